What follows belongs to an exercise in optimizing a design on an open flow for small area, a short achievable clock period and few clock cycles per item; a production flow would make more cautious choices.
In this exercise RTL edits were held to simulation tests only and were not proved equivalent to the original.
The runs stand in the order in which they began. Some may have run side by side, so a run need not build on the results above it, and the first need not be the original design.
Not every run is shown, and edits may drop behaviour that the tests do not exercise.

<file path="flow/config.mk">
export PLATFORM = sky130hd
export DESIGN_NAME = priority_schedule_timing
export DESIGN_NICKNAME = priority_schedule_timing
export VERILOG_FILES = /design/flow/design.v
export SDC_FILE = /design/flow/constraint.sdc
export NUM_CORES = 4
export LEC_CHECK = 0
export CAP_MARGIN = 20
export CORE_MARGIN = 2
export CORE_UTILIZATION = 40
export SLEW_MARGIN = 20
</file>
<file path="flow/constraint.sdc">
create_clock -name core_clock -period 6.0 [get_ports {clk}]
set_input_delay 1.2000 -clock core_clock [delete_from_list [all_inputs] [get_ports {clk}]]
set_output_delay 1.2000 -clock core_clock [all_outputs]
set_load 0.01 [all_outputs]
</file>
<file path="flow/design.v">
package pst_pkg;
  localparam int BURST_W = 16;
  localparam int PRIO_W  = 8;
  localparam int ID_W    = 4;
  localparam int TIME_W  = 20;
  localparam int AVG_W   = 28;
  localparam int FRAC_W  = 8;
  localparam logic [TIME_W-1:0] TIME_MAX = '1;
  localparam logic [AVG_W-1:0]  AVG_MAX  = '1;
  typedef struct packed {
    logic              valid;
    logic [PRIO_W-1:0]  prio;
    logic [BURST_W-1:0] burst;
    logic [ID_W-1:0]    id;
  } job_t;
  typedef enum logic [1:0] {
    CELL_HOLD,
    CELL_INSERT,
    CELL_SHIFT
  } cell_op_t;
endpackage
import pst_pkg::*;
module pst_cell (
  input  logic     clk,
  input  logic     rst_n,
  input  pst_pkg::cell_op_t op,
  input  pst_pkg::job_t     new_job,
  input  pst_pkg::job_t     left_job,
  input  logic     left_gb,
  input  pst_pkg::job_t     right_job,
  output pst_pkg::job_t     job,
  output logic     gb
);
  pst_pkg::job_t job_r, job_nxt;
  assign gb  = job_r.valid && (new_job.prio < job_r.prio);
  assign job = job_r;
  always_comb begin
    job_nxt = job_r;
    case (op)
      CELL_INSERT: begin
        if (left_gb) begin
          job_nxt = left_job;
        end else if (gb) begin
          job_nxt = new_job;
        end else if (!job_r.valid && left_job.valid) begin
          job_nxt = new_job;
        end
      end
      CELL_SHIFT: job_nxt = right_job;
      default:    job_nxt = job_r;
    endcase
  end
  always_ff @(posedge clk) begin
    if (!rst_n) begin
      job_r <= '0;
    end else begin
      job_r <= job_nxt;
    end
  end
endmodule
module pst_div #(
  parameter int DW = 32,
  parameter int NW = 5
) (
  input  logic          clk,
  input  logic          rst_n,
  input  logic          start,
  input  logic [DW-1:0] dividend,
  input  logic [NW-1:0] divisor,
  output logic          done,
  output logic [DW-1:0] quotient
);
  localparam int CW = $clog2(DW + 1);
  logic [DW-1:0] quo_r;
  logic [NW-1:0] rem_r;
  logic [NW-1:0] den_r;
  logic [CW-1:0] cnt_r;
  logic          busy_r;
  logic          done_r;
  logic [NW:0]   rem_sh;
  logic [NW:0]   diff;
  logic          ge;
  assign rem_sh   = {rem_r, quo_r[DW-1]};
  assign diff     = rem_sh - {1'b0, den_r};
  assign ge       = rem_sh >= {1'b0, den_r};
  assign done     = done_r;
  assign quotient = quo_r;
  always_ff @(posedge clk) begin
    if (!rst_n) begin
      busy_r <= 1'b0;
      done_r <= 1'b0;
      cnt_r  <= '0;
    end else if (start) begin
      busy_r <= 1'b1;
      done_r <= 1'b0;
      cnt_r  <= CW'(DW);
      quo_r  <= dividend;
      rem_r  <= '0;
      den_r  <= divisor;
    end else if (busy_r) begin
      quo_r <= {quo_r[DW-2:0], ge};
      rem_r <= ge ? diff[NW-1:0] : rem_sh[NW-1:0];
      cnt_r <= cnt_r - 1'b1;
      if (cnt_r == CW'(1)) begin
        busy_r <= 1'b0;
        done_r <= 1'b1;
      end
    end
  end
endmodule
import pst_pkg::*;
module priority_schedule_timing #(
  parameter int MAX_JOBS = 16
) (
  input  logic               clk,
  input  logic               rst_n,
  input  logic               in_valid,
  output logic               in_ready,
  input  logic [BURST_W-1:0] in_burst_time,
  input  logic [PRIO_W-1:0]  in_priority_req,
  input  logic               in_last_job,
  output logic               out_valid,
  input  logic               out_ready,
  output logic [ID_W-1:0]    out_job_id,
  output logic [PRIO_W-1:0]  out_job_priority,
  output logic [BURST_W-1:0] out_job_burst,
  output logic [TIME_W-1:0]  out_wait_time,
  output logic [TIME_W-1:0]  out_turnaround_time,
  output logic               out_last_row,
  output logic [AVG_W-1:0]   out_avg_wait_q8,
  output logic [AVG_W-1:0]   out_avg_turnaround_q8,
  output logic               out_jobs_dropped
);
  localparam int NW  = $clog2(MAX_JOBS + 1);
  localparam int EW  = BURST_W + NW;
  localparam int SW  = TIME_W + NW;
  localparam int DW  = SW + FRAC_W;
  localparam int IXW = $clog2(MAX_JOBS);
  localparam int JW  = 1 + PRIO_W + BURST_W + ID_W;
  typedef enum logic [1:0] {S_LOAD, S_SUM, S_DIV, S_EMIT} state_t;
  state_t        state_r;
  logic [NW-1:0] count_r;
  logic          ovf_r;
  logic [NW-1:0] left_r;
  logic [IXW-1:0] idx_r;
  logic [EW-1:0] el_r;
  logic [SW-1:0] wsum_r;
  logic [SW-1:0] tsum_r;
  logic          div_start;
  logic          div_go_r;
  logic          wdone, tdone;
  logic [DW-1:0] wq, tq;
  logic [MAX_JOBS*JW-1:0] chain;
  logic [MAX_JOBS-1:0] gbv;
  pst_pkg::job_t     head;
  pst_pkg::job_t     new_job;
  pst_pkg::job_t     tail_in;
  pst_pkg::cell_op_t op;
  logic in_acc;
  logic out_load;
  logic [TIME_W-1:0] w_cur;
  logic [TIME_W:0]   t_raw;
  logic [TIME_W-1:0] t_cur;
  logic               out_v_r;
  logic [ID_W-1:0]    o_id_r;
  logic [PRIO_W-1:0]  o_prio_r;
  logic [BURST_W-1:0] o_burst_r;
  logic [TIME_W-1:0]  o_wait_r, o_turn_r;
  logic               o_last_r, o_drop_r;
  logic [AVG_W-1:0]   o_aw_r, o_at_r;
  assign in_ready    = (state_r == S_LOAD);
  assign in_acc      = in_valid && in_ready;
  assign out_load    = (state_r == S_EMIT) && (!out_v_r || out_ready);
  assign new_job = {1'b1, in_priority_req, in_burst_time, ID_W'(count_r)};
  always_comb begin
    op = CELL_HOLD;
    if (in_acc && (count_r < NW'(MAX_JOBS))) begin
      op = CELL_INSERT;
    end else if (state_r == S_SUM || out_load) begin
      op = CELL_SHIFT;
    end
  end
  assign head = chain[0 +: JW];
  always_comb begin
    tail_in = head;
    if (state_r != S_SUM) begin
      tail_in.valid = 1'b0;
    end
  end
  for (genvar i = 0; i < MAX_JOBS; i++) begin : g_cell
    pst_pkg::job_t lj, rj;
    logic lg;
    if (i == 0) begin : g_head
      always_comb begin
        lj       = new_job;
        lj.valid = 1'b1;
      end
      assign lg = 1'b0;
    end else begin : g_mid
      assign lj = chain[(i-1)*JW +: JW];
      assign lg = gbv[i-1];
    end
    if (i == MAX_JOBS - 1) begin : g_tail
      assign rj = tail_in;
    end else begin : g_body
      assign rj = chain[(i+1)*JW +: JW];
    end
    pst_cell u_cell (
      .clk      (clk),
      .rst_n    (rst_n),
      .op       (op),
      .new_job  (new_job),
      .left_job (lj),
      .left_gb  (lg),
      .right_job(rj),
      .job      (chain[i*JW +: JW]),
      .gb       (gbv[i])
    );
  end
  assign w_cur = (el_r > EW'(TIME_MAX)) ? TIME_MAX : TIME_W'(el_r);
  assign t_raw = {1'b0, w_cur} + (TIME_W + 1)'(head.burst);
  assign t_cur = t_raw[TIME_W] ? TIME_MAX : t_raw[TIME_W-1:0];
  assign div_start = (state_r == S_SUM) && (idx_r == IXW'(MAX_JOBS - 1));
  pst_div #(.DW(DW), .NW(NW)) u_wdiv (
    .clk(clk), .rst_n(rst_n), .start(div_go_r),
    .dividend({wsum_r, FRAC_W'(0)}), .divisor(count_r),
    .done(wdone), .quotient(wq)
  );
  pst_div #(.DW(DW), .NW(NW)) u_tdiv (
    .clk(clk), .rst_n(rst_n), .start(div_go_r),
    .dividend({tsum_r, FRAC_W'(0)}), .divisor(count_r),
    .done(tdone), .quotient(tq)
  );
  always_ff @(posedge clk) begin
    if (!rst_n) begin
      state_r  <= S_LOAD;
      count_r  <= '0;
      ovf_r    <= 1'b0;
      out_v_r  <= 1'b0;
      idx_r    <= '0;
      left_r   <= '0;
      div_go_r <= 1'b0;
    end else begin
      div_go_r <= div_start;
      if (out_load) begin
        out_v_r <= 1'b1;
      end else if (out_ready) begin
        out_v_r <= 1'b0;
      end
      case (state_r)
        S_LOAD: begin
          if (in_acc) begin
            if (count_r < NW'(MAX_JOBS)) begin
              count_r <= count_r + 1'b1;
            end else begin
              ovf_r <= 1'b1;
            end
            if (in_last_job) begin
              state_r <= S_SUM;
              idx_r   <= '0;
              el_r    <= '0;
              wsum_r  <= '0;
              tsum_r  <= '0;
            end
          end
        end
        S_SUM: begin
          if (head.valid) begin
            el_r   <= el_r + EW'(head.burst);
            wsum_r <= wsum_r + SW'(w_cur);
            tsum_r <= tsum_r + SW'(t_cur);
          end
          idx_r <= idx_r + 1'b1;
          if (div_start) begin
            state_r <= S_DIV;
          end
        end
        S_DIV: begin
          if (!div_go_r && wdone && tdone) begin
            state_r <= S_EMIT;
            el_r    <= '0;
            left_r  <= count_r;
          end
        end
        S_EMIT: begin
          if (out_load) begin
            el_r   <= el_r + EW'(head.burst);
            left_r <= left_r - 1'b1;
            if (left_r == NW'(1)) begin
              state_r <= S_LOAD;
              count_r <= '0;
              ovf_r   <= 1'b0;
            end
          end
        end
        default: state_r <= S_LOAD;
      endcase
      if (out_load) begin
        o_id_r    <= head.id;
        o_prio_r  <= head.prio;
        o_burst_r <= head.burst;
        o_wait_r  <= w_cur;
        o_turn_r  <= t_cur;
        o_last_r  <= (left_r == NW'(1));
        o_drop_r  <= ovf_r;
        if (left_r == NW'(1)) begin
          o_aw_r <= (wq > DW'(AVG_MAX)) ? AVG_MAX : AVG_W'(wq);
          o_at_r <= (tq > DW'(AVG_MAX)) ? AVG_MAX : AVG_W'(tq);
        end else begin
          o_aw_r <= '0;
          o_at_r <= '0;
        end
      end
    end
  end
  assign out_valid             = out_v_r;
  assign out_job_id            = o_id_r;
  assign out_job_priority      = o_prio_r;
  assign out_job_burst         = o_burst_r;
  assign out_wait_time         = o_wait_r;
  assign out_turnaround_time   = o_turn_r;
  assign out_last_row          = o_last_r;
  assign out_avg_wait_q8       = o_aw_r;
  assign out_avg_turnaround_q8 = o_at_r;
  assign out_jobs_dropped      = o_drop_r;
endmodule
</file>
<file path="flow/run.sh">
#!/bin/bash
# synth_recipe.tcl (not shown) runs the flow's synth.tcl, then flattens the netlist and writes it again
# the make line also repeats each setting of config.mk as NAME=value (left out here)
make -C /OpenROAD-flow-scripts/flow DESIGN_CONFIG=/design/flow/config.mk WORK_HOME=/design/flow/orfs CLKGATE_MAP_FILE= SYNTH_SCRIPT=/design/flow/synth_recipe.tcl finish
</file>
==> flow_summary.ini, run 1 <==
[layout]
n_fill_cell = 10100
num_antenna_cells = 0
layout.nets = 4760
drive_gt1_share_pct = 9.55
final-seq-area_um2 = 18300
multi_input_area_um2 = 22600
area_growth_pct = 13.9
final_cell_mix = 541 x nor2_1, 498 x dfxtp_1, 409 x a21oi_1
layout_commonest_cell = nor2_1

[yosys]
synth_area_leaders = dfxtp_1 23%, edfxtp_1 19%, mux2i_1 7.8%
synth-edff-count = 278
netlist_area_um2 = 43100
synth_cell_types = 93
synth.top_cell.area_share_pct = 23.2
synth_top_flop_cell = dfxtp_1
syn-num-nets = 4729
synth_area_leader_cell = dfxtp_1
yosysWarningCount = 3
ys_seq_elements = 777
avgSynthCellArea_um2 = 9.60
yosysSeqAreaShare_pct = 42.6
synthCells = 4488
async_flop_share_pct = 0

[cts]
clk_latency_ps = 670
clk_root_buffer_cell = clkbuf_16
cts_resized = 0
clkSinkCount = 777
cts_setup_buffers = 0
path_clk_slew_ps = 60
hold_buffers = 0
cts_buffers = 89
htreeDepth = 3
clk_path_buf_depth = 3
cts_tree = built

[timing]
period_needed_ps = 5290
drv_slew = 0
finalClockSkew_ps = 24.4
max-slew-margin-rel_pct = 27.4
tightest_slew_ps = 1090
fin_crit_sh_pct = 88.2
hold_violations = 0
max_freq_ghz = 0.189
setup_violations = 0
grt_setup_unrepaired = no
setup_tns_ps = 0

[placed_design]
io_buffers = 156
detailed_place_hpwl_mm = 85.7
gp_congestion = 0.873

[worst_setup_path]
arrival_ps = 5710
worstPathRequired_ps = 6420
crit_path_start_kind = flop
worst_setup_path_end_kind = flop
cp_max_fo = 22
criticalPathCategory = reg2reg

[floorplan]
die-area_um2 = 110000
initial_core_util_pct = 40.3
ioPinCount = 157
die_h_um = 332
die_w_um = 332
coreArea_um2 = 107000
rows = 120

[routing]
vias_per_cell = 5.68
routed_wl_mm = 125
drtAntennaViolNets = 0
wl_per_cell_um = 20.9
drcViolationCount = 0
firstDrtPassIters = 5
dr.first_iter.drc_count = 2789
via_count = 34100

[status]
status = no timing/DRC/antenna violations

[global_route]
grt_first_pass_wirelength_mm = 197
grt_start_max_net_pins = 107
grt_usage_pct = 22.0
grt_antenna_before_repair = 0
grt_pass1_vias = 32600
grt-ovfl-total = 0

[run]
drv_cap = 0

[worst_hold_path]
min_path_type = reg2reg
-- cells in the mapped netlist, drive strengths merged, types with 42 or more instances --
library cell,count
mux2i,337
inv,175
edfxtp,278
mux2,92
a21oi,414
nand2b,44
o21ai,231
ha,206
nor3,89
nand2,265
buf,159
o21a,79
nor2b,43
clkbuf,168
nor2,553
a311oi,87
a22o,309
dfxtp,499
a21o,58
a32o,42
-- critical path, cell delays in order, from the launching register on --
cell	delay, ps
edfxtp_1	400
buf_4	220
or2_2	320
ha_1	350
nand2b_1	90
a21oi_1	260
o211ai_1	180
a21oi_1	310
nand3_1	130
nand2_1	120
o21ai_1	140
buf_4	230
and2_1	180
fa_1	410
nor2b_1	190
o31a_1	210
nor3_1	100
o21ai_0	180
nand3_1	190
o21ai_0	520
nand3_1	160
mux2i_1	140
-- layout make-up --
class,instances,area share (%)
clock buffer,119,5.14
multi-input combinational,3208,46.1
tap,1403,3.58
inverter,176,1.35
sequential,777,37.4
clock inverter,48,1.20
timing repair buffer,267,5.24
-- per-stage QoR --
step	worst slack [ps]	area, µm²	hold slack [ps]	util [%]	instances
final	706	49100	458	45.9	5998
after global routing	208	49100	489	45.9	5998
after CTS	744	49100	460	45.9	5998
after detailed placement	781	45900	445	43.0	5831
after global placement	812	45900	433	43.0	5831
after floorplan	753	43100	406	-	4488
-- kinds of logic (layout without fill, tap and decap cells) --
family | count (synthesis) | in the layout | synth area share, %
compound gates | 1370 | 1370 | 22.6
simple gates | 1128 | 1128 | 11.5
flops | 777 | 777 | 42.6
buf+inv | 503 | 610 | 5.37
mux | 429 | 429 | 10.2
fa+ha+maj | 212 | 212 | 6.26
xor+xnor | 69 | 69 | 1.40
-- path summary, 6_finish.rpt --
| kind | start | end | slack, ps | cells past startpoint |
|---|---|---|---|---|
| max | el_r[20] | tsum_r[22] | 710 | 21 |
| min reg2reg | g_cell[1].u_cell.job_r[23] | g_cell[1].u_cell.job_r[23] | 460 | 2 |
| max reg2reg | el_r[20] | tsum_r[22] | 710 | 21 |
| min | g_cell[1].u_cell.job_r[23] | g_cell[1].u_cell.job_r[23] | 460 | 2 |
-- metal layers --
layer	wire [µm]	track usage (%)	vias to the layer above
met1	60300	31.5	16500
met2	56600	35.3	848
met4	2630	5.72	0
met3	5700	2.59	166
li1	-	-	16600
met5	0	0	-
-- registers in the layout, indices dropped and copies added (netlist names), 8 cells and up --
| register | count |
|---|---|
| el_r | 21 |
| g_cell.u_cell.job_r | 464 |
| tsum_r | 25 |
| o_at_r | 28 |
| u_wdiv.quo_r | 33 |
| u_tdiv.quo_r | 33 |
| o_prio_r | 8 |
| o_turn_r | 20 |
| o_aw_r | 28 |
| o_wait_r | 20 |
| wsum_r | 25 |
| o_burst_r | 16 |
Testbench counts, summed over its fixed seeds: cycles 21,600, jobs 2,636.
Power of run 1 is not shown: the default activity estimate is doubtful for this run.
==> inputs of run 2 (changes only) <==
==> flow/design.v (replaced) <==
package pst_pkg;
  localparam int BURST_W  = 16;
  localparam int PRIO_W   = 8;
  localparam int ID_W     = 4;
  localparam int TIME_W   = 20;
  localparam int AVG_W    = 28;
  localparam int FRAC_W   = 8;
  localparam int MAX_JOBS = 16;
  localparam int CNT_W    = 5;    
  localparam int RK_W     = 4;    
  localparam int TAG_W    = 2;    
  localparam int PTR_W    = 3;    
  localparam int SUM_W    = 24;   
endpackage
import pst_pkg::*;
module pst_cell (
  input  logic               clk,
  input  logic               rst_n,
  input  logic               ins_go,
  input  logic               alloc,
  input  logic [TAG_W-1:0]   tag_l,
  input  logic [PRIO_W-1:0]  new_prio,
  input  logic [BURST_W-1:0] new_burst,
  input  logic [ID_W-1:0]    new_id,
  input  logic               pend,
  input  logic [RK_W-1:0]    pend_rank,
  input  logic [TAG_W-1:0]   tag_s,
  input  logic [RK_W-2:0]    pr_s,     
  input  logic [TAG_W-1:0]   tag_e,
  input  logic [RK_W-1:0]    rk_e,
  input  logic               emit_go,
  output logic               valid,
  output logic               inb,
  output logic               inc,
  output logic               sel_s0,
  output logic               sel_s1,
  output logic               sel_e,
  output logic [PRIO_W-1:0]  prio,
  output logic [BURST_W-1:0] burst,
  output logic [ID_W-1:0]    id
);
  logic               v_r;
  logic [TAG_W-1:0]   tag_r;
  logic [RK_W-1:0]    rank_r;
  logic [PRIO_W-1:0]  prio_r;
  logic [BURST_W-1:0] burst_r;
  logic [ID_W-1:0]    id_r;
  assign inb   = v_r && (tag_r == tag_l);
  assign inc   = inb && (new_prio < prio_r);
  assign sel_s0 = v_r && (tag_r == tag_s) && (rank_r[RK_W-1:1] == pr_s) && !rank_r[0];
  assign sel_s1 = v_r && (tag_r == tag_s) && (rank_r[RK_W-1:1] == pr_s) && rank_r[0];
  assign sel_e = v_r && (tag_r == tag_e) && (rank_r == rk_e);
  assign valid = v_r;
  assign prio  = prio_r;
  assign burst = burst_r;
  assign id    = id_r;
  always_ff @(posedge clk) begin
    if (!rst_n) begin
      v_r <= 1'b0;
    end else if (ins_go && alloc) begin
      v_r <= 1'b1;
    end else if (emit_go && sel_e) begin
      v_r <= 1'b0;
    end
  end
  always_ff @(posedge clk) begin
    if (ins_go && alloc) begin
      tag_r   <= tag_l;
      prio_r  <= new_prio;
      burst_r <= new_burst;
      id_r    <= new_id;
    end
    if (pend) begin
      rank_r  <= pend_rank + RK_W'(ins_go && inc);
    end else if (ins_go && inc) begin
      rank_r  <= rank_r + 1'b1;
    end
  end
endmodule
import pst_pkg::*;
module pst_div #(
  parameter int K = 4
) (
  input  logic             clk,
  input  logic             start,
  input  logic             step,
  input  logic [SUM_W-1:0] sum,
  input  logic [CNT_W-1:0] den,      
  output logic [AVG_W-1:0] quotient  
);
  localparam int NSTEP = (AVG_W + K - 1) / K;
  localparam int QB    = NSTEP * K;                        
  localparam int XB    = QB - AVG_W;                       
  localparam int RB    = 4;                                
  logic [RB-1:0] rem_r, rem_n;
  logic [QB-1:0] quo_r, quo_n;
  function automatic logic ge5(input logic [4:0] a, input logic [4:0] b);
    logic g;
    g = a[0] | ~b[0];
    for (int k = 1; k < 5; k++) g = (a[k] & ~b[k]) | (~(a[k] ^ b[k]) & g);
    ge5 = g;
  endfunction
  logic [4:0] rs;
  logic [4:0] df;
  logic       ge;
  always_comb begin
    rem_n = rem_r;
    quo_n = quo_r;
    for (int j = 0; j < K; j++) begin
      rs    = {rem_n, quo_n[QB-1]};
      ge    = ge5(rs, den);
      df    = rs - den;
      rem_n = ge ? df[RB-1:0] : rs[RB-1:0];
      quo_n = {quo_n[QB-2:0], ge};
    end
  end
  always_ff @(posedge clk) begin
    if (start) begin
      rem_r <= RB'(sum >> (SUM_W - 4 + XB));
      quo_r <= {sum[SUM_W-5+XB:0], FRAC_W'(0)};
    end else if (step) begin
      rem_r <= rem_n;
      quo_r <= quo_n;
    end
  end
  assign quotient = quo_n[AVG_W-1:0];
endmodule
import pst_pkg::*;
module priority_schedule_timing (
  input  logic               clk,
  input  logic               rst_n,
  input  logic               in_valid,
  output logic               in_ready,
  input  logic [BURST_W-1:0] in_burst_time,
  input  logic [PRIO_W-1:0]  in_priority_req,
  input  logic               in_last_job,
  output logic               out_valid,
  input  logic               out_ready,
  output logic [ID_W-1:0]    out_job_id,
  output logic [PRIO_W-1:0]  out_job_priority,
  output logic [BURST_W-1:0] out_job_burst,
  output logic [TIME_W-1:0]  out_wait_time,
  output logic [TIME_W-1:0]  out_turnaround_time,
  output logic               out_last_row,
  output logic [AVG_W-1:0]   out_avg_wait_q8,
  output logic [AVG_W-1:0]   out_avg_turnaround_q8,
  output logic               out_jobs_dropped
);
  localparam int P     = MAX_JOBS;
  localparam int DIV_K = 3;                  
  localparam int DIV_N = (AVG_W + DIV_K - 1) / DIV_K;          
  localparam int DCW   = $clog2(DIV_N);
  localparam int NB    = 1 << TAG_W;      
  logic [PTR_W-1:0] pl_r, ps_r, pe_r;        
  logic [PTR_W-1:0] plv_r;                   
  logic [CNT_W-1:0] cnt_r;                   
  logic             ovf_r;                   
  logic [NB*CNT_W-1:0] meta_n_r;             
  logic [NB-1:0]       meta_o_r;             
  logic [P-1:0]         v, inb, inc, sel_s0, sel_s1, sel_e, alloc;
  logic [P*PRIO_W-1:0]  prio_f;
  logic [P*BURST_W-1:0] burst_f;
  logic [P*ID_W-1:0]    id_f;
  logic             in_acc, ins_go, emit_go;
  logic [P-1:0]     pend_r;                  
  logic [P-1:0]     bmask_r;                 
  logic [RK_W-1:0]  pend_rank;
  logic [RK_W-2:0]  ks_r;                    
  logic [RK_W-1:0]  ke_r;                    
  logic seen;
  always_comb begin
    seen = 1'b0;
    for (int i = 0; i < P; i++) begin
      alloc[i] = !v[i] && !seen;
      seen     = seen || !v[i];
    end
  end
  assign in_ready = ((pl_r - pe_r) != PTR_W'(NB)) && (!(&v) || cnt_r[CNT_W-1]);
  assign in_acc   = in_valid && in_ready;
  assign ins_go   = in_acc && !cnt_r[CNT_W-1];
  always_ff @(posedge clk) begin
    if (!rst_n) begin
      pend_r <= '0;
    end else begin
      pend_r <= ins_go ? alloc : '0;
    end
  end
  always_ff @(posedge clk) begin
    bmask_r <= inb & ~inc;
  end
  logic [1:0] pc2 [8];
  logic [2:0] pc4 [4];
  logic [3:0] pc8 [2];
  logic [4:0] pc16;
  always_comb begin
    for (int i = 0; i < 8; i++) pc2[i] = {1'b0, bmask_r[2*i]} + {1'b0, bmask_r[2*i+1]};
    for (int i = 0; i < 4; i++) pc4[i] = {1'b0, pc2[2*i]} + {1'b0, pc2[2*i+1]};
    for (int i = 0; i < 2; i++) pc8[i] = {1'b0, pc4[2*i]} + {1'b0, pc4[2*i+1]};
    pc16 = {1'b0, pc8[0]} + {1'b0, pc8[1]};
  end
  assign pend_rank = pc16[RK_W-1:0];
  for (genvar i = 0; i < P; i++) begin : g_cell
    pst_cell u_cell (
      .clk      (clk),
      .rst_n    (rst_n),
      .ins_go   (ins_go),
      .alloc    (alloc[i]),
      .tag_l    (pl_r[TAG_W-1:0]),
      .new_prio (in_priority_req),
      .new_burst(in_burst_time),
      .new_id   (cnt_r[ID_W-1:0]),
      .pend     (pend_r[i]),
      .pend_rank(pend_rank),
      .tag_s    (ps_r[TAG_W-1:0]),
      .pr_s     (ks_r),
      .tag_e    (pe_r[TAG_W-1:0]),
      .rk_e     (ke_r),
      .emit_go  (emit_go),
      .valid    (v[i]),
      .inb      (inb[i]),
      .inc      (inc[i]),
      .sel_s0   (sel_s0[i]),
      .sel_s1   (sel_s1[i]),
      .sel_e    (sel_e[i]),
      .prio     (prio_f[i*PRIO_W +: PRIO_W]),
      .burst    (burst_f[i*BURST_W +: BURST_W]),
      .id       (id_f[i*ID_W +: ID_W])
    );
  end
  logic [CNT_W-1:0] cnt_inc;
  logic             ovf_inc;
  assign cnt_inc = cnt_r + CNT_W'(!cnt_r[CNT_W-1]);
  assign ovf_inc = ovf_r || cnt_r[CNT_W-1];
  always_ff @(posedge clk) begin
    if (!rst_n) begin
      pl_r  <= '0;
      plv_r <= '0;
      cnt_r <= '0;
      ovf_r <= 1'b0;
    end else begin
      plv_r <= pl_r;
      if (in_acc) begin
        if (in_last_job) begin
          pl_r  <= pl_r + 1'b1;
          cnt_r <= '0;
          ovf_r <= 1'b0;
        end else begin
          cnt_r <= cnt_inc;
          ovf_r <= ovf_inc;
        end
      end
    end
  end
  always_ff @(posedge clk) begin
    if (in_acc && in_last_job) begin
      meta_n_r[pl_r[TAG_W-1:0]*CNT_W +: CNT_W] <= cnt_inc;
      meta_o_r[pl_r[TAG_W-1:0]]                <= ovf_inc;
    end
  end
  logic [CNT_W-1:0]   ns;
  logic               sa_go, sa_last, sa_two, sb_hold;
  logic [BURST_W-1:0] sa_b0, sa_b1;
  logic [BURST_W-1:0] b0_r;
  logic [BURST_W:0]   s01_r;                   
  logic [BURST_W+1:0] c01_r;                   
  logic               bv_r, bfirst_r, blast_r, btwo_r;
  logic [CNT_W-1:0]   bn_r, dn_r;
  logic [TIME_W-1:0]  pw_r, pw_b, pw_n;
  logic [SUM_W-1:0]   w_r, w_b, w_n;
  logic [SUM_W-1:0]   t_r, t_b, t_n;
  logic [SUM_W-1:0]   pw_t;
  logic               sdone_r;
  logic               div_start, div_idle;
  assign ns      = meta_n_r[ps_r[TAG_W-1:0]*CNT_W +: CNT_W];
  assign sa_two  = ({ks_r, 1'b1} < ns);             
  assign sa_last = ({ks_r, 1'b0} + 2'd2 >= ns);     
  assign sb_hold = bv_r && sdone_r && !div_idle;
  assign sa_go   = (ps_r != plv_r) && !sb_hold;
  always_comb begin
    sa_b0 = '0;
    sa_b1 = '0;
    for (int i = 0; i < P; i++) begin
      sa_b0 = sa_b0 | (burst_f[i*BURST_W +: BURST_W] & {BURST_W{sel_s0[i]}});
      sa_b1 = sa_b1 | (burst_f[i*BURST_W +: BURST_W] & {BURST_W{sel_s1[i]}});
    end
  end
  always_ff @(posedge clk) begin
    if (!rst_n) begin
      ps_r <= '0;
      ks_r <= '0;
      bv_r <= 1'b0;
    end else if (!sb_hold) begin
      bv_r <= sa_go;
      if (sa_go) begin
        if (sa_last) begin
          ks_r <= '0;
          ps_r <= ps_r + 1'b1;
        end else begin
          ks_r <= ks_r + 1'b1;
        end
      end
    end
  end
  always_ff @(posedge clk) begin
    if (sa_go) begin
      b0_r     <= sa_b0;
      s01_r    <= {1'b0, sa_b0} + {1'b0, sa_b1};
      c01_r    <= sa_two ? {sa_b0, 1'b0} + {2'b0, sa_b1} : {2'b0, sa_b0};
      btwo_r   <= sa_two;
      bfirst_r <= (ks_r == '0);
      blast_r  <= sa_last;
      bn_r     <= ns;
    end
  end
  assign pw_b = bfirst_r ? '0 : pw_r;
  assign w_b  = bfirst_r ? '0 : w_r;
  assign t_b  = bfirst_r ? '0 : t_r;
  assign pw_t = btwo_r ? {pw_b, 1'b0} : SUM_W'(pw_b);
  assign w_n  = w_b + pw_t + (btwo_r ? SUM_W'(b0_r) : '0);
  assign t_n  = t_b + pw_t + SUM_W'(c01_r);
  assign pw_n = pw_b + TIME_W'(s01_r);
  always_ff @(posedge clk) begin
    if (!rst_n) begin
      sdone_r <= 1'b0;
    end else if (bv_r && blast_r && !sb_hold) begin
      sdone_r <= 1'b1;
    end else if (div_start) begin
      sdone_r <= 1'b0;
    end
  end
  always_ff @(posedge clk) begin
    if (bv_r && !sb_hold) begin
      pw_r <= pw_n;
      w_r  <= w_n;
      t_r  <= t_n;
      if (blast_r) dn_r <= bn_r;
    end
  end
  localparam int NU = 2;
  logic [NU-1:0]      dbusy_r, dstep, dstart, dlast;
  logic [NU*DCW-1:0]  dcnt_r;
  logic [NU*CNT_W-1:0] dden_r;
  logic [NU*AVG_W-1:0] qw, qt;
  logic               su_r;              
  logic               fu_r;              
  logic               hv_r, hs_r;        
  logic [AVG_W-1:0]   hw_r, ht_r;
  logic               h_show, h_take, h_fill;
  logic               h_free;
  assign h_free    = (!hv_r && !hs_r) || h_take;
  assign div_idle  = !dbusy_r[su_r];
  assign div_start = sdone_r && div_idle;
  for (genvar u = 0; u < NU; u++) begin : g_du
    logic [DCW-1:0] cnt;
    assign cnt      = dcnt_r[u*DCW +: DCW];
    assign dstart[u] = div_start && (su_r == u);
    assign dlast[u]  = dbusy_r[u] && (cnt == '0) && (fu_r == u) && h_free;
    assign dstep[u]  = dbusy_r[u] && ((cnt != '0) || dlast[u]);
    always_ff @(posedge clk) begin
      if (!rst_n) begin
        dbusy_r[u] <= 1'b0;
        dcnt_r[u*DCW +: DCW] <= '0;
      end else if (dstart[u]) begin
        dbusy_r[u] <= 1'b1;
        dcnt_r[u*DCW +: DCW] <= DCW'(DIV_N - 1);
      end else if (dstep[u]) begin
        dcnt_r[u*DCW +: DCW] <= cnt - 1'b1;
        if (cnt == '0) dbusy_r[u] <= 1'b0;
      end
    end
    always_ff @(posedge clk) begin
      if (dstart[u]) dden_r[u*CNT_W +: CNT_W] <= dn_r;
    end
    pst_div #(.K(DIV_K)) u_wdiv (
      .clk(clk), .start(dstart[u]), .step(dstep[u]),
      .sum(w_r), .den(dden_r[u*CNT_W +: CNT_W]), .quotient(qw[u*AVG_W +: AVG_W])
    );
    pst_div #(.K(DIV_K)) u_tdiv (
      .clk(clk), .start(dstart[u]), .step(dstep[u]),
      .sum(t_r), .den(dden_r[u*CNT_W +: CNT_W]), .quotient(qt[u*AVG_W +: AVG_W])
    );
  end
  assign h_fill = |dlast;
  always_ff @(posedge clk) begin
    if (!rst_n) begin
      su_r <= 1'b0;
      fu_r <= 1'b0;
      hv_r <= 1'b0;
      hs_r <= 1'b0;
    end else begin
      if (div_start) su_r <= !su_r;
      if (h_fill)    fu_r <= !fu_r;
      if (h_fill) begin
        hv_r <= 1'b1;
      end else if (h_show) begin
        hv_r <= 1'b0;
      end
      if (h_show) begin
        hs_r <= 1'b1;
      end else if (h_take) begin
        hs_r <= 1'b0;
      end
    end
  end
  always_ff @(posedge clk) begin
    if (h_fill) begin
      hw_r <= qw[fu_r*AVG_W +: AVG_W];
      ht_r <= qt[fu_r*AVG_W +: AVG_W];
    end
  end
  logic [CNT_W-1:0]   ne;
  logic               e_last, e_ok;
  logic [PRIO_W-1:0]  e_prio;
  logic [BURST_W-1:0] e_burst;
  logic [ID_W-1:0]    e_id;
  logic               out_v_r;
  logic [ID_W-1:0]    o_id_r;
  logic [PRIO_W-1:0]  o_prio_r;
  logic [BURST_W-1:0] o_burst_r;
  logic [TIME_W-1:0]  o_wait_r;
  logic               o_last_r, o_drop_r;
  logic [TIME_W-1:0]  o_turn_r;
  assign ne      = meta_n_r[pe_r[TAG_W-1:0]*CNT_W +: CNT_W];
  assign e_last  = ({1'b0, ke_r} == ne - 1'b1);
  assign e_ok    = (pe_r != pl_r) && ((ps_r != pe_r) || ({ks_r, 1'b0} > ke_r)) &&
                   (!e_last || hv_r);
  assign emit_go = e_ok && (!out_v_r || out_ready);
  assign h_show  = emit_go && e_last;
  assign h_take  = hs_r && out_v_r && out_ready;
  always_comb begin
    e_prio  = '0;
    e_burst = '0;
    e_id    = '0;
    for (int i = 0; i < P; i++) begin
      e_prio  = e_prio  | (prio_f[i*PRIO_W +: PRIO_W]    & {PRIO_W{sel_e[i]}});
      e_burst = e_burst | (burst_f[i*BURST_W +: BURST_W] & {BURST_W{sel_e[i]}});
      e_id    = e_id    | (id_f[i*ID_W +: ID_W]          & {ID_W{sel_e[i]}});
    end
  end
  logic [TIME_W-1:0]  e_wait;
  assign e_wait = (ke_r == '0) ? '0 : o_turn_r;
  always_ff @(posedge clk) begin
    if (!rst_n) begin
      out_v_r <= 1'b0;
      pe_r    <= '0;
      ke_r    <= '0;
    end else begin
      if (emit_go) begin
        out_v_r <= 1'b1;
      end else if (out_ready) begin
        out_v_r <= 1'b0;
      end
      if (emit_go) begin
        if (e_last) begin
          ke_r <= '0;
          pe_r <= pe_r + 1'b1;
        end else begin
          ke_r <= ke_r + 1'b1;
        end
      end
    end
  end
  always_ff @(posedge clk) begin
    if (emit_go) begin
      o_id_r    <= e_id;
      o_prio_r  <= e_prio;
      o_burst_r <= e_burst;
      o_wait_r  <= e_wait;
      o_turn_r  <= e_wait + TIME_W'(e_burst);
      o_last_r  <= e_last;
      o_drop_r  <= meta_o_r[pe_r[TAG_W-1:0]];
    end
  end
  assign out_valid             = out_v_r;
  assign out_job_id            = o_id_r;
  assign out_job_priority      = o_prio_r;
  assign out_job_burst         = o_burst_r;
  assign out_wait_time         = o_wait_r;
  assign out_turnaround_time   = o_turn_r;
  assign out_last_row          = o_last_r;
  assign out_avg_wait_q8       = o_last_r ? hw_r : '0;
  assign out_avg_turnaround_q8 = o_last_r ? ht_r : '0;
  assign out_jobs_dropped      = o_drop_r;
endmodule
==> run 2 against run 1 <==
Against the previous run:
- still clean on timing, DRC and antenna
- core utilization grew 0.59 points
- sequential share of layout area rose by 8.5 points
- fmax fell by 3.2%
- sequential cell count increased by 285
- final cell count is 19% higher
- critical path type unchanged
- critical endpoint is now o_turn_r[18]
- largest cell class is now registers
==> flow_summary.ini, run 2 <==
[timing]
period_needed_ps = 5470
hold_violations = 0
setup_tns_ps = 0
setup_violations = 0
grt_setup_unrepaired = no
tightest_slew_ps = 1140
max_freq_ghz = 0.183
finalClockSkew_ps = 53.6
drv_slew = 0
max-slew-margin-rel_pct = 23.5
fin_crit_sh_pct = 91.1

[floorplan]
die-area_um2 = 147000
die_h_um = 384
ioPinCount = 157
coreArea_um2 = 143000
die_w_um = 384
rows = 139
initial_core_util_pct = 40.2

[yosys]
netlist_area_um2 = 57700
synth_compound_area_share_pct = 14.0
synth_area_leaders = edfxtp_1 49%, ha_1 7.9%, dfxtp_1 4.5%
synth_xor_area_share_pct = 6.30
yosysMostFrequentCell = edfxtp_1
synthSimpleGateAreaFrac_pct = 10.2
synth_top_flop_cell = edfxtp_1
synth_cell_types = 75
muxShareOfSynthArea_pct = 2.32
ys_seq_elements = 1062
avgSynthCellArea_um2 = 11.9
syn-num-nets = 5309
synth_fa_ha_area_share_pct = 10.1
yosysWarningCount = 6
yosysSeqAreaShare_pct = 53.1
synth-edff-count = 932
async_flop_share_pct = 0
synth.top_cell.area_share_pct = 48.5
synthCells = 4854
synth_top_cells_by_count = 932 x edfxtp_1, 364 x ha_1, 359 x inv_1
synth_area_leader_cell = edfxtp_1
synth_comb_area_leader = compound AO/OA/AOI/OAI gates

[cts]
cts_buffers = 114
clk_latency_ps = 770
clk_path_buf_depth = 3
path_clk_slew_ps = 60
htreeDepth = 3
cts_tree = built
clkSinkCount = 1062
hold_buffers = 0
cts_resized = 0
cts_setup_buffers = 0
clk_root_buffer_cell = clkbuf_16

[worst_setup_path]
criticalPathCategory = reg2reg
reg2reg_depth = 21
r2r-end = o_turn_r[18]
arrival_ps = 5940
critPathCapture = o_turn_r[18]
crit_path_start_kind = flop
worstPathRequired_ps = 6480
cp_max_fo = 9
ff2ff_setup_slack_ps = 530
worst_setup_path_end_kind = flop
cp-startpoint = ke_r[2]
r2r_start = ke_r[2]

[routing]
routed_wl_mm = 188
drcViolationCount = 0
vias_per_cell = 5.92
drtAntennaViolNets = 0
firstDrtPassIters = 12
dr.first_iter.drc_count = 4811
wl_per_cell_um = 26.5
via_count = 42100

[layout]
reg_top3 = g_cell.u_cell.burst_r: 256 flops, g_cell.u_cell.prio_r: 128 flops
final_cell_mix = 932 x edfxtp_1, 364 x ha_1, 358 x inv_1
layout.nets = 5561
area_growth_pct = 15.6
largest_reg_flops = 256
top_register = g_cell.u_cell.burst_r
layout_commonest_cell = edfxtp_1
drive_gt1_share_pct = 10.9

[global_route]
grt_start_max_net_pins = 69
grt_usage_pct = 25.3
grt-ovfl-total = 0
grt_antenna_before_repair = 9
grt_first_pass_wirelength_mm = 277
grt_pass1_vias = 41400

[status]
status = no timing/DRC/antenna violations

[run]
drv_cap = 0

[worst_hold_path]
min_path_type = reg2reg
hold_path.startpoint = bn_r[4]

[placed_design]
io_buffers = 156
detailed_place_hpwl_mm = 127
gp_congestion = 0.960
run 2: cell types whose count changed after synthesis, sizes merged, moves of 182 or more:
cell,previous run,this run
edfxtp,278,932
nor2,553,187
xnor2,32,260
inv,175,361
dfxtp,499,130
mux2i,337,28
a221oi,4,186
run 2: cell families after synthesis:
family,after synthesis
AOI/OAI and AO/OA,1128
xor gates and xnor gates,415
adders and majority gates,430
buffers and inverters,587
DFF,1062
muxes,111
and+or+nand+nor,1121
run 2: metrics by stage:
stage / std cells / utilization [%] / hold WS, ps / setup WS, ps / area (µm²)
3_5_place_dp: 6893 / 43.7 / 405 / 433 / 62700
5_1_grt: 7112 / 46.5 / 423 / 19.0 / 66600
6_report: 7113 / 46.5 / 411 / 534 / 66600
3_3_place_gp: 6893 / 43.7 / 401 / 566 / 62700
4_1_cts: 7110 / 46.5 / 418 / 419 / 66600
2_1_floorplan: 4854 / - / 400 / 262 / 57700
run 2: critical path, cell delays in order (launching register included):
cell      delay, ps
dfxtp_1         580
buf_4           310
xnor2_1         100
nand4_1         110
nor4_2           80
a22o_1          240
a221oi_1        250
nand4_1         400
ha_1            400
fa_1            420
a21o_1          170
a21oi_1         220
o21bai_1         90
a21oi_1         240
o21bai_1         90
a21oi_1         230
o21bai_1        110
a21boi_0        350
nor3_1          150
o31ai_1         370
a21oi_1         140
xor2_1          150
run 2: worst min-delay path by stage:
stage / end / cells past startpoint
floorplan: dn_r[0] / 0
global placement: dn_r[2] / 0
detailed placement: dn_r[0] / 0
CTS: dn_r[4] / 0
global route: dn_r[0] / 0
finish: dn_r[4] / 0
run 2: metal layers:
metal  wire, µm  GRT usage [%]  vias up
li1           -              -    18700
met1      74100           32.4    20500
met2      85300           40.0     2243
met3      18400           6.43      652
met4      10500           11.8       12
met5         78              0        -
run 2: area by class of cell:
| class | instances | area (µm²) |
|---|---|---|
| timing repair buffer | 361 | 3190 |
| clock buffer | 138 | 3050 |
| tap | 1903 | 2380 |
| sequential | 1062 | 30600 |
| antenna | 3 | 7.51 |
| multi-input combinational | 3205 | 25200 |
| inverter | 362 | 1360 |
| fill | 12900 | 76700 |
| clock inverter | 79 | 893 |
Testbench counts for the RTL of run 2, summed over its fixed seeds: cycles 3,502, jobs 2,636.
Power of run 2 is not shown: the default activity estimate is doubtful for this run.
==> inputs of run 3 (changes only) <==
--- a/flow/design.v
+++ b/flow/design.v
@@ -264,17 +264,16 @@
   logic [BURST_W:0]   s01_r;                   
   logic [BURST_W+1:0] c01_r;                   
   logic               bv_r, bfirst_r, blast_r, btwo_r;
-  logic [CNT_W-1:0]   bn_r, dn_r;
+  logic [CNT_W-1:0]   bn_r;
   logic [TIME_W-1:0]  pw_r, pw_b, pw_n;
   logic [SUM_W-1:0]   w_r, w_b, w_n;
   logic [SUM_W-1:0]   t_r, t_b, t_n;
   logic [SUM_W-1:0]   pw_t;
-  logic               sdone_r;
   logic               div_start, div_idle;
   assign ns      = meta_n_r[ps_r[TAG_W-1:0]*CNT_W +: CNT_W];
   assign sa_two  = ({ks_r, 1'b1} < ns);             
   assign sa_last = ({ks_r, 1'b0} + 2'd2 >= ns);     
-  assign sb_hold = bv_r && sdone_r && !div_idle;
+  assign sb_hold = bv_r && blast_r && !div_idle;
   assign sa_go   = (ps_r != plv_r) && !sb_hold;
   always_comb begin
     sa_b0 = '0;
@@ -320,20 +319,10 @@
   assign t_n  = t_b + pw_t + SUM_W'(c01_r);
   assign pw_n = pw_b + TIME_W'(s01_r);
   always_ff @(posedge clk) begin
-    if (!rst_n) begin
-      sdone_r <= 1'b0;
-    end else if (bv_r && blast_r && !sb_hold) begin
-      sdone_r <= 1'b1;
-    end else if (div_start) begin
-      sdone_r <= 1'b0;
-    end
-  end
-  always_ff @(posedge clk) begin
     if (bv_r && !sb_hold) begin
       pw_r <= pw_n;
       w_r  <= w_n;
       t_r  <= t_n;
-      if (blast_r) dn_r <= bn_r;
     end
   end
   localparam int NU = 2;
@@ -349,7 +338,7 @@
   logic               h_free;
   assign h_free    = (!hv_r && !hs_r) || h_take;
   assign div_idle  = !dbusy_r[su_r];
-  assign div_start = sdone_r && div_idle;
+  assign div_start = bv_r && blast_r && div_idle;
   for (genvar u = 0; u < NU; u++) begin : g_du
     logic [DCW-1:0] cnt;
     assign cnt      = dcnt_r[u*DCW +: DCW];
@@ -369,15 +358,15 @@
       end
     end
     always_ff @(posedge clk) begin
-      if (dstart[u]) dden_r[u*CNT_W +: CNT_W] <= dn_r;
+      if (dstart[u]) dden_r[u*CNT_W +: CNT_W] <= bn_r;
     end
     pst_div #(.K(DIV_K)) u_wdiv (
       .clk(clk), .start(dstart[u]), .step(dstep[u]),
-      .sum(w_r), .den(dden_r[u*CNT_W +: CNT_W]), .quotient(qw[u*AVG_W +: AVG_W])
+      .sum(w_n), .den(dden_r[u*CNT_W +: CNT_W]), .quotient(qw[u*AVG_W +: AVG_W])
     );
     pst_div #(.K(DIV_K)) u_tdiv (
       .clk(clk), .start(dstart[u]), .step(dstep[u]),
-      .sum(t_r), .den(dden_r[u*CNT_W +: CNT_W]), .quotient(qt[u*AVG_W +: AVG_W])
+      .sum(t_n), .den(dden_r[u*CNT_W +: CNT_W]), .quotient(qt[u*AVG_W +: AVG_W])
     );
   end
   assign h_fill = |dlast;
@@ -390,16 +379,8 @@
     end else begin
       if (div_start) su_r <= !su_r;
       if (h_fill)    fu_r <= !fu_r;
-      if (h_fill) begin
-        hv_r <= 1'b1;
-      end else if (h_show) begin
-        hv_r <= 1'b0;
-      end
-      if (h_show) begin
-        hs_r <= 1'b1;
-      end else if (h_take) begin
-        hs_r <= 1'b0;
-      end
+      hv_r <= (hv_r || h_fill) && !h_show;
+      hs_r <= h_show || (hs_r && !h_take);
     end
   end
   always_ff @(posedge clk) begin
@@ -423,7 +404,7 @@
   assign ne      = meta_n_r[pe_r[TAG_W-1:0]*CNT_W +: CNT_W];
   assign e_last  = ({1'b0, ke_r} == ne - 1'b1);
   assign e_ok    = (pe_r != pl_r) && ((ps_r != pe_r) || ({ks_r, 1'b0} > ke_r)) &&
-                   (!e_last || hv_r);
+                   (!e_last || hv_r || h_fill);
   assign emit_go = e_ok && (!out_v_r || out_ready);
   assign h_show  = emit_go && e_last;
   assign h_take  = hs_r && out_v_r && out_ready;
==> run 3 against run 2 <==
Against the previous run:
- hold slack improved by 37 ps
- critical endpoint is now in_ready
- still clean
- clock skew fell by 15 ps
- synthesized cell count rose by 1.4%
==> flow_summary.ini, run 3 <==
[routing]
routed_wl_mm = 187
via_count = 42300
dr.first_iter.drc_count = 4600
wl_per_cell_um = 26.2
drcViolationCount = 0
drtAntennaViolNets = 0
firstDrtPassIters = 7
vias_per_cell = 5.92

[timing]
hold_violations = 0
whs_ps = 448
max_freq_ghz = 0.183
max-slew-margin-rel_pct = 18.0
period_needed_ps = 5460
setup_violations = 0
finalClockSkew_ps = 39.1
setup_tns_ps = 0
drv_slew = 0
grt_setup_unrepaired = no
tightest_slew_ps = 1220
fin_crit_sh_pct = 91.1

[layout]
reg_top3 = g_cell.u_cell.burst_r: 256 flops, g_cell.u_cell.prio_r: 128 flops
layout.nets = 5599
final_cell_area_um2 = 66600
area_growth_pct = 15.2
largest_reg_flops = 256
multi_input_area_um2 = 25500
final-seq-area_um2 = 30400
n_fill_cell = 13000
layout_commonest_cell = edfxtp_1
drive_gt1_share_pct = 10.4
final_cell_mix = 927 x edfxtp_1, 375 x inv_1, 366 x ha_1
top_register = g_cell.u_cell.burst_r

[floorplan]
die-area_um2 = 148000
coreArea_um2 = 143000
die_h_um = 384
die_w_um = 384
ioPinCount = 157
initial_core_util_pct = 40.3
rows = 139

[worst_hold_path]
min_path_type = reg2reg

[worst_setup_path]
cp_top_family = simple AND/OR/NAND/NOR gates
r2r_start = ps_r[0]
cp-startpoint = g_cell[0].u_cell.v_r
worst_setup_path_end_kind = primary output
critPathCapture = in_ready
crit_path_start_kind = flop
worstPathRequired_ps = 4800
path_buf_inv = 1
crit_slowest_cell = nor4_1
cp_max_fo = 9
criticalPathCategory = reg2out
r2r-end = c01_r[16]
arrival_ps = 4260
crit_path_max_incr_delay_ps = 1160
crit_cells = 5
path_cells = nand4_1 > nor4_1 > nand4b_1 > a21boi_0 > clkdlybuf4s50_1
ff2ff_setup_slack_ps = 640
reg2reg_depth = 18

[yosys]
avgSynthCellArea_um2 = 11.8
synth_area_leader_cell = edfxtp_1
synth_area_leaders = edfxtp_1 48%, ha_1 7.9%, dfxtp_1 4.5%
synth.top_cell.area_share_pct = 48.1
synth-edff-count = 927
synthCells = 4920
yosysMostFrequentCell = edfxtp_1
netlist_area_um2 = 57800
synth_top_flop_cell = edfxtp_1
ys_seq_elements = 1056
synth_top_cells_by_count = 927 x edfxtp_1, 376 x inv_1, 366 x ha_1
syn-num-nets = 5377
yosysSeqAreaShare_pct = 52.6
async_flop_share_pct = 0
yosysWarningCount = 6
synth_cell_types = 67

[placed_design]
io_buffers = 156
placed_cell_area_um2 = 62700
detailed_place_hpwl_mm = 126
gp_congestion = 0.962

[global_route]
grt_usage_pct = 24.9
grt-ovfl-total = 0
grt_pass1_vias = 41300
grt_start_max_net_pins = 71
grt_first_pass_wirelength_mm = 274
grt_antenna_before_repair = 6

[cts]
path_clk_slew_ps = 60
cts_resized = 0
clk_path_buf_depth = 3
clkSinkCount = 1056
cts_setup_buffers = 0
clk_root_buffer_cell = clkbuf_16
cts_tree = built
hold_buffers = 0
cts_buffers = 114
clk_latency_ps = 770
htreeDepth = 3

[status]
status = no timing/DRC/antenna violations

[run]
drv_cap = 0
-- run 3: cell count changes after synthesis, sizes merged, moves of 24 or more --
cell    change
buf        +27
xor2       -24
nand2b     -41
nand2      +30
a22o       -28
and3       -40
nor3       +48
xnor2      +25
a21o       +27
a22oi      +40
clkbuf     -41
-- run 3: how the worst min path moves through the flow --
stage                 start         to  slack (ps)  depth (start not counted)
CTS                 bn_r[4]  dden_r[9]         450                          0
floorplan           bn_r[0]  dden_r[0]         420                          0
finish              bn_r[4]  dden_r[9]         450                          0
detailed placement  bn_r[4]  dden_r[9]         440                          0
global route        bn_r[4]  dden_r[9]         450                          0
global placement    bn_r[4]  dden_r[4]         440                          0
-- run 3: cell families (layout without fill, tap and decap cells) --
group	after synthesis	count (layout)	synth area share, %
other	0	2	0
adder cells (fa/ha/maj)	428	428	10.1
AO/OA/AOI/OAI	1197	1197	14.7
multiplexers	121	121	2.50
buffers and inverters	593	915	3.96
AND/OR/NAND/NOR	1109	1109	9.83
XOR/XNOR	416	416	6.30
flip-flops	1056	1056	52.6
-- run 3: area by class of cell --
class / count / share of cell area [%]
sequential: 1056 / 45.7
multi-input combinational: 3271 / 38.3
clock buffer: 140 / 4.55
timing repair buffer: 317 / 4.35
tap: 1903 / 3.57
inverter: 382 / 2.16
clock inverter: 76 / 1.39
antenna: 2 / 0.00751
-- run 3: worst reg2reg max path: cells and delay by family, from the launching register on --
family	cells	cell delay, ps
xor gates and xnor gates	2	290
AOI/OAI and AO/OA	8	1620
DFF	1	800
adders and majority gates	1	320
buffers and inverters	3	800
and+or+nand+nor	4	1280
-- run 3: metal layers --
layer / track usage, % / vias to the layer above / wire [µm]
met5: 0 / - / 41
met1: 32.9 / 20800 / 76800
met4: 9.70 / 6 / 8460
met3: 5.64 / 574 / 16300
met2: 39.7 / 2015 / 85300
li1: - / 18900 / -
-- run 3: stage by stage --
stage,util (%),instances,setup slack (ps)
after floorplan,-,4920,251
after global placement,43.7,6929,674
after detailed placement,43.7,6929,546
after CTS,46.4,7145,486
after global routing,46.4,7146,287
final,46.4,7147,537
Testbench counts for the RTL of run 3, summed over its fixed seeds: cycles 3,282, jobs 2,636.
Power of run 3 is not shown: the default activity estimate is doubtful for this run.
==> inputs of run 4 (changes only) <==
--- a/flow/design.v
+++ b/flow/design.v
@@ -47,8 +47,10 @@
   logic [ID_W-1:0]    id_r;
   assign inb   = v_r && (tag_r == tag_l);
   assign inc   = inb && (new_prio < prio_r);
-  assign sel_s0 = v_r && (tag_r == tag_s) && (rank_r[RK_W-1:1] == pr_s) && !rank_r[0];
-  assign sel_s1 = v_r && (tag_r == tag_s) && (rank_r[RK_W-1:1] == pr_s) && rank_r[0];
+  logic [RK_W-1:0] rank_s;
+  assign rank_s = pend ? pend_rank : rank_r;
+  assign sel_s0 = v_r && (tag_r == tag_s) && (rank_s[RK_W-1:1] == pr_s) && !rank_s[0];
+  assign sel_s1 = v_r && (tag_r == tag_s) && (rank_s[RK_W-1:1] == pr_s) && rank_s[0];
   assign sel_e = v_r && (tag_r == tag_e) && (rank_r == rk_e);
   assign valid = v_r;
   assign prio  = prio_r;
@@ -152,7 +154,6 @@
   localparam int DCW   = $clog2(DIV_N);
   localparam int NB    = 1 << TAG_W;      
   logic [PTR_W-1:0] pl_r, ps_r, pe_r;        
-  logic [PTR_W-1:0] plv_r;                   
   logic [CNT_W-1:0] cnt_r;                   
   logic             ovf_r;                   
   logic [NB*CNT_W-1:0] meta_n_r;             
@@ -163,7 +164,7 @@
   logic [P*ID_W-1:0]    id_f;
   logic             in_acc, ins_go, emit_go;
   logic [P-1:0]     pend_r;                  
-  logic [P-1:0]     bmask_r;                 
+  logic [11:0]      bcnt_r;                  
   logic [RK_W-1:0]  pend_rank;
   logic [RK_W-2:0]  ks_r;                    
   logic [RK_W-1:0]  ke_r;                    
@@ -185,17 +186,21 @@
       pend_r <= ins_go ? alloc : '0;
     end
   end
+  logic [P-1:0] bmask;
+  logic [1:0]   pc2 [8];
+  logic [11:0]  pc4;
+  logic [3:0]   pc8 [2];
+  logic [4:0]   pc16;
+  assign bmask = inb & ~inc;
+  always_comb begin
+    for (int i = 0; i < 8; i++) pc2[i] = {1'b0, bmask[2*i]} + {1'b0, bmask[2*i+1]};
+    for (int i = 0; i < 4; i++) pc4[3*i +: 3] = {1'b0, pc2[2*i]} + {1'b0, pc2[2*i+1]};
+  end
   always_ff @(posedge clk) begin
-    bmask_r <= inb & ~inc;
+    bcnt_r <= pc4;
   end
-  logic [1:0] pc2 [8];
-  logic [2:0] pc4 [4];
-  logic [3:0] pc8 [2];
-  logic [4:0] pc16;
   always_comb begin
-    for (int i = 0; i < 8; i++) pc2[i] = {1'b0, bmask_r[2*i]} + {1'b0, bmask_r[2*i+1]};
-    for (int i = 0; i < 4; i++) pc4[i] = {1'b0, pc2[2*i]} + {1'b0, pc2[2*i+1]};
-    for (int i = 0; i < 2; i++) pc8[i] = {1'b0, pc4[2*i]} + {1'b0, pc4[2*i+1]};
+    for (int i = 0; i < 2; i++) pc8[i] = {1'b0, bcnt_r[6*i +: 3]} + {1'b0, bcnt_r[6*i+3 +: 3]};
     pc16 = {1'b0, pc8[0]} + {1'b0, pc8[1]};
   end
   assign pend_rank = pc16[RK_W-1:0];
@@ -234,11 +239,9 @@
   always_ff @(posedge clk) begin
     if (!rst_n) begin
       pl_r  <= '0;
-      plv_r <= '0;
       cnt_r <= '0;
       ovf_r <= 1'b0;
     end else begin
-      plv_r <= pl_r;
       if (in_acc) begin
         if (in_last_job) begin
           pl_r  <= pl_r + 1'b1;
@@ -260,9 +263,7 @@
   logic [CNT_W-1:0]   ns;
   logic               sa_go, sa_last, sa_two, sb_hold;
   logic [BURST_W-1:0] sa_b0, sa_b1;
-  logic [BURST_W-1:0] b0_r;
-  logic [BURST_W:0]   s01_r;                   
-  logic [BURST_W+1:0] c01_r;                   
+  logic [BURST_W-1:0] b0_r, b1_r;
   logic               bv_r, bfirst_r, blast_r, btwo_r;
   logic [CNT_W-1:0]   bn_r;
   logic [TIME_W-1:0]  pw_r, pw_b, pw_n;
@@ -274,7 +275,7 @@
   assign sa_two  = ({ks_r, 1'b1} < ns);             
   assign sa_last = ({ks_r, 1'b0} + 2'd2 >= ns);     
   assign sb_hold = bv_r && blast_r && !div_idle;
-  assign sa_go   = (ps_r != plv_r) && !sb_hold;
+  assign sa_go   = (ps_r != pl_r) && !sb_hold;
   always_comb begin
     sa_b0 = '0;
     sa_b1 = '0;
@@ -303,8 +304,7 @@
   always_ff @(posedge clk) begin
     if (sa_go) begin
       b0_r     <= sa_b0;
-      s01_r    <= {1'b0, sa_b0} + {1'b0, sa_b1};
-      c01_r    <= sa_two ? {sa_b0, 1'b0} + {2'b0, sa_b1} : {2'b0, sa_b0};
+      b1_r     <= sa_b1;
       btwo_r   <= sa_two;
       bfirst_r <= (ks_r == '0);
       blast_r  <= sa_last;
@@ -316,8 +316,8 @@
   assign t_b  = bfirst_r ? '0 : t_r;
   assign pw_t = btwo_r ? {pw_b, 1'b0} : SUM_W'(pw_b);
   assign w_n  = w_b + pw_t + (btwo_r ? SUM_W'(b0_r) : '0);
-  assign t_n  = t_b + pw_t + SUM_W'(c01_r);
-  assign pw_n = pw_b + TIME_W'(s01_r);
+  assign t_n  = t_b + pw_t + (btwo_r ? {b0_r, 1'b0} : SUM_W'(b0_r)) + (btwo_r ? SUM_W'(b1_r) : '0);
+  assign pw_n = pw_b + TIME_W'(b0_r) + TIME_W'(b1_r);
   always_ff @(posedge clk) begin
     if (bv_r && !sb_hold) begin
       pw_r <= pw_n;
==> run 4 against run 3 <==
Against the previous run:
- sequential cell count decreased by 26
- synthesized area down 0.64%
- register-to-register slack got worse by 150 ps
- global-route usage shrank 0.055 points
- still clean on timing, DRC and antenna
- die area down 0.63%
==> flow_summary.ini, run 4 <==
[routing]
firstDrtPassIters = 9
wl_per_cell_um = 26.4
via_count = 41700
routed_wl_mm = 185
drcViolationCount = 0
drtAntennaViolNets = 0
vias_per_cell = 5.96
dr.first_iter.drc_count = 5284

[yosys]
synth_area_leader_cell = edfxtp_1
yosysWarningCount = 5
ys_seq_elements = 1030
synth-edff-count = 908
async_flop_share_pct = 0
synth.top_cell.area_share_pct = 47.5
avgSynthCellArea_um2 = 11.9
synth_area_leaders = edfxtp_1 47%, ha_1 7.6%, a22o_1 4.7%
yosysSeqAreaShare_pct = 51.7
synth_top_cells_by_count = 908 x edfxtp_1, 363 x inv_1, 349 x ha_1
netlist_area_um2 = 57400
synthCells = 4823
yosysMostFrequentCell = edfxtp_1
synth_cell_types = 76
synth_top_flop_cell = edfxtp_1
syn-num-nets = 5290

[layout]
top_register = g_cell.u_cell.burst_r
layout_commonest_cell = edfxtp_1
area_growth_pct = 15.0
reg_top3 = g_cell.u_cell.burst_r: 256 flops, g_cell.u_cell.prio_r: 128 flops
largest_reg_flops = 256
drive_gt1_share_pct = 9.63
layout.nets = 5472
final_cell_mix = 908 x edfxtp_1, 362 x inv_1, 349 x ha_1

[cts]
path_clk_slew_ps = 60
clk_root_buffer_cell = clkbuf_16
cts_resized = 0
cts_buffers = 113
clk_path_buf_depth = 3
hold_buffers = 0
htreeDepth = 3
cts_tree = built
cts_setup_buffers = 0
clkSinkCount = 1030
clk_latency_ps = 770

[floorplan]
die_w_um = 383
coreArea_um2 = 143000
die_h_um = 383
rows = 139
initial_core_util_pct = 40.1
die-area_um2 = 147000
ioPinCount = 157

[timing]
tightest_slew_ps = 1030
period_needed_ps = 5510
hold_violations = 0
max-slew-margin-rel_pct = 30.9
setup_tns_ps = 0
grt_setup_unrepaired = no
drv_slew = 0
finalClockSkew_ps = 61.5
max_freq_ghz = 0.181
fin_crit_sh_pct = 91.9
setup_violations = 0

[run]
drv_cap = 0

[worst_setup_path]
criticalPathCategory = reg2reg
cp_max_fo = 9
crit_path_start_kind = flop
worst_setup_path_end_kind = flop
worstPathRequired_ps = 6470
reg2reg_depth = 21
arrival_ps = 5980
critPathCapture = g_du[0].u_tdiv.rem_r[1]
r2r_start = dden_r[0]
r2r-end = g_du[0].u_tdiv.rem_r[1]
ff2ff_setup_slack_ps = 490
cp-startpoint = dden_r[0]

[worst_hold_path]
hold_depth = 2
min_path_type = reg2reg

[placed_design]
io_buffers = 156
detailed_place_hpwl_mm = 119
gp_congestion = 0.910

[global_route]
grt_antenna_before_repair = 14
grt_pass1_vias = 40500
grt_start_max_net_pins = 69
grt-ovfl-total = 0
grt_first_pass_wirelength_mm = 272
grt_usage_pct = 24.8

[status]
status = no timing/DRC/antenna violations
==> run 4: cell type report <==
class,count,area [µm²]
diodes,6,15.0
repair buffers,313,3040
clock inverters,67,920
inverters,367,1380
well taps,1903,2380
multi-input cells,3180,25600
flip-flops and latches,1030,29700
fillers,12800,77100
clock buffers,140,3020
==> run 4: worst min path at each step <==
stage | startpoint | end | slack, ps
2_1_floorplan | bn_r[0] | dden_r[0] | 420
3_3_place_gp | bn_r[4] | dden_r[9] | 430
3_5_place_dp | g_du[1].u_tdiv.quo_r[1] | g_du[1].u_tdiv.quo_r[4] | 450
4_1_cts | g_du[1].u_tdiv.quo_r[4] | g_du[1].u_tdiv.quo_r[7] | 460
5_1_grt | g_du[1].u_tdiv.quo_r[3] | g_du[1].u_tdiv.quo_r[6] | 480
6_report | g_du[1].u_tdiv.quo_r[1] | g_du[1].u_tdiv.quo_r[4] | 460
==> run 4: kinds of logic (layout without fill, tap and decap cells) <==
kind of cell / count (synthesis) / count (layout) / synth area share [%]
AOI/OAI and AO/OA: 1188 / 1188 / 15.2
DFF: 1030 / 1030 / 51.7
and+or+nand+nor: 1000 / 1000 / 9.00
buffers and inverters: 613 / 887 / 4.14
adders and majority gates: 438 / 438 / 10.7
xor gates and xnor gates: 387 / 387 / 5.93
muxes: 167 / 167 / 3.35
other: 0 / 6 / 0
==> run 4: metal layers <==
| layer | vias up | routed length [µm] | global-route usage, % |
|---|---|---|---|
| li1 | 18500 | - | - |
| met1 | 20500 | 74900 | 33.0 |
| met2 | 2106 | 84000 | 39.6 |
| met3 | 579 | 17100 | 5.43 |
| met4 | 18 | 8640 | 9.49 |
| met5 | - | 118 | 0 |
==> run 4: through the flow <==
stage	cells	hold slack [ps]	cell area (µm²)	worst slack, ps	util, %
5_1_grt	7001	477	66100	75.7	46.2
6_report	7006	462	66100	488	46.2
4_1_cts	7000	457	66100	514	46.2
2_1_floorplan	4823	421	57400	355	-
3_5_place_dp	6793	448	62100	497	43.4
3_3_place_gp	6793	431	62100	653	43.4
==> run 4: worst max-delay path, cell delays in order, from the launching register on <==
cell and delay, ps:
edfxtp_1 500, ha_1 250, fa_1 220, nor2b_1 50, o21ai_0 160, nand2b_1 70
a21oi_1 580, mux2i_1 340, ha_1 300, nor2b_1 140, o21ai_0 160, nand2b_1 70
a21oi_1 680, o21ai_0 280, fa_1 460, a21o_1 180, a21o_1 170, a21oi_1 140
buf_4 190, o211ai_1 90, o211ai_1 120, o21ai_0 90
Testbench counts for the RTL of run 4, summed over its fixed seeds: cycles 3,170, jobs 2,636.
Power of run 4 is not shown: the default activity estimate is doubtful for this run.
==> inputs of run 5 (changes only) <==
--- a/flow/design.v
+++ b/flow/design.v
@@ -176,8 +176,12 @@
       seen     = seen || !v[i];
     end
   end
-  assign in_ready = ((pl_r - pe_r) != PTR_W'(NB)) && (!(&v) || cnt_r[CNT_W-1]);
-  assign in_acc   = in_valid && in_ready;
+  logic             in_ready_r;
+  logic [CNT_W-1:0] occ_r, occ_n;            
+  logic [PTR_W-1:0] pl_n, pe_n;
+  logic [CNT_W-1:0] cnt_n;
+  assign in_ready = in_ready_r;
+  assign in_acc   = in_valid && in_ready_r;
   assign ins_go   = in_acc && !cnt_r[CNT_W-1];
   always_ff @(posedge clk) begin
     if (!rst_n) begin
@@ -236,21 +240,23 @@
   logic             ovf_inc;
   assign cnt_inc = cnt_r + CNT_W'(!cnt_r[CNT_W-1]);
   assign ovf_inc = ovf_r || cnt_r[CNT_W-1];
+  assign pl_n  = pl_r + PTR_W'(in_acc && in_last_job);
+  assign cnt_n = !in_acc ? cnt_r : in_last_job ? '0 : cnt_inc;
+  assign occ_n = occ_r + CNT_W'(ins_go) - CNT_W'(emit_go);
   always_ff @(posedge clk) begin
     if (!rst_n) begin
-      pl_r  <= '0;
-      cnt_r <= '0;
-      ovf_r <= 1'b0;
+      pl_r       <= '0;
+      cnt_r      <= '0;
+      ovf_r      <= 1'b0;
+      occ_r      <= '0;
+      in_ready_r <= 1'b0;
     end else begin
+      pl_r       <= pl_n;
+      cnt_r      <= cnt_n;
+      occ_r      <= occ_n;
+      in_ready_r <= ((pl_n - pe_n) != PTR_W'(NB)) && ((occ_n != CNT_W'(P)) || cnt_n[CNT_W-1]);
       if (in_acc) begin
-        if (in_last_job) begin
-          pl_r  <= pl_r + 1'b1;
-          cnt_r <= '0;
-          ovf_r <= 1'b0;
-        end else begin
-          cnt_r <= cnt_inc;
-          ovf_r <= ovf_inc;
-        end
+        ovf_r <= in_last_job ? 1'b0 : ovf_inc;
       end
     end
   end
@@ -407,6 +413,7 @@
                    (!e_last || hv_r || h_fill);
   assign emit_go = e_ok && (!out_v_r || out_ready);
   assign h_show  = emit_go && e_last;
+  assign pe_n    = pe_r + PTR_W'(emit_go && e_last);
   assign h_take  = hs_r && out_v_r && out_ready;
   always_comb begin
     e_prio  = '0;
==> run 5 against run 4 <==
Against the previous run:
- first-iteration DRC count is 6.6% lower
- routed wire length up 3.0%
- sequential share of layout area shrank 0.43 points
- via count is 2.3% higher
- critical path type unchanged
==> flow_summary.ini, run 5 <==
[status]
status = no timing/DRC/antenna violations

[cts]
cts_tree = built
htreeDepth = 3
clk_path_buf_depth = 3
clk_root_buffer_cell = clkbuf_16
clk_latency_ps = 770
clkSinkCount = 1036
cts_resized = 0
path_clk_slew_ps = 60
cts_buffers = 109
hold_buffers = 0
cts_setup_buffers = 0

[floorplan]
ioPinCount = 157
die_h_um = 387
rows = 140
die-area_um2 = 150000
initial_core_util_pct = 40.3
coreArea_um2 = 146000
die_w_um = 387

[yosys]
synth-edff-count = 908
synth_top_flop_cell = edfxtp_1
yosysWarningCount = 5
yosysMostFrequentCell = edfxtp_1
avgSynthCellArea_um2 = 12.2
ys_seq_elements = 1036
synth_area_leader_cell = edfxtp_1
syn-num-nets = 5288
synth_top_cells_by_count = 908 x edfxtp_1, 354 x ha_1, 326 x inv_1
synth_area_leaders = edfxtp_1 46%, ha_1 7.6%, a22o_1 4.7%
synthCells = 4813
yosysSeqAreaShare_pct = 50.9
synth.top_cell.area_share_pct = 46.5
netlist_area_um2 = 58700
synth_cell_types = 87
async_flop_share_pct = 0

[routing]
via_count = 42700
firstDrtPassIters = 6
wl_met1_mm = 78.6
drtAntennaViolNets = 0
met3_length_mm = 18.6
wl_met2_mm = 84.5
wl_per_cell_um = 27.1
routed_wl_mm = 190
vias_per_cell = 6.07
drcViolationCount = 0
dr.max_layer_used = met5
dr.first_iter.drc_count = 4937

[global_route]
grt_pass1_vias = 41100
grt_usage_pct = 24.9
grt-ovfl-total = 0
grt_first_pass_wirelength_mm = 279
grt_antenna_before_repair = 10
grt_start_max_net_pins = 62

[timing]
max-slew-margin-rel_pct = 22.8
drv_slew = 0
fin_crit_sh_pct = 91.0
hold_violations = 0
setup_tns_ps = 0
max_freq_ghz = 0.183
setup_violations = 0
grt_setup_unrepaired = no
finalClockSkew_ps = 54.5
tightest_slew_ps = 1150
period_needed_ps = 5460

[layout]
drive_gt1_share_pct = 11.0
largest_reg_flops = 256
top_register = g_cell.u_cell.burst_r
layout.nets = 5493
final_cell_mix = 908 x edfxtp_1, 354 x ha_1, 323 x inv_1
area_growth_pct = 14.2
reg_top3 = g_cell.u_cell.burst_r: 256 flops, g_cell.u_cell.prio_r: 128 flops
layout_commonest_cell = edfxtp_1

[placed_design]
gp_congestion = 0.906
io_buffers = 156
detailed_place_hpwl_mm = 127

[worst_setup_path]
worstPathRequired_ps = 6500
path_cells = buf_4 > xor2_1 > nor4_2 > buf_4 > a22o_1 > a221oi_1 > nand4_1 > ha_1 > o211ai_1 > a21boi_0 > nand3_1 > a2111oi_0 > buf_4 > o31ai_1 > a21oi_1 > xnor2_1
crit_path_max_incr_delay_ps = 910
cp_max_fo = 10
crit_path_start_kind = flop
criticalPathCategory = reg2reg
crit_slowest_cell = nor4_2
worst_setup_path_end_kind = flop
arrival_ps = 5960
cp_common_cell = buf_4

[run]
drv_cap = 0

[worst_hold_path]
min_path_type = reg2reg
## run 5: final timing paths
path / end / from / cells past startpoint / slack, ps
max reg2reg: o_turn_r[18] / ke_r[2] / 16 / 540
min: g_du[1].u_tdiv.quo_r[5] / g_du[1].u_tdiv.quo_r[2] / 2 / 450
min reg2reg: g_du[1].u_tdiv.quo_r[5] / g_du[1].u_tdiv.quo_r[2] / 2 / 450
max: o_turn_r[18] / ke_r[2] / 16 / 540
## run 5: cells by family (layout without fill, tap and decap cells)
kind of cell / count (synthesis) / after routing / share of synthesized area [%]
adders and majority gates: 446 / 446 / 10.7
DFF: 1036 / 1036 / 50.9
buffers and inverters: 564 / 860 / 3.93
other: 0 / 4 / 0
xor gates and xnor gates: 384 / 384 / 5.87
muxes: 170 / 170 / 3.54
and+or+nand+nor: 1005 / 1005 / 9.80
AOI/OAI and AO/OA: 1208 / 1208 / 15.3
## run 5: routing by layer
metal  global-route usage [%]  vias to the layer above
met3                     5.79                      567
met5                        0                        -
met2                     38.7                     2250
met1                     33.8                    21100
li1                         -                    18700
met4                     9.20                       12
## run 5: through the flow
stage / std cells / util, % / cell area (µm²) / setup slack [ps] / hold slack [ps]
after detailed placement: 6823 / 43.5 / 63400 / 745 / 461
after global routing: 7026 / 46.0 / 67000 / 275 / 479
final: 7030 / 46.0 / 67000 / 543 / 453
after global placement: 6823 / 43.5 / 63400 / 773 / 455
after CTS: 7025 / 46.0 / 67000 / 697 / 449
after floorplan: 4813 / - / 58700 / 858 / 421
## run 5: layout make-up
type | count | area, µm²
Timing Repair Buffer | 330 | 3120
Tap cell | 1917 | 2400
Clock inverter | 66 | 722
Inverter | 328 | 1230
Antenna cell | 4 | 10.0
Multi-Input combinational cell | 3213 | 26800
Clock buffer | 136 | 2870
Sequential cell | 1036 | 29800
Fill cell | 13100 | 78600
## run 5: critical path, delay by kind of cell (launching register included)
family / cells / cell delay, ps
AOI/OAI and AO/OA: 7 / 1630
and+or+nand+nor: 3 / 1390
adders and majority gates: 1 / 250
buffers and inverters: 3 / 910
DFF: 1 / 830
xor gates and xnor gates: 2 / 180
Testbench counts for the RTL of run 5, summed over its fixed seeds: cycles 3,170, jobs 2,636.
Power of run 5 is not shown: the default activity estimate is doubtful for this run.
==> inputs of run 6 (changes only) <==
--- a/flow/config.mk
+++ b/flow/config.mk
@@ -8,4 +8,5 @@
 export CAP_MARGIN = 20
 export CORE_MARGIN = 2
 export CORE_UTILIZATION = 40
+export SETUP_SLACK_MARGIN = 1.5
 export SLEW_MARGIN = 20
==> run 6 against run 5 <==
Against the previous run:
- still clean on timing, DRC and antenna
- design area increased by 4.9%
- synthesized cell count did not move
- final cell count rose by 2.7%
- sequential share of layout area decreased by 2.1 points
- sequential cell count did not move
- critical path depth did not move
- synthesized area is the same
- die area unchanged
- via count up 2.7%
- highest routed layer unchanged
==> flow_summary.ini, run 6 <==
[timing]
setup_tns_ps = 0
fin_crit_sh_pct = 77.0
max-slew-margin-rel_pct = 21.7
max_freq_ghz = 0.217
hold_violations = 0
setup_violations = 0
drv_slew = 0
period_needed_ps = 4620
setup_ws_ps = 1380
grt_setup_unrepaired = yes
tightest_slew_ps = 1160
finalClockSkew_ps = 79.4

[worst_setup_path]
cp-startpoint = bcnt_r[1]
critPathCapture = b0_r[7]
ff2ff_setup_slack_ps = 1380
r2r_start = bcnt_r[1]
arrival_ps = 5120
r2r-end = b0_r[7]
criticalPathCategory = reg2reg
reg2reg_depth = 16
worstPathRequired_ps = 6510
crit_path_start_kind = flop
cp_max_fo = 16
worst_setup_path_end_kind = flop

[floorplan]
rows = 140
coreArea_um2 = 146000
die_h_um = 387
initial_core_util_pct = 40.3
die-area_um2 = 150000
ioPinCount = 157
die_w_um = 387

[yosys]
synthSimpleGateAreaFrac_pct = 9.80
synth_area_leader_cell = edfxtp_1
avgSynthCellArea_um2 = 12.2
synthCells = 4813
synth_top_cells_by_count = 908 x edfxtp_1, 354 x ha_1, 326 x inv_1
netlist_area_um2 = 58700
synth_top_flop_cell = edfxtp_1
synth.top_cell.area_share_pct = 46.5
synth-edff-count = 908
synth_cell_types = 87
muxShareOfSynthArea_pct = 3.54
yosysSeqAreaShare_pct = 50.9
synth_area_leaders = edfxtp_1 46%, ha_1 7.6%, a22o_1 4.7%
synth_compound_area_share_pct = 15.3
synth_xor_area_share_pct = 5.87
synth_comb_area_leader = compound AO/OA/AOI/OAI gates
synth_fa_ha_area_share_pct = 10.7
yosysWarningCount = 5
ys_seq_elements = 1036
syn-num-nets = 5288
yosysMostFrequentCell = edfxtp_1
async_flop_share_pct = 0

[layout]
layout.nets = 5682
layout_commonest_cell = edfxtp_1
fin_util_pct = 48.3
drive_gt1_share_pct = 18.1
final_cell_mix = 908 x edfxtp_1, 341 x ha_1, 318 x a22o_1
top_register = g_cell.u_cell.burst_r
reg_top3 = g_cell.u_cell.burst_r: 256 flops, g_cell.u_cell.prio_r: 128 flops
area_growth_pct = 19.8
largest_reg_flops = 256
n_fill_cell = 12700
final-seq-area_um2 = 29800
multi_input_area_um2 = 28000

[cts]
path_clk_slew_ps = 60
clk_path_buf_depth = 3
clk_latency_ps = 790
clk_root_buffer_cell = clkbuf_16
clkSinkCount = 1036
htreeDepth = 3
hold_buffers = 0
cts_tree = built
cts_buffers = 112

[placed_design]
detailed_place_hpwl_mm = 127
dp_slack_ps = 835
gp_congestion = 0.931
io_buffers = 156

[worst_hold_path]
hold_depth = 2
min_path_type = reg2reg

[global_route]
grt_start_max_net_pins = 69
grt_pass1_vias = 42000
grt_first_pass_wirelength_mm = 285
grt_usage_pct = 25.5
grt_antenna_before_repair = 7
grt-ovfl-total = 0

[routing]
routed_wl_mm = 197
vias_per_cell = 6.07
dr.first_iter.drc_count = 4825
wl_per_cell_um = 27.3
firstDrtPassIters = 9
drcViolationCount = 0
via_count = 43800
drtAntennaViolNets = 0

[run]
drv_cap = 0

[status]
status = no timing/DRC/antenna violations
[run 6: cell types whose count changed in the layout (fill, tap and decap cells not counted), moves of 15 or more]
| cell | before | now |
|---|---|---|
| buf_4 | 153 | 258 |
| a221oi_1 | 241 | 180 |
| a221oi_2 | 2 | 63 |
| buf_6 | 1 | 53 |
| buf_12 | 20 | 37 |
| o21ai_0 | 159 | 142 |
| a21oi_1 | 191 | 176 |
[run 6: how the worst min path moves through the flow]
stage / startpoint / to / slack, ps
after global routing: g_du[1].u_tdiv.quo_r[3] / g_du[1].u_tdiv.quo_r[6] / 480
after CTS: g_du[1].u_wdiv.quo_r[1] / g_du[1].u_wdiv.quo_r[4] / 460
after global placement: g_du[1].u_wdiv.quo_r[0] / g_du[1].u_wdiv.quo_r[3] / 450
after detailed placement: g_du[0].u_wdiv.quo_r[4] / g_du[0].u_wdiv.quo_r[7] / 450
after floorplan: bn_r[0] / dden_r[0] / 420
final: g_du[0].u_wdiv.quo_r[4] / g_du[0].u_wdiv.quo_r[7] / 460
[run 6: worst max-delay path, cell delays in order, from the launching register on]
cell	delay, ps
dfxtp_2	320
inv_2	30
fa_1	500
fa_1	530
inv_1	60
ha_2	180
inv_2	50
fa_2	520
buf_8	180
and2_1	140
o21a_1	160
or4_1	520
nor3b_2	240
buf_6	320
a22o_1	210
a221oi_2	40
nand4_1	340
[run 6: per-stage QoR]
stage                     hold WS (ps)  std cells  area, µm²
final                              459       7222      70300
after global placement             448       6816      63400
after detailed placement           453       6816      63400
after floorplan                    421       4813      58800
after CTS                          463       7126      68700
after global routing               476       7218      70300
[run 6: cell type report]
class	instances	share of cell area, %
Sequential cell	1036	42.5
Inverter	328	1.78
Tap cell	1917	3.41
Clock inverter	72	1.03
Timing Repair Buffer	516	7.20
Multi-Input combinational cell	3213	39.8
Antenna cell	4	0.0142
Clock buffer	136	4.33
[run 6: metal layers]
metal	routed length (µm)	track usage, %	vias to the layer above
li1	-	-	19100
met1	79400	33.9	21700
met2	88100	39.8	2378
met3	19300	6.35	636
met4	9920	10.2	8
met5	121	0	-
[run 6: kinds of logic after synthesis]
logic type	count (synthesis)
compound gates	1208
flops	1036
simple gates	1005
buf+inv	564
fa+ha+maj	446
xor+xnor	384
mux	170
[run 6: repair_timing]
item | CTS | global route
setup buffers | 98 | 90
pin swaps | 82 | 120
gates resized for setup | 159 | 178
gates cloned | 4 | 1
endpoints found under the setup margin | 166 | 96
Power of run 6 is not shown: the default activity estimate is doubtful for this run.
==> inputs of run 7 (changes only) <==
--- a/flow/design.v
+++ b/flow/design.v
@@ -81,21 +81,24 @@
 endmodule
 import pst_pkg::*;
 module pst_div #(
-  parameter int K = 4
+  parameter int K = 3
 ) (
   input  logic             clk,
   input  logic             start,
+  input  logic             byp,      
   input  logic             step,
   input  logic [SUM_W-1:0] sum,
   input  logic [CNT_W-1:0] den,      
   output logic [AVG_W-1:0] quotient  
 );
-  localparam int NSTEP = (AVG_W + K - 1) / K;
+  localparam int QW    = AVG_W - 1;
+  localparam int NSTEP = (QW + K - 1) / K;
   localparam int QB    = NSTEP * K;                        
-  localparam int XB    = QB - AVG_W;                       
+  localparam int XB    = QB - QW;                          
   localparam int RB    = 4;                                
   logic [RB-1:0] rem_r, rem_n;
   logic [QB-1:0] quo_r, quo_n;
+  logic          byp_r, top_r;
   function automatic logic ge5(input logic [4:0] a, input logic [4:0] b);
     logic g;
     g = a[0] | ~b[0];
@@ -118,14 +121,21 @@
   end
   always_ff @(posedge clk) begin
     if (start) begin
-      rem_r <= RB'(sum >> (SUM_W - 4 + XB));
-      quo_r <= {sum[SUM_W-5+XB:0], FRAC_W'(0)};
-    end else if (step) begin
+      byp_r <= byp;
+      top_r <= sum[SUM_W-1];
+      if (byp) begin
+        rem_r <= '0;
+        quo_r <= QB'({sum[SUM_W-2:0], 4'b0});
+      end else begin
+        rem_r <= RB'(sum >> (SUM_W - 5 + XB));
+        quo_r <= {sum[SUM_W-6+XB:0], FRAC_W'(0)};
+      end
+    end else if (step && !byp_r) begin
       rem_r <= rem_n;
       quo_r <= quo_n;
     end
   end
-  assign quotient = quo_n[AVG_W-1:0];
+  assign quotient = byp_r ? {top_r, quo_r[QW-1:0]} : {1'b0, quo_n[QW-1:0]};
 endmodule
 import pst_pkg::*;
 module priority_schedule_timing (
@@ -150,7 +160,7 @@
 );
   localparam int P     = MAX_JOBS;
   localparam int DIV_K = 3;                  
-  localparam int DIV_N = (AVG_W + DIV_K - 1) / DIV_K;          
+  localparam int DIV_N = (AVG_W - 1 + DIV_K - 1) / DIV_K;      
   localparam int DCW   = $clog2(DIV_N);
   localparam int NB    = 1 << TAG_W;      
   logic [PTR_W-1:0] pl_r, ps_r, pe_r;        
@@ -367,11 +377,11 @@
       if (dstart[u]) dden_r[u*CNT_W +: CNT_W] <= bn_r;
     end
     pst_div #(.K(DIV_K)) u_wdiv (
-      .clk(clk), .start(dstart[u]), .step(dstep[u]),
+      .clk(clk), .start(dstart[u]), .byp(1'b0), .step(dstep[u]),
       .sum(w_n), .den(dden_r[u*CNT_W +: CNT_W]), .quotient(qw[u*AVG_W +: AVG_W])
     );
     pst_div #(.K(DIV_K)) u_tdiv (
-      .clk(clk), .start(dstart[u]), .step(dstep[u]),
+      .clk(clk), .start(dstart[u]), .byp(bn_r[CNT_W-1]), .step(dstep[u]),
       .sum(t_n), .den(dden_r[u*CNT_W +: CNT_W]), .quotient(qt[u*AVG_W +: AVG_W])
     );
   end
==> run 7 against run 6 <==
Against the previous run:
- count of clock-buffer cells in the layout is 11 higher
- core utilization is 1.1 points higher
- critical path depth is 5 higher
- register-to-register slack worse by 30 ps
- non-clock buffer count is 93 higher
- global-route usage is 0.26 points higher
- synthesized area is 0.25% lower
- fmax is 0.72% lower
- clock skew is 43 ps lower
- synthesized cell count is 3.7% higher
- hold slack worse by 5.7 ps
- critical endpoint is now g_du[1].u_tdiv.rem_r[1]
- highest routed layer unchanged
==> flow_summary.ini, run 7 <==
[status]
status = no timing/DRC/antenna violations

[yosys]
synth_area_leader_cell = edfxtp_1
ys_seq_elements = 1024
async_flop_share_pct = 0
yosysMostFrequentCell = edfxtp_1
synth_top_flop_cell = edfxtp_1
syn-num-nets = 5466
synth.top_cell.area_share_pct = 47.2
netlist_area_um2 = 58500
avgSynthCellArea_um2 = 11.7
yosysWarningCount = 5
synth_cell_types = 82
synth_area_leaders = edfxtp_1 47%, ha_1 7.6%, xnor2_1 4.2%
synth_top_cells_by_count = 920 x edfxtp_1, 372 x inv_1, 354 x ha_1
synthCells = 4991
synth-edff-count = 920
yosysSeqAreaShare_pct = 50.8

[worst_setup_path]
crit_path_start_kind = flop
ff2ff_setup_slack_ps = 1350
reg2reg_depth = 21
r2r-end = g_du[1].u_tdiv.rem_r[1]
arrival_ps = 5100
r2r_start = dden_r[5]
cp_max_fo = 6
worstPathRequired_ps = 6450
criticalPathCategory = reg2reg
worst_setup_path_end_kind = flop

[timing]
hold_violations = 0
whs_ps = 454
tightest_slew_ps = 1140
grt_setup_unrepaired = yes
setup_violations = 0
drv_slew = 0
fin_crit_sh_pct = 77.5
max_freq_ghz = 0.215
finalClockSkew_ps = 36.1
max-slew-margin-rel_pct = 23.5
setup_tns_ps = 0
period_needed_ps = 4650

[routing]
dr.first_iter.drc_count = 4773
firstDrtPassIters = 8
drcViolationCount = 0
vias_per_cell = 5.97
wl_per_cell_um = 26.8
via_count = 44600
drtAntennaViolNets = 0
routed_wl_mm = 200

[layout]
n_fill_cell = 12700
top_register = g_cell.u_cell.burst_r
area_growth_pct = 22.7
largest_reg_flops = 256
final_cell_mix = 920 x edfxtp_1, 356 x inv_1, 330 x ha_1
layout_commonest_cell = edfxtp_1
reg_top3 = g_cell.u_cell.burst_r: 256 flops, g_cell.u_cell.prio_r: 128 flops
drive_gt1_share_pct = 18.6
layout.nets = 5933

[floorplan]
ioPinCount = 157
die_h_um = 386
initial_core_util_pct = 40.2
die_w_um = 386
coreArea_um2 = 145000
die-area_um2 = 149000
rows = 140

[cts]
cts_buffers = 111
clkSinkCount = 1024
path_clk_slew_ps = 70
htreeDepth = 3
clk_path_buf_depth = 3
clk_latency_ps = 770
clk_root_buffer_cell = clkbuf_16
cts_tree = built

[run]
drv_cap = 0

[global_route]
grt_start_max_net_pins = 81
grt_first_pass_wirelength_mm = 288
grt_usage_pct = 25.7
grt-ovfl-total = 0
grt_pass1_vias = 43000
grt_antenna_before_repair = 9

[worst_hold_path]
hold_path.startpoint = g_du[1].u_wdiv.quo_r[4]
hold_depth = 2
hold_end = g_du[1].u_wdiv.quo_r[7]
min_path_type = reg2reg

[placed_design]
io_buffers = 155
detailed_place_hpwl_mm = 126
gp_congestion = 0.933
## run 7: cell count changes after synthesis, moves of 35 or more
cell	before	now
a22o_1	318	270
o21ai_0	160	211
mux2_2	98	63
nand2_1	215	254
mux2i_1	52	98
inv_1	326	372
## run 7: final cells by class
cell class	count	area, µm²	area share [%]
antenna	2	5.00	0.00697
clock buffer	147	3040	4.24
clock inverter	56	686	0.955
inverter	376	1420	1.98
multi-input combinational	3336	28400	39.5
sequential	1024	29700	41.4
tap	1917	2400	3.34
timing repair buffer	609	6170	8.59
## run 7: kinds of logic (layout without fill, tap and decap cells)
group,Yosys count,count (layout),synth area share [%]
compound gates,1236,1237,15.2
other cells,1,3,0.00641
fa+ha+maj,446,446,10.7
xor+xnor,390,390,5.87
flops,1024,1024,50.8
mux,172,172,3.31
buf+inv,632,1188,4.40
simple gates,1090,1090,9.71
## run 7: worst max-delay path by stage
stage	startpoint	end	slack, ps	cells past startpoint
final	dden_r[5]	g_du[1].u_tdiv.rem_r[1]	1350	21
after global routing	dden_r[5]	g_du[1].u_wdiv.rem_r[2]	1140	21
after CTS	bcnt_r[7]	b1_r[2]	1380	18
after detailed placement	ke_r[2]	o_turn_r[18]	760	16
after global placement	ke_r[2]	o_turn_r[18]	510	14
after floorplan	out_ready	g_du[0].u_tdiv.quo_r[0]	1390	5
## run 7: repair_timing
action,CTS,global route
hold buffers,0,0
resized for setup,237,245
pin swaps,88,134
cloned,14,5
endpoints found under the setup margin,184,98
setup buffers,162,101
## run 7: per-stage QoR
stage          util [%]  setup WS (ps)  instances  instance area, µm²
2_1_floorplan         -           1390       4991               58700
3_3_place_gp       43.4            508       6979               63100
3_5_place_dp       43.4            765       6980               63200
4_1_cts            47.9           1380       7359               69600
5_1_grt            49.4           1140       7465               71800
6_report           49.4           1350       7467               71800
## run 7: critical path, stage by stage (launching register included)
cell and delay [ps]:
edfxtp_1 410, buf_12 170, ha_2 200, fa_2 350
nor2b_1 120, o21ai_1 60, nand2b_1 120, a21oi_4 100
mux2_4 330, fa_2 390, nor2b_1 120, o21ai_1 60
nand2b_1 120, a21oi_4 120, mux2i_4 220, fa_2 380
a21o_1 190, a21o_1 240, a21oi_4 270, nor2b_1 100
a211oi_2 200, a21oi_1 80
## run 7: metal layers
metal / global-route usage, % / wire, µm
met5: 0 / 147
met2: 41.9 / 93100
met4: 11.9 / 11100
met3: 6.03 / 18700
met1: 32.4 / 77100
Testbench counts for the RTL of run 7, summed over its fixed seeds: cycles 3,054, jobs 2,636.
Power of run 7 is not shown: the default activity estimate is doubtful for this run.
==> inputs of run 8 (changes only) <==
--- a/flow/config.mk
+++ b/flow/config.mk
@@ -7,6 +7,6 @@
 export LEC_CHECK = 0
 export CAP_MARGIN = 20
 export CORE_MARGIN = 2
-export CORE_UTILIZATION = 40
+export CORE_UTILIZATION = 50
 export SETUP_SLACK_MARGIN = 1.5
 export SLEW_MARGIN = 20
==> run 8 against run 7 <==
Against the previous run:
- critical path depth decreased by 4
- highest routed layer unchanged
- worst setup slack better by 8.9 ps
- clock skew is 3.6 ps lower
==> flow_summary.ini, run 8 <==
[timing]
max-slew-margin-rel_pct = 23.9
hold_violations = 0
grt_setup_unrepaired = yes
setup_violations = 0
setup_ws_ps = 1360
period_needed_ps = 4640
whs_ps = 451
drv_slew = 0
fin_crit_sh_pct = 77.4
max_freq_ghz = 0.215
finalClockSkew_ps = 32.5
tightest_slew_ps = 1140
setup_tns_ps = 0

[cts]
path_clk_slew_ps = 60
clk_root_buffer_cell = clkbuf_16
htreeDepth = 3
clk_path_buf_depth = 3
cts_tree = built
clk_latency_ps = 730
clkSinkCount = 1024
cts_buffers = 111

[yosys]
netlist_area_um2 = 58500
yosysSeqAreaShare_pct = 50.8
synthCells = 4991
yosysWarningCount = 5
avgSynthCellArea_um2 = 11.7
synth_area_leaders = edfxtp_1 47%, ha_1 7.6%, xnor2_1 4.2%
synth_top_flop_cell = edfxtp_1
synth_area_leader_cell = edfxtp_1
ys_seq_elements = 1024
synth_cell_types = 82
async_flop_share_pct = 0
yosysMostFrequentCell = edfxtp_1
synth.top_cell.area_share_pct = 47.2
syn-num-nets = 5466
synth-edff-count = 920
synth_top_cells_by_count = 920 x edfxtp_1, 372 x inv_1, 354 x ha_1

[layout]
multi_input_area_um2 = 28700
final_cell_mix = 920 x edfxtp_1, 357 x buf_4, 355 x inv_1
area_growth_pct = 23.4
largest_reg_flops = 256
layout.nets = 5993
final-seq-area_um2 = 29700
fin_util_pct = 62.2
n_fill_cell = 9051
layout_commonest_cell = edfxtp_1
drive_gt1_share_pct = 20.7
top_register = g_cell.u_cell.burst_r
reg_top3 = g_cell.u_cell.burst_r: 256 flops, g_cell.u_cell.prio_r: 128 flops

[worst_hold_path]
hold_end = dden_r[3]
min_path_type = reg2reg
hold_path.startpoint = bn_r[3]
hold_depth = 0

[worst_setup_path]
arrival_ps = 4930
ff2ff_setup_slack_ps = 1360
r2r-end = b1_r[4]
cp_max_fo = 9
worst_setup_path_end_kind = flop
r2r_start = bcnt_r[1]
crit_path_start_kind = flop
criticalPathCategory = reg2reg
worstPathRequired_ps = 6280
reg2reg_depth = 17

[routing]
firstDrtPassIters = 8
dr.first_iter.drc_count = 4852
vias_per_cell = 6.29
wl_per_cell_um = 28.2
drtAntennaViolNets = 0
via_count = 44900
routed_wl_mm = 201
drcViolationCount = 0

[placed_design]
detailed_place_hpwl_mm = 127
gp_congestion = 0.940
dp_slack_ps = 367
io_buffers = 155

[floorplan]
initial_core_util_pct = 50.4
die_w_um = 346
ioPinCount = 157
die-area_um2 = 120000
rows = 125
die_h_um = 346
coreArea_um2 = 116000

[global_route]
grt_antenna_before_repair = 14
grt_usage_pct = 32.2
grt_first_pass_wirelength_mm = 288
grt_start_max_net_pins = 81
grt-ovfl-total = 0
grt_pass1_vias = 43200

[status]
status = no timing/DRC/antenna violations

[run]
drv_cap = 0
run 8: timing repair:
action | in CTS | in global routing
hold buffers | 0 | 0
gates resized for setup | 257 | 318
pin swaps | 95 | 148
setup endpoints to repair | 178 | 163
cloned | 5 | 5
setup buffers | 164 | 168
run 8: kinds of logic after synthesis:
kind of cell	after synthesis	synth area share, %
compound gates	1236	15.2
other cells	1	0.00641
fa+ha+maj	446	10.7
flops	1024	50.8
mux	172	3.31
buf+inv	632	4.40
xor+xnor	390	5.87
simple gates	1090	9.71
run 8: how the worst max path moves through the flow:
stage	depth (start not counted)	slack, ps	to	startpoint
floorplan	5	1390	g_du[0].u_tdiv.quo_r[0]	out_ready
global placement	17	520	o_turn_r[18]	ke_r[0]
detailed placement	17	370	o_turn_r[18]	ke_r[0]
CTS	17	1310	b1_r[0]	bcnt_r[7]
global route	22	1170	g_du[1].u_tdiv.rem_r[0]	g_du[1].u_tdiv.quo_r[26]
finish	17	1360	b1_r[4]	bcnt_r[1]
run 8: critical path, stage by stage (launching register included):
cell and delay [ps]:
dfxtp_2 330, inv_2 40, fa_1 550, fa_1 410
inv_1 70, ha_2 160, inv_2 40, fa_2 320
xor3_4 430, buf_8 200, a21oi_2 140, xor2_1 160
or4_4 210, nor2_4 50, buf_12 180, buf_4 150
a221oi_2 290, nand4_1 440
run 8: final cells by class:
class / count / share of cell area, %
inverter: 376 / 1.97
multi-input combinational: 3335 / 39.7
antenna: 3 / 0.0104
tap: 1524 / 2.64
sequential: 1024 / 41.2
clock buffer: 146 / 4.23
timing repair buffer: 670 / 9.37
clock inverter: 58 / 0.856
run 8: metal layers:
metal,GRT usage (%),vias up,routed length [µm]
met5,0,-,139
met4,14.6,20,12100
met3,6.28,732,17500
met2,53.4,2423,94100
met1,40.9,22000,77200
li1,-,19700,-
run 8: metrics by stage:
| stage | cells | area, µm² |
|---|---|---|
| floorplan | 4991 | 58700 |
| CTS | 6960 | 69200 |
| finish | 7136 | 72200 |
| global route | 7134 | 72200 |
| global placement | 6587 | 62600 |
| detailed placement | 6587 | 62600 |
Power of run 8 is not shown: the default activity estimate is doubtful for this run.
==> inputs of run 9 (changes only) <==
--- a/flow/config.mk
+++ b/flow/config.mk
@@ -7,6 +7,6 @@
 export LEC_CHECK = 0
 export CAP_MARGIN = 20
 export CORE_MARGIN = 2
-export CORE_UTILIZATION = 50
-export SETUP_SLACK_MARGIN = 1.5
+export CORE_UTILIZATION = 40
+export SETUP_SLACK_MARGIN = 1.25
 export SLEW_MARGIN = 20
==> run 9 against run 8 <==
Against the previous run:
- synthesized cell count unchanged
- final cell count increased by 2.7%
- count of clock-buffer cells in the layout decreased by 17
- global-route usage decreased by 7.6 points
- sequential share of layout area increased by 1.9 points
- non-clock buffer count decreased by 202
- routed wire length decreased by 5.2%
- critical path type unchanged
- critical endpoint is now o_turn_r[18]
- largest cell class unchanged
- highest routed layer unchanged
==> flow_summary.ini, run 9 <==
[status]
status = no timing/DRC/antenna violations

[global_route]
grt-ovfl-total = 0
grt_first_pass_wirelength_mm = 277
grt_usage_pct = 24.7
grt_start_max_net_pins = 72
grt_antenna_before_repair = 14
grt_pass1_vias = 42200

[layout]
n_fill_cell = 13000
fin_util_pct = 47.5
drive_gt1_share_pct = 13.4
final_cell_mix = 920 x edfxtp_1, 368 x inv_1, 345 x ha_1
layout.nets = 5790
layout_commonest_cell = edfxtp_1
reg_top3 = g_cell.u_cell.burst_r: 256 flops, g_cell.u_cell.prio_r: 128 flops
largest_reg_flops = 256
final_cell_area_um2 = 69000
final-seq-area_um2 = 29700
multi_input_area_um2 = 27200
area_growth_pct = 17.9
top_register = g_cell.u_cell.burst_r

[timing]
finalClockSkew_ps = 30.5
period_needed_ps = 4780
grt_setup_unrepaired = yes
hold_violations = 0
fin_crit_sh_pct = 79.7
tightest_slew_ps = 1150
setup_tns_ps = 0
setup_violations = 0
drv_slew = 0
setup_ws_ps = 1220
max_freq_ghz = 0.209
max-slew-margin-rel_pct = 22.8

[routing]
dr.first_iter.drc_count = 4621
routed_wl_mm = 191
drcViolationCount = 0
via_count = 43500
drtAntennaViolNets = 0
wl_per_cell_um = 26.0
firstDrtPassIters = 7
vias_per_cell = 5.94

[worst_setup_path]
criticalPathCategory = reg2reg
r2r_start = ke_r[1]
crit_path_max_incr_delay_ps = 510
path_cells = buf_6 > xnor2_1 > nand4_1 > nor4_2 > buf_4 > buf_4 > a22o_1 > a221oi_1 > nand4_1 > ha_1 > inv_1 > o21bai_1 > a2111o_1 > a31oi_4 > o22ai_1 > a21oi_1 > mux2_2
worstPathRequired_ps = 6490
arrival_ps = 5270
cp_max_fo = 22
crit_path_start_kind = flop
cp-startpoint = ke_r[1]
worst_setup_path_end_kind = flop
ff2ff_setup_slack_ps = 1220
crit_slowest_cell = buf_4

[run]
drv_cap = 0

[placed_design]
placed_cell_area_um2 = 63000
gp_congestion = 0.931
dp_slack_ps = 604
io_buffers = 155
detailed_place_hpwl_mm = 124

[yosys]
syn-num-nets = 5466
netlist_area_um2 = 58500
async_flop_share_pct = 0
synth_area_leader_cell = edfxtp_1
synth_area_leaders = edfxtp_1 47%, ha_1 7.6%, xnor2_1 4.2%
synth_top_cells_by_count = 920 x edfxtp_1, 372 x inv_1, 354 x ha_1
ys_seq_elements = 1024
yosysMostFrequentCell = edfxtp_1
synth_cell_types = 82
synth.top_cell.area_share_pct = 47.2
yosysSeqAreaShare_pct = 50.8
avgSynthCellArea_um2 = 11.7
yosysWarningCount = 5
synth_top_flop_cell = edfxtp_1
synth-edff-count = 920
synthCells = 4991

[cts]
clk_root_buffer_cell = clkbuf_16
path_clk_slew_ps = 70
clk_path_buf_depth = 3
cts_buffers = 109
clk_latency_ps = 750
cts_tree = built
htreeDepth = 3
clkSinkCount = 1024

[floorplan]
die_h_um = 386
rows = 140
initial_core_util_pct = 40.2
ioPinCount = 157
coreArea_um2 = 145000
die_w_um = 386
die-area_um2 = 149000

[worst_hold_path]
hold_path.startpoint = g_du[1].u_wdiv.quo_r[3]
min_path_type = reg2reg
-- run 9: cell counts after synthesis --
Identical to the previous run, type by type.
-- run 9: stage by stage --
stage | hold WS [ps] | std cells
5_1_grt | 479 | 7324
2_1_floorplan | 421 | 4991
3_5_place_dp | 447 | 6976
3_3_place_gp | 438 | 6976
6_report | 457 | 7329
4_1_cts | 454 | 7210
-- run 9: worst paths after layout --
path,to,depth (start not counted)
setup / recovery,o_turn_r[18],17
setup reg to reg,o_turn_r[18],17
hold reg to reg,g_du[1].u_wdiv.quo_r[6],2
hold / removal,g_du[1].u_wdiv.quo_r[6],2
-- run 9: area by class of cell --
class	instances	share of cell area [%]
flip-flops and latches	1024	43.1
diodes	6	0.0218
multi-input cells	3336	39.5
clock inverters	73	1.29
inverters	376	2.05
clock buffers	129	4.11
repair buffers	468	6.53
well taps	1917	3.48
-- run 9: logic make-up after synthesis --
logic type               Yosys count  share of synthesized area, %
AO/OA/AOI/OAI                   1236                          15.2
XOR/XNOR                         390                          5.87
other                              1                       0.00641
flip-flops                      1024                          50.8
buffers and inverters            632                          4.40
multiplexers                     172                          3.31
AND/OR/NAND/NOR                 1090                          9.71
adder cells (fa/ha/maj)          446                          10.7
-- run 9: repair_timing --
item / in CTS / in global routing
setup buffers: 31 / 111
pin swaps: 11 / 54
hold buffers: 0 / 0
setup endpoints to repair: 152 / 82
resized for setup: 39 / 182
gates cloned: 1 / 2
-- run 9: layer usage --
layer  wire [µm]  global-route usage [%]  part of all wire (%)
met5          72                       0                 0.038
met4        8880                    9.44                   4.7
met3       17800                    6.06                   9.3
met2       88300                    40.0                    46
met1       75600                    31.8                    40
-- run 9: critical path, delay by kind of cell, from the launching register on --
family          cells  cell delay [ps]
compound gates      7             1470
mux                 1              350
buf+inv             4             1120
simple gates        3              710
fa+ha+maj           1              330
xor+xnor            1              150
flops               1              350
Power of run 9 is not shown: the default activity estimate is doubtful for this run.
==> inputs of run 10 (changes only) <==
--- a/flow/config.mk
+++ b/flow/config.mk
@@ -8,5 +8,6 @@
 export CAP_MARGIN = 20
 export CORE_MARGIN = 2
 export CORE_UTILIZATION = 40
-export SETUP_SLACK_MARGIN = 1.25
+export SETUP_SLACK_MARGIN = 1.5
 export SLEW_MARGIN = 20
+export TNS_END_PERCENT = 10
==> run 10 against run 9 <==
Against the previous run:
- still clean
- register-to-register slack better by 180 ps
- synthesized area is the same
- non-clock buffer count increased by 114
- core utilization rose by 1.4 points
- first-iteration DRC count rose by 8.0%
- sequential cell count stayed put
- critical path depth unchanged
- worst setup slack gained 180 ps
- via count increased by 2.4%
- highest routed layer unchanged
==> flow_summary.ini, run 10 <==
[layout]
final_cell_mix = 920 x edfxtp_1, 360 x inv_1, 336 x ha_1
reg_top3 = g_cell.u_cell.burst_r: 256 flops, g_cell.u_cell.prio_r: 128 flops
area_growth_pct = 21.3
layout_commonest_cell = edfxtp_1
stdcell_count = 7446
drive_gt1_share_pct = 17.1
top_register = g_cell.u_cell.burst_r
largest_reg_flops = 256
layout.nets = 5906

[placed_design]
io_buffers = 155
gp_congestion = 0.919
dp_cells = 6999
detailed_place_hpwl_mm = 127

[cts]
path_clk_slew_ps = 60
cts_tree = built
clkSinkCount = 1024
clk_path_buf_depth = 3
htreeDepth = 3
hold_buffers = 0
cts_buffers = 111
clk_root_buffer_cell = clkbuf_16
clk_latency_ps = 760

[routing]
drcViolationCount = 0
drtAntennaViolNets = 0
dr.first_iter.drc_count = 4989
via_count = 44500
firstDrtPassIters = 9
vias_per_cell = 5.98
routed_wl_mm = 201
wl_per_cell_um = 27.0

[yosys]
synth_area_leader_cell = edfxtp_1
synth.top_cell.area_share_pct = 47.2
yosysSeqAreaShare_pct = 50.8
netlist_area_um2 = 58500
synth_cell_types = 82
synth-edff-count = 920
synth_top_cells_by_count = 920 x edfxtp_1, 372 x inv_1, 354 x ha_1
synthCells = 4991
async_flop_share_pct = 0
syn-num-nets = 5466
avgSynthCellArea_um2 = 11.7
yosysWarningCount = 5
synth_top_flop_cell = edfxtp_1
synth_area_leaders = edfxtp_1 47%, ha_1 7.6%, xnor2_1 4.2%
yosysMostFrequentCell = edfxtp_1
ys_seq_elements = 1024

[timing]
max_freq_ghz = 0.217
grt_setup_unrepaired = yes
hold_violations = 0
max-slew-margin-rel_pct = 28.8
setup_tns_ps = 0
fin_crit_sh_pct = 76.8
finalClockSkew_ps = 36.5
drv_slew = 0
period_needed_ps = 4610
tightest_slew_ps = 1060
setup_violations = 0

[worst_hold_path]
hold_end = g_du[1].u_wdiv.quo_r[6]
hold_path.startpoint = g_du[1].u_wdiv.quo_r[3]
hold_depth = 2
min_path_type = reg2reg

[run]
drv_cap = 0

[worst_setup_path]
r2r_start = bcnt_r[1]
crit_path_start_kind = flop
ff2ff_setup_slack_ps = 1390
worst_setup_path_end_kind = flop
criticalPathCategory = reg2reg
reg2reg_depth = 17
r2r-end = b1_r[9]
worstPathRequired_ps = 6330
cp_max_fo = 6
arrival_ps = 4940

[floorplan]
die_w_um = 386
initial_core_util_pct = 40.2
ioPinCount = 157
coreArea_um2 = 145000
die_h_um = 386
die-area_um2 = 149000
rows = 140

[global_route]
grt_start_max_net_pins = 71
grt_first_pass_wirelength_mm = 292
grt_usage_pct = 26.1
grt_pass1_vias = 43200
grt-ovfl-total = 0
grt_antenna_before_repair = 14

[status]
status = no timing/DRC/antenna violations
-- run 10: cell types whose count changed in the layout (fill, tap and decap cells not counted), sizes merged --
cell	before	now
clkbuf	144	151
clkinv	47	48
bufinv	17	6
clkinvlp	7	6
buf	298	422
diode	6	2
inv	378	377
bufbuf	0	2
-- run 10: repair_timing --
action / CTS / global route
setup buffers: 158 / 65
gates resized for setup: 255 / 157
endpoints found under the setup margin: 182 / 166
hold endpoints to repair: 0 / 0
pin swaps: 80 / 88
cloned: 9 / 4
-- run 10: metal layers --
metal,global-route usage [%],up-vias,routed length (µm),share of wire [%]
li1,-,19600,-,-
met1,33.9,21900,78900,39
met2,42.2,2392,92600,46
met3,5.47,660,18600,9.2
met4,11.4,12,11100,5.5
met5,0,-,71,0.035
-- run 10: worst max-delay path by stage --
stage	to	startpoint	slack (ps)
2_1_floorplan	g_du[0].u_wdiv.rem_r[3]	dden_r[4]	970
3_3_place_gp	g_du[0].u_tdiv.quo_r[26]	bfirst_r	640
3_5_place_dp	o_turn_r[18]	ke_r[1]	610
4_1_cts	b1_r[12]	bcnt_r[7]	1350
5_1_grt	g_du[0].u_tdiv.rem_r[1]	dden_r[0]	1230
6_report	b1_r[9]	bcnt_r[1]	1390
-- run 10: metrics by stage --
stage | instance area, µm² | hold slack [ps] | util, % | worst slack, ps
3_3_place_gp | 63100 | 445 | 43.4 | 638
2_1_floorplan | 58500 | 421 | - | 972
4_1_cts | 69600 | 458 | 47.9 | 1350
3_5_place_dp | 63100 | 456 | 43.4 | 612
6_report | 71000 | 458 | 48.8 | 1390
5_1_grt | 71000 | 480 | 48.8 | 1230
-- run 10: critical path: stages (launching register included) --
cell,delay (ps)
dfxtp_2,320
inv_2,30
fa_1,550
fa_1,410
inv_1,70
ha_2,160
inv_2,40
fa_2,330
xor3_4,460
buf_12,210
a21oi_2,120
xor2_1,170
or4_4,180
nor2_1,60
buf_6,180
a22o_1,230
a221oi_1,250
nand4_1,420
-- run 10: cell families (layout without fill, tap and decap cells) --
| logic type | count (synthesis) | count (layout) | share of synthesized area (%) |
|---|---|---|---|
| AO/OA/AOI/OAI | 1236 | 1237 | 15.2 |
| other | 1 | 3 | 0.00641 |
| AND/OR/NAND/NOR | 1090 | 1090 | 9.71 |
| flip-flops | 1024 | 1024 | 50.8 |
| adder cells (fa/ha/maj) | 446 | 446 | 10.7 |
| buffers and inverters | 632 | 1167 | 4.40 |
| multiplexers | 172 | 172 | 3.31 |
| XOR/XNOR | 390 | 390 | 5.87 |
-- run 10: final cells by class --
class	instances	area (µm²)
fillers	12900	74400
flip-flops and latches	1024	29700
multi-input cells	3336	27900
repair buffers	582	5990
clock buffers	148	3010
well taps	1917	2400
inverters	376	1410
clock inverters	61	543
diodes	2	5.00
Power of run 10 is not shown: the default activity estimate is doubtful for this run.
==> inputs of run 11 (changes only) <==
--- a/flow/config.mk
+++ b/flow/config.mk
@@ -8,6 +8,6 @@
 export CAP_MARGIN = 20
 export CORE_MARGIN = 2
 export CORE_UTILIZATION = 40
-export SETUP_SLACK_MARGIN = 1.5
+export SETUP_SLACK_MARGIN = 1.25
 export SLEW_MARGIN = 20
 export TNS_END_PERCENT = 10
==> run 11 against run 10 <==
Against the previous run:
- final cell count shrank 1.6%
- die area is the same
- core utilization shrank 1.3 points
- register-to-register slack lost 210 ps
- routed wire length shrank 3.6%
- first-iteration DRC count shrank 5.8%
- clock skew shrank 6.2 ps
- hold slack gained 10 ps
- largest cell class unchanged
==> flow_summary.ini, run 11 <==
[status]
status = no timing/DRC/antenna violations

[yosys]
avgSynthCellArea_um2 = 11.7
synth-edff-count = 920
synth_area_leaders = edfxtp_1 47%, ha_1 7.6%, xnor2_1 4.2%
syn-num-nets = 5466
yosysMostFrequentCell = edfxtp_1
synth_top_cells_by_count = 920 x edfxtp_1, 372 x inv_1, 354 x ha_1
synth.top_cell.area_share_pct = 47.2
yosysSeqAreaShare_pct = 50.8
synth_area_leader_cell = edfxtp_1
synth_top_flop_cell = edfxtp_1
netlist_area_um2 = 58500
async_flop_share_pct = 0
synthCells = 4991
ys_seq_elements = 1024
yosysWarningCount = 5
synth_cell_types = 82

[routing]
wl_met1_mm = 77.6
vias_per_cell = 5.94
firstDrtPassIters = 6
drtAntennaViolNets = 0
via_count = 43500
wl_met2_mm = 89.4
wl_per_cell_um = 26.5
dr.max_layer_used = met5
drcViolationCount = 0
routed_wl_mm = 194
dr.first_iter.drc_count = 4698
met3_length_mm = 17.2

[global_route]
grt_usage_pct = 25.3
grt_antenna_before_repair = 10
grt_start_max_net_pins = 69
grt-ovfl-total = 0
grt_pass1_vias = 42500
grt_first_pass_wirelength_mm = 284

[timing]
period_needed_ps = 4820
hold_violations = 0
setup_violations = 0
setup_tns_ps = 0
finalClockSkew_ps = 30.4
tightest_slew_ps = 1130
max_freq_ghz = 0.208
grt_setup_unrepaired = yes
fin_crit_sh_pct = 80.3
max-slew-margin-rel_pct = 23.7
drv_slew = 0

[layout]
n_fill_cell = 13000
multi_input_area_um2 = 27200
drive_gt1_share_pct = 13.8
layout_commonest_cell = edfxtp_1
final-seq-area_um2 = 29700
area_growth_pct = 18.2
largest_reg_flops = 256
top_register = g_cell.u_cell.burst_r
reg_top3 = g_cell.u_cell.burst_r: 256 flops, g_cell.u_cell.prio_r: 128 flops
final_cell_area_um2 = 69100
final_cell_mix = 920 x edfxtp_1, 365 x inv_1, 347 x ha_1
layout.nets = 5789

[cts]
htreeDepth = 3
cts_tree = built
clk_latency_ps = 750
cts_buffers = 109
clkSinkCount = 1024
hold_buffers = 0
clk_path_buf_depth = 3
path_clk_slew_ps = 60
clk_root_buffer_cell = clkbuf_16

[placed_design]
placed_cell_area_um2 = 63100
io_buffers = 155
gp_congestion = 0.905
detailed_place_hpwl_mm = 128

[worst_setup_path]
worst_setup_path_end_kind = flop
crit_path_start_kind = flop
cp_max_fo = 16
criticalPathCategory = reg2reg
worstPathRequired_ps = 6490
crit_path_max_incr_delay_ps = 580
reg2reg_depth = 17
crit_slowest_cell = fa_1
path_cells = inv_2 > fa_1 > fa_1 > inv_1 > ha_2 > inv_1 > fa_2 > xor3_4 > buf_12 > a21oi_1 > xor2_1 > or4_4 > nor2b_1 > buf_6 > a22o_1 > a221oi_1 > nand4_1
ff2ff_setup_slack_ps = 1180
arrival_ps = 5300

[floorplan]
ioPinCount = 157
die-area_um2 = 149000
die_h_um = 386
die_w_um = 386
initial_core_util_pct = 40.2
coreArea_um2 = 145000
rows = 140

[worst_hold_path]
hold_depth = 0
min_path_type = reg2reg

[run]
drv_cap = 0
run 11: worst max-delay path, delay by kind of cell (launching register included):
| kind | cells | cell delay, ps |
|---|---|---|
| adders and majority gates | 4 | 1500 |
| AOI/OAI and AO/OA | 3 | 410 |
| DFF | 1 | 320 |
| buffers and inverters | 5 | 680 |
| and+or+nand+nor | 3 | 1110 |
| xor gates and xnor gates | 2 | 530 |
run 11: repair_timing:
action,in CTS,in global routing
gates resized for setup,92,137
setup buffers,80,46
gates cloned,0,0
pin swaps,23,57
setup endpoints to repair,151,86
run 11: logic make-up (layout without fill, tap and decap cells):
kind of cell | after synthesis | count (layout) | synth area share (%)
compound gates | 1236 | 1236 | 15.2
xor+xnor | 390 | 390 | 5.87
fa+ha+maj | 446 | 446 | 10.7
buf+inv | 632 | 1049 | 4.40
flops | 1024 | 1024 | 50.8
mux | 172 | 172 | 3.31
other cells | 1 | 5 | 0.00641
simple gates | 1090 | 1090 | 9.71
run 11: metrics by stage:
stage	instances	setup slack (ps)	utilization (%)	hold slack (ps)
finish	7329	1180	47.6	468
global route	7325	1120	47.5	486
CTS	7279	1140	46.9	467
detailed placement	6994	388	43.4	456
global placement	6994	432	43.4	453
floorplan	4991	439	-	421
run 11: layout make-up:
| class | count | share of cell area (%) |
|---|---|---|
| tap | 1917 | 3.47 |
| inverter | 376 | 2.05 |
| sequential | 1024 | 43.0 |
| clock buffer | 134 | 4.27 |
| clock inverter | 71 | 1.27 |
| timing repair buffer | 468 | 6.57 |
| multi-input combinational | 3335 | 39.3 |
| antenna | 4 | 0.0145 |
run 11: metal layers:
layer | track usage, % | vias to the layer above
li1 | - | 19300
met5 | 0 | -
met4 | 10.2 | 20
met1 | 32.6 | 21300
met2 | 41.2 | 2194
met3 | 5.86 | 640
run 11: final timing paths:
| path | start | to |
|---|---|---|
| setup / recovery | bcnt_r[1] | b0_r[4] |
| hold / removal | bn_r[3] | dden_r[8] |
| setup reg to reg | bcnt_r[1] | b0_r[4] |
| hold reg to reg | bn_r[3] | dden_r[8] |
Power of run 11 is not shown: the default activity estimate is doubtful for this run.
==> inputs of run 12 (changes only) <==
--- a/flow/config.mk
+++ b/flow/config.mk
@@ -8,6 +8,6 @@
 export CAP_MARGIN = 20
 export CORE_MARGIN = 2
 export CORE_UTILIZATION = 40
-export SETUP_SLACK_MARGIN = 1.25
+export SETUP_SLACK_MARGIN = 1.0
 export SLEW_MARGIN = 20
 export TNS_END_PERCENT = 10
==> run 12 against run 11 <==
Against the previous run:
- still clean on timing, DRC and antenna
- register-to-register slack worse by 210 ps
- clock skew up 7.1 ps
- first-iteration DRC count down 1.1%
- sequential cell count unchanged
- count of clock-buffer cells in the layout unchanged
- critical path depth unchanged
- non-clock buffer count down 54
- critical endpoint unchanged
- highest routed layer unchanged
==> flow_summary.ini, run 12 <==
[status]
status = no timing/DRC/antenna violations

[layout]
final_cell_mix = 920 x edfxtp_1, 371 x inv_1, 354 x ha_1
largest_reg_flops = 256
multi_input_area_um2 = 26700
n_fill_cell = 13100
reg_top3 = g_cell.u_cell.burst_r: 256 flops, g_cell.u_cell.prio_r: 128 flops
final-seq-area_um2 = 29700
drive_gt1_share_pct = 11.6
top_register = g_cell.u_cell.burst_r
layout_commonest_cell = edfxtp_1
layout.nets = 5735
area_growth_pct = 16.4

[global_route]
grt_usage_pct = 25.1
grt_first_pass_wirelength_mm = 281
grt-ovfl-total = 0
grt_start_max_net_pins = 69
grt_pass1_vias = 42000
grt_antenna_before_repair = 11

[floorplan]
ioPinCount = 157
initial_core_util_pct = 40.2
coreArea_um2 = 145000
die_h_um = 386
die_w_um = 386
die-area_um2 = 149000
rows = 140

[cts]
cts_buffers = 109
clk_root_buffer_cell = clkbuf_16
hold_buffers = 0
clk_path_buf_depth = 3
clkSinkCount = 1024
htreeDepth = 3
clk_latency_ps = 760
path_clk_slew_ps = 60
cts_tree = built

[routing]
drtAntennaViolNets = 0
drcViolationCount = 0
wl_per_cell_um = 26.4
dr.first_iter.drc_count = 4646
via_count = 43100
firstDrtPassIters = 9
vias_per_cell = 5.93
routed_wl_mm = 192

[worst_setup_path]
criticalPathCategory = reg2reg
worstPathRequired_ps = 6320
arrival_ps = 5340
cp_max_fo = 16
worst_setup_path_end_kind = flop
crit_path_start_kind = flop

[yosys]
yosysSeqAreaShare_pct = 50.8
synthCells = 4991
synth_top_cells_by_count = 920 x edfxtp_1, 372 x inv_1, 354 x ha_1
synth-edff-count = 920
yosysMostFrequentCell = edfxtp_1
yosysWarningCount = 5
synth_top_flop_cell = edfxtp_1
netlist_area_um2 = 58500
ys_seq_elements = 1024
avgSynthCellArea_um2 = 11.7
synth_area_leader_cell = edfxtp_1
synth_cell_types = 82
synth_area_leaders = edfxtp_1 47%, ha_1 7.6%, xnor2_1 4.2%
synth.top_cell.area_share_pct = 47.2
async_flop_share_pct = 0
syn-num-nets = 5466

[timing]
tightest_slew_ps = 1020
period_needed_ps = 5020
grt_setup_unrepaired = yes
drv_slew = 0
setup_tns_ps = 0
max-slew-margin-rel_pct = 32.1
hold_violations = 0
fin_crit_sh_pct = 83.7
max_freq_ghz = 0.199
setup_violations = 0
finalClockSkew_ps = 37.5

[worst_hold_path]
min_path_type = reg2reg

[run]
drv_cap = 0

[placed_design]
gp_congestion = 0.905
io_buffers = 155
detailed_place_hpwl_mm = 128
run 12: area by class of cell:
class | instances | share of cell area (%)
clock inverter | 71 | 1.29
tap | 1917 | 3.52
inverter | 376 | 2.08
antenna | 3 | 0.0110
sequential | 1024 | 43.7
timing repair buffer | 414 | 5.81
multi-input combinational | 3335 | 39.3
clock buffer | 134 | 4.34
run 12: final timing paths:
| path | end | slack [ps] | depth (start not counted) | from |
|---|---|---|---|---|
| setup / recovery | b0_r[4] | 980 | 17 | bcnt_r[1] |
| hold / removal | dden_r[8] | 470 | 0 | bn_r[3] |
| setup reg to reg | b0_r[4] | 980 | 17 | bcnt_r[1] |
| hold reg to reg | dden_r[8] | 470 | 0 | bn_r[3] |
run 12: logic make-up after synthesis:
group	synth area share [%]
buffers and inverters	4.40
other	0.00641
flip-flops	50.8
XOR/XNOR	5.87
AND/OR/NAND/NOR	9.71
adder cells (fa/ha/maj)	10.7
multiplexers	3.31
AO/OA/AOI/OAI	15.2
run 12: layer usage:
layer | vias to the layer above | wire, µm | track usage, %
met5 | - | 146 | 0
met4 | 20 | 9520 | 10.3
met3 | 609 | 17100 | 5.94
met2 | 2123 | 88600 | 40.6
met1 | 21100 | 76900 | 32.3
li1 | 19200 | - | -
run 12: repair_timing:
item / 4_1_cts / 5_1_grt
resized for setup: 26 / 79
pin swaps: 2 / 23
endpoints found under the setup margin: 51 / 85
gates cloned: 0 / 1
setup buffers: 3 / 68
endpoints found under the hold margin: 0 / 0
run 12: metrics by stage:
| step | setup WS [ps] | hold slack (ps) | cells | instance area, µm² | utilization, % |
|---|---|---|---|---|---|
| 4_1_cts | 810 | 467 | 7202 | 67000 | 46.1 |
| 3_5_place_dp | 388 | 456 | 6994 | 63100 | 43.4 |
| 2_1_floorplan | 439 | 421 | 4991 | 58500 | - |
| 5_1_grt | 905 | 486 | 7271 | 68100 | 46.8 |
| 6_report | 976 | 470 | 7274 | 68100 | 46.8 |
| 3_3_place_gp | 432 | 453 | 6994 | 63100 | 43.4 |
run 12: critical path, stage by stage (launching register included):
cell and delay [ps]:
dfxtp_1 310, inv_1 50, fa_1 580, fa_1 420, inv_1 70, ha_1 150, inv_1 60, fa_2 400
xor3_4 580, buf_4 220, a21oi_1 200, xnor2_1 90, nand4_1 140, nor2b_1 70, buf_4 260, a22o_1 280
a221oi_1 260, nand4_1 440
Power of run 12 is not shown: the default activity estimate is doubtful for this run.

==> re-timing with driven ports <==
The flow's constraints put no driver on any port. The routed layouts listed below were extracted and timed again, unchanged, in two steps.
Step 1: set_driving_cell puts a clkbuf_16 on clk and a buf_2 on each other input, an assumption about the parent block.
Step 2 adds t to the input delays and takes it off the output delays; t is the mean of the earliest and latest rising clock arrival at the registers after step 1. Input paths then give back, and output paths get back, about the clock's delay inside the block.
a / b / c = no drivers / after step 1 / after step 2; a / b = the first two.
run | t, ns | slack for setup (ns) | slew at the worst register clock pin (ns) | worst slew at a driven data input, ns
run 1 | 0.736 | 0.706 / 0.706 / 0.706 | 0.06 / 0.06 | 0.05
run 2 | 0.822 | 0.534 / 0.534 / 0.534 | 0.07 / 0.07 | 0.20
run 3 | 0.828 | 0.537 / 0.459 / 0.640 | 0.07 / 0.07 | 0.14
run 4 | 0.818 | 0.488 / 0.488 / 0.488 | 0.07 / 0.07 | 0.19
run 5 | 0.825 | 0.543 / 0.543 / 0.543 | 0.07 / 0.07 | 0.23
run 6 | 0.827 | 1.382 / 1.382 / 0.788 | 0.07 / 0.07 | 0.20
run 7 | 0.829 | 1.349 / 1.349 / 0.824 | 0.07 / 0.07 | 0.19
run 8 | 0.786 | 1.358 / 1.358 / 0.913 | 0.07 / 0.07 | 0.16
run 9 | 0.813 | 1.216 / 1.216 / 0.794 | 0.07 / 0.07 | 0.19
run 10 | 0.824 | 1.392 / 1.392 / 0.659 | 0.07 / 0.07 | 0.21
run 11 | 0.821 | 1.183 / 1.183 / 0.726 | 0.07 / 0.07 | 0.19
run 12 | 0.820 | 0.976 / 0.976 / 0.730 | 0.07 / 0.07 | 0.19
After both steps setup and hold are still met in every run listed. The setup slack of run 10, which loses most, moves by 0.000 ns with the drivers and by -0.733 ns with both steps.
